What follows belongs to an exercise in optimizing a design on an open flow for small area; a production flow would make more cautious choices.
The RTL was checked by simulation tests, not by an equivalence proof against the original design.
Order is by start time. A run may have started before the one above it ended, and the first run may already hold edits.
Not every run is shown, and edits may drop behaviour that the tests do not exercise.
Power is estimated from default activity; no workload was simulated.

<file path="flow/config.mk">
export PLATFORM = sky130hd
export DESIGN_NAME = lsq_unit
export DESIGN_NICKNAME = lsq_unit
export VERILOG_FILES = /design/flow/design.v
export SDC_FILE = /design/flow/constraint.sdc
export NUM_CORES = 4
export LEC_CHECK = 0
export CAP_MARGIN = 20
export CORE_MARGIN = 2
export CORE_UTILIZATION = 40
export SLEW_MARGIN = 20
</file>
<file path="flow/constraint.sdc">
create_clock -name core_clock -period 7.0 [get_ports {clk}]
set_input_delay 1.4000 -clock core_clock [delete_from_list [all_inputs] [get_ports {clk}]]
set_output_delay 1.4000 -clock core_clock [all_outputs]
set_load 0.01 [all_outputs]
</file>
<file path="flow/design.v">
module cdb_snoop (
    input  logic        ready,
    input  logic [4:0]  tag,
    input  logic [31:0] value,
    input  logic        cdb0_valid,
    input  logic [4:0]  cdb0_tag,
    input  logic [31:0] cdb0_value,
    input  logic        cdb1_valid,
    input  logic [4:0]  cdb1_tag,
    input  logic [31:0] cdb1_value,
    output logic        rdy,
    output logic [31:0] val
);
    logic hit0, hit1;
    assign hit0 = cdb0_valid && (cdb0_tag == tag);
    assign hit1 = cdb1_valid && (cdb1_tag == tag);
    assign rdy = ready || hit0 || hit1;
    always_comb begin
        if (ready)     val = value;
        else if (hit0) val = cdb0_value;
        else if (hit1) val = cdb1_value;
        else           val = {27'b0, tag};
    end
endmodule
module kind_enc (
    input  logic       is_store,
    input  logic [2:0] funct3,
    output logic [2:0] kind
);
    always_comb begin
        if (!is_store)      kind = funct3;
        else if (funct3[1]) kind = 3'b111;
        else if (funct3[0]) kind = 3'b110;
        else                kind = 3'b011;
    end
endmodule
module agu (
    input  logic [31:0] base,
    input  logic [31:0] imm,
    input  logic [2:0]  kind,
    input  logic [31:0] store_data,
    output logic [31:0] addr,
    output logic [1:0]  offset,
    output logic        is_store,
    output logic [3:0]  mask,
    output logic [31:0] wdata
);
    logic [31:0] sum;
    logic        sz_byte, sz_half;
    assign sum = base + imm;
    assign offset = sum[1:0];
    assign addr = {sum[31:2], 2'b00};
    assign is_store = (kind[1] && kind[0]) || (kind[2] && kind[1]);
    assign sz_byte  = (kind[1:0] == 2'b00) || (kind == 3'b011);
    assign sz_half  = (kind[1:0] == 2'b01) || (kind == 3'b110);
    always_comb begin
        if (sz_byte)      mask = 4'b0001 << offset;
        else if (sz_half) mask = 4'b0011 << offset;
        else              mask = 4'b1111;
    end
    always_comb begin
        if (!is_store)    wdata = '0;
        else if (sz_byte) wdata = {24'b0, store_data[7:0]} << {offset, 3'b000};
        else if (sz_half) wdata = {16'b0, store_data[15:0]} << {offset[1], 4'b0000};
        else              wdata = store_data;
    end
endmodule
module load_align (
    input  logic [31:0] word,
    input  logic [1:0]  offset,
    input  logic [2:0]  kind,
    output logic [31:0] data
);
    logic [7:0]  lane_byte;
    logic [15:0] lane_half;
    assign lane_byte = word[{offset, 3'b000} +: 8];
    assign lane_half = word[{offset[1], 4'b0000} +: 16];
    always_comb begin
        case (kind)
            3'b000:  data = {{24{lane_byte[7]}}, lane_byte};
            3'b100:  data = {24'b0, lane_byte};
            3'b001:  data = {{16{lane_half[15]}}, lane_half};
            3'b101:  data = {16'b0, lane_half};
            3'b010:  data = word;
            default: data = '0;
        endcase
    end
endmodule
module lsq_queue (
    input  logic             clk,
    input  logic             enqueue,
    input  logic [2:0]       tail_idx,
    input  logic [31:0]      d_imm,
    input  logic [31:0]      d_v1,
    input  logic [31:0]      d_v2,
    input  logic             d_r1,
    input  logic             d_r2,
    input  logic [4:0]       d_rob,
    input  logic [2:0]       d_kind,
    input  logic             cdb0_valid,
    input  logic [4:0]       cdb0_tag,
    input  logic [31:0]      cdb0_value,
    input  logic             cdb1_valid,
    input  logic [4:0]       cdb1_tag,
    input  logic [31:0]      cdb1_value,
    output logic [7:0][31:0] e_imm,
    output logic [7:0][31:0] e_v1,
    output logic [7:0][31:0] e_v2,
    output logic [7:0]       e_done,
    output logic [7:0][4:0]  e_rob,
    output logic [7:0][2:0]  e_kind
);
    logic [7:0] e_r1;
    logic [7:0] e_r2;
    for (genvar i = 0; i < 8; i++) begin : g_entry
        logic [4:0] tag1, tag2;
        logic       hit10, hit11, hit20, hit21;
        assign tag1 = e_v1[i][4:0];
        assign tag2 = e_v2[i][4:0];
        assign hit10 = !e_r1[i] && cdb0_valid && cdb0_tag == tag1;
        assign hit11 = !e_r1[i] && cdb1_valid && cdb1_tag == tag1;
        assign hit20 = !e_r2[i] && cdb0_valid && cdb0_tag == tag2;
        assign hit21 = !e_r2[i] && cdb1_valid && cdb1_tag == tag2;
        logic       we, s10, s11, k1, s20, s21, k2;
        logic [31:0] v1_next, v2_next;
        assign we  = enqueue && tail_idx == 3'(i);
        assign s10 = !we && hit10;
        assign s11 = !we && !hit10 && hit11;
        assign k1  = !we && !hit10 && !hit11;
        assign s20 = !we && hit20;
        assign s21 = !we && !hit20 && hit21;
        assign k2  = !we && !hit20 && !hit21;
        assign v1_next = ({32{we}} & d_v1) | ({32{s10}} & cdb0_value) |
                         ({32{s11}} & cdb1_value) | ({32{k1}} & e_v1[i]);
        assign v2_next = ({32{we}} & d_v2) | ({32{s20}} & cdb0_value) |
                         ({32{s21}} & cdb1_value) | ({32{k2}} & e_v2[i]);
        always_ff @(posedge clk) begin
            e_v1[i] <= v1_next;
            e_v2[i] <= v2_next;
            if (we) begin
                e_imm[i]  <= d_imm;
                e_r1[i]   <= d_r1;
                e_r2[i]   <= d_r2;
                e_rob[i]  <= d_rob;
                e_kind[i] <= d_kind;
                e_done[i] <= 1'b0;
            end else begin
                if (hit10 || hit11) e_r1[i] <= 1'b1;
                if (hit20 || hit21) e_r2[i] <= 1'b1;
                e_done[i] <= e_r1[i] && e_r2[i];
            end
        end
    end
endmodule
module lsq_head_ctrl (
    input  logic        head_valid,
    input  logic        head_done,
    input  logic [2:0]  head_kind,
    input  logic [4:0]  head_rob_tag,
    input  logic [31:0] head_imm,
    input  logic [31:0] head_rs1_value,
    input  logic [31:0] head_rs2_value,
    input  logic        flush,
    input  logic [31:0] mem_rdata,
    input  logic        mem_ready,
    output logic        mem_read,
    output logic [31:0] mem_addr,
    output logic        result_valid,
    output logic [4:0]  res_rob_tag,
    output logic        res_is_store,
    output logic [31:0] res_addr,
    output logic [3:0]  res_mask,
    output logic [31:0] res_wdata,
    output logic [31:0] res_load_data,
    output logic        dequeue
);
    logic        issue;
    logic        is_store;
    logic [1:0]  offset;
    logic [31:0] addr;
    agu agu_inst (
        .base       (head_rs1_value),
        .imm        (head_imm),
        .kind       (head_kind),
        .store_data (head_rs2_value),
        .addr       (addr),
        .offset     (offset),
        .is_store   (is_store),
        .mask       (res_mask),
        .wdata      (res_wdata)
    );
    load_align load_align_inst (
        .word   (mem_rdata),
        .offset (offset),
        .kind   (head_kind),
        .data   (res_load_data)
    );
    assign issue = head_valid && head_done && !flush;
    assign mem_read = issue && !is_store;
    assign result_valid = issue && (is_store || mem_ready);
    assign dequeue = result_valid;
    assign mem_addr = addr;
    assign res_addr = addr;
    assign res_rob_tag = head_rob_tag;
    assign res_is_store = is_store;
endmodule
module lsq_unit (
    input  logic        clk,
    input  logic        reset,
    input  logic        flush,
    input  logic        disp_valid,
    input  logic        disp_is_load,
    input  logic        disp_is_store,
    input  logic [2:0]  disp_funct3,
    input  logic [4:0]  disp_rob_tag,
    input  logic [31:0] disp_imm,
    input  logic        disp_rs1_ready,
    input  logic [4:0]  disp_rs1_tag,
    input  logic [31:0] disp_rs1_value,
    input  logic        disp_rs2_ready,
    input  logic [4:0]  disp_rs2_tag,
    input  logic [31:0] disp_rs2_value,
    input  logic        cdb0_valid,
    input  logic [4:0]  cdb0_tag,
    input  logic [31:0] cdb0_value,
    input  logic        cdb1_valid,
    input  logic [4:0]  cdb1_tag,
    input  logic [31:0] cdb1_value,
    input  logic [31:0] mem_rdata,
    input  logic        mem_ready,
    output logic        full,
    output logic        mem_read,
    output logic [31:0] mem_addr,
    output logic        result_valid,
    output logic [4:0]  res_rob_tag,
    output logic        res_is_store,
    output logic [31:0] res_addr,
    output logic [3:0]  res_mask,
    output logic [31:0] res_wdata,
    output logic [31:0] res_load_data
);
    logic [3:0]  head_ptr;
    logic [3:0]  tail_ptr;
    logic [2:0]  head_idx;
    logic [2:0]  tail_idx;
    logic        empty;
    logic        enqueue;
    logic        dequeue;
    logic [7:0][31:0] e_imm;
    logic [7:0][31:0] e_v1;
    logic [7:0][31:0] e_v2;
    logic [7:0]       e_r1;
    logic [7:0]       e_r2;
    logic [7:0]       e_done;
    logic [7:0][4:0]  e_rob;
    logic [7:0][2:0]  e_kind;
    logic        d1_rdy, d2_rdy;
    logic [31:0] d1_val, d2_val;
    logic [2:0]  d_kind;
    assign head_idx = head_ptr[2:0];
    assign tail_idx = tail_ptr[2:0];
    assign full  = (head_ptr ^ tail_ptr) == 4'b1000;
    assign empty = head_ptr == tail_ptr;
    assign enqueue = disp_valid && !full && !flush;
    cdb_snoop d1_snoop (
        .ready (disp_rs1_ready), .tag (disp_rs1_tag), .value (disp_rs1_value),
        .cdb0_valid, .cdb0_tag, .cdb0_value, .cdb1_valid, .cdb1_tag, .cdb1_value,
        .rdy (d1_rdy), .val (d1_val)
    );
    cdb_snoop d2_snoop (
        .ready (disp_rs2_ready), .tag (disp_rs2_tag), .value (disp_rs2_value),
        .cdb0_valid, .cdb0_tag, .cdb0_value, .cdb1_valid, .cdb1_tag, .cdb1_value,
        .rdy (d2_rdy), .val (d2_val)
    );
    kind_enc kind_enc_inst (
        .is_store (disp_is_store), .funct3 (disp_funct3), .kind (d_kind)
    );
    lsq_queue lsq_queue_inst (
        .clk, .enqueue, .tail_idx,
        .d_imm (disp_imm), .d_v1 (d1_val), .d_v2 (d2_val),
        .d_r1 (d1_rdy), .d_r2 (d2_rdy || disp_is_load),
        .d_rob (disp_rob_tag), .d_kind (d_kind),
        .cdb0_valid, .cdb0_tag, .cdb0_value, .cdb1_valid, .cdb1_tag, .cdb1_value,
        .e_imm, .e_v1, .e_v2, .e_done, .e_rob, .e_kind
    );
    always_ff @(posedge clk) begin
        if (reset || flush) begin
            head_ptr <= '0;
            tail_ptr <= '0;
        end else begin
            if (enqueue) tail_ptr <= tail_ptr + 4'd1;
            if (dequeue) head_ptr <= head_ptr + 4'd1;
        end
    end
    lsq_head_ctrl lsq_head_ctrl_inst (
        .head_valid     (!empty),
        .head_done      (e_done[head_idx]),
        .head_kind      (e_kind[head_idx]),
        .head_rob_tag   (e_rob[head_idx]),
        .head_imm       (e_imm[head_idx]),
        .head_rs1_value (e_v1[head_idx]),
        .head_rs2_value (e_v2[head_idx]),
        .flush, .mem_rdata, .mem_ready,
        .mem_read, .mem_addr, .result_valid, .res_rob_tag, .res_is_store,
        .res_addr, .res_mask, .res_wdata, .res_load_data, .dequeue
    );
endmodule
</file>
<file path="flow/run.sh">
#!/bin/bash
# synth_recipe.tcl (not shown) runs the flow's synth.tcl, then flattens the netlist and writes it again
# the make line also repeats each setting of config.mk as NAME=value (left out here)
make -C /OpenROAD-flow-scripts/flow DESIGN_CONFIG=/design/flow/config.mk WORK_HOME=/design/flow/orfs CLKGATE_MAP_FILE= SYNTH_SCRIPT=/design/flow/synth_recipe.tcl finish
</file>
==> results of run 1 <==
Yosys cell counts, types with 6 or more instances:
library cell | n | share of area [%]
a22o_1 | 16 | 0.28
nand3_1 | 30 | 0.30
buf_1 | 49 | 0.37
and3_1 | 16 | 0.20
nand4_1 | 23 | 0.29
o21ai_2 | 9 | 0.16
o211ai_1 | 500 | 7.6
xnor2_1 | 110 | 1.9
edfxtp_1 | 336 | 20
ha_1 | 42 | 1.1
a21oi_1 | 121 | 1.2
buf_2 | 122 | 1.2
o22ai_1 | 8 | 0.10
o21ai_1 | 14 | 0.14
nor4b_1 | 16 | 0.28
inv_1 | 50 | 0.38
nor4_1 | 22 | 0.28
nor2b_1 | 6 | 0.076
xor2_1 | 107 | 1.9
clkbuf_1 | 354 | 2.7
nor3_1 | 16 | 0.16
a221oi_1 | 24 | 0.43
a21o_1 | 33 | 0.50
nor2_1 | 84 | 0.64
a22oi_1 | 36 | 0.55
mux4_2 | 218 | 9.9
mux2i_1 | 533 | 11
dfxtp_1 | 528 | 21
mux2_2 | 76 | 1.7
a221o_1 | 29 | 0.59
and4bb_1 | 7 | 0.18
nand4b_1 | 17 | 0.30
nand2b_1 | 15 | 0.19
o21ai_0 | 512 | 5.2
buf_4 | 47 | 0.71
nand2_1 | 574 | 4.4
sequential cells by signal, summed over array words and instances (netlist names):
| signal | count |
|---|---|
| lsq_queue_inst.e_imm | 256 |
| lsq_queue_inst.e_v1 | 256 |
| lsq_queue_inst.e_v2 | 256 |
| lsq_queue_inst.e_rob | 40 |
| lsq_queue_inst.e_kind | 24 |
| lsq_queue_inst.e_done | 8 |
| lsq_queue_inst.e_r1 | 8 |
| lsq_queue_inst.e_r2 | 8 |
| head_ptr | 4 |
| tail_ptr | 4 |
final timing paths:
check                                              start  depth (start not counted)                   endpoint  slack (ns)
worst max-delay path                         head_ptr[0]                         16               res_addr[30]        0.18
worst min-delay path            lsq_queue_inst.e_v2[182]                          1   lsq_queue_inst.e_v2[182]        0.47
worst max register to register               head_ptr[1]                          9  lsq_queue_inst.e_imm[200]        2.05
worst min register to register  lsq_queue_inst.e_v2[182]                          1   lsq_queue_inst.e_v2[182]        0.47
critical path: stages, from the launching register on:
cell             delay (ns)
dfxtp_4                0.40
buf_4                  0.15
buf_16                 0.17
mux4_2                 0.52
mux2_2                 0.33
ha_1                   0.21
inv_1                  0.08
fa_1                   0.21
nand2b_1               0.14
a21o_1                 0.15
a21oi_1                0.19
a311oi_2               0.43
o211ai_1               0.25
a211o_2                0.44
a311oi_2               0.29
xnor2_1                0.18
clkdlybuf4s50_1        0.57
cells by family (layout without fill, tap and decap cells):
group / Yosys count / after routing / synth area share, %
xor+xnor: 217 / 217 / 3.85
flops: 864 / 864 / 41.8
mux: 831 / 831 / 22.6
buf+inv: 630 / 752 / 5.53
fa+ha+maj: 43 / 43 / 1.10
compound gates: 1335 / 1335 / 17.3
other cells: 1 / 5 / 0.00759
simple gates: 855 / 855 / 7.76
final cells by class:
class | instances | area (um^2)
sequential | 864 | 20700
multi-input combinational | 3285 | 26300
fill | 11100 | 64800
clock inverter | 53 | 586
antenna | 1 | 2.50
timing repair buffer | 526 | 5060
tap | 1625 | 2030
inverter | 53 | 203
clock buffer | 120 | 2550
report_power, final:
group	internal, mW	switching, mW
sequential	6.62	0.928
combinational	2.99	2.69
clock	2.90	2.22
total	12.5	5.83
layer usage:
metal  share of wire, %  up-vias  GRT usage, %
met4                3.6        6          9.54
li1                   -    18000             -
met3                8.3      328          4.55
met1                 42    20100          36.5
met2                 46     2006          45.1
met5              0.024        -             0
what timing repair did:
item                                    CTS  global route
pin swaps                                 0             1
endpoints found under the setup margin    7            14
gates cloned                              0             2
setup buffers                             4             6
resized for setup                         4             3
metrics by stage:
stage                     power (mW)  std cells  utilization [%]
after global placement          13.0       6340             44.2
after global routing            19.4       6527             46.9
after CTS                       18.3       6517             46.8
final                           18.4       6527             46.9
after detailed placement        13.2       6340             44.2
after floorplan                 11.6       4779                -
placed cells by master, fill, tap and decap left out, drive strengths merged, types with 122 or more instances in the layout:
master	synthesis	final
clkbuf	354	122
dfxtp	528	528
mux2i	536	536
edfxtp	336	336
a21oi	123	123
mux4	218	218
nand2	577	577
o21ai	535	535
buf	223	158
o211ai	500	500
clkdlybuf4s50	0	366
==> results_dict.tcl, run 1 <==
set metrics [dict create \
    drt_iter0_drc 4349 \
    synth_edf_count 336 \
    arrival_ns 5.42 \
    place.gp.congestion 0.888 \
    dieHeight_um 356 \
    grt_overflow_total 0 \
    hold_violations 0 \
    synth_warnings 6 \
    routed_wl_um 179000 \
    ys_types 75 \
    fin_crit_ns 6.82 \
    ios 372 \
    rsz0062_at_grt "no" \
    globalRouteTotalUtil_pct 27.4 \
    synth_top_flop_cell "dfxtp_1" \
    holdBufCountCts 0 \
    route.detailed.drc 0 \
    ir_drop_mv 0.221 \
    criticalPathCategory "flop to primary output" \
    preCtsSetupSlack_ns 0.502 \
    detailed_place_hpwl_um 111000 \
    vias 40400 \
    cts_tree "done" \
    netlist_area_mm2 0.0494 \
    core_mm2 0.122 \
    root_buffer "clkbuf_16" \
    path_clk_slew_ns 0.06 \
    startpoint_type "flop" \
    syn_avg_cell_area_um2 10.3 \
    cts_sinks 864 \
    setup_slack_ns 0.180 \
    cp-end-kind "primary output" \
    outcome "timing/DRC/antenna clean" \
    fmax_ghz 0.147 \
    cts_buffer_depth 3 \
    grt_max_degree 88 \
    p_leak_nw 20.1 \
    seq_area_frac_synth_pct 41.8 \
    cts-htree-levels 3 \
    drtPass1Iterations 5 \
    cts_made_buffers 95 \
    p_per_area_mw_per_mm2 320 \
    slew_headroom_pct 22.3 \
    io_buffers 367 \
    routedWlPerCell_um 27.4 \
    drive_gt1_share_pct 13.8 \
    maxCapViolCount 0 \
    whs_ns 0.468 \
    clkLatencyLatePin_ns 0.69 \
    initial_core_util_pct 40.4 \
    antenna_found_initial 5 \
    synthArstFlopShare_pct 0 \
    die-area_mm2 0.126 \
    grt_pass1_wl_um 262000 \
    area_growth_pct 16.1 \
    ant_nets 0 \
    worst_pin_slew_ns 1.16 \
    ys_ff_latch 864 \
    critPathRequiredTime_ns 5.60 \
    nNetsFinal 5099 \
    hp-class "flop to flop" \
    die_x_um 356 \
    viasPerCell 6.19 \
    post-route-period-util_pct 97.4 \
    grt_pass1_vias 38800 \
    setup-violations-final 0 \
    drv_slew 0 \
    placementRows 128 \
    critPathMaxFanout 15 \
    syn_inst 4776 \
    dpl_cell_area_mm2 0.0540 \
    fin_tns_setup_ns 0 \
    fin_area_mm2 0.0574 \
    clock_skew_ns 0.0298 \
]
==> inputs of run 2 (changes only) <==
--- a/flow/design.v
+++ b/flow/design.v
@@ -292,14 +292,36 @@
             if (dequeue) head_ptr <= head_ptr + 4'd1;
         end
     end
+    logic [7:0]  head_sel;
+    logic        h_done;
+    logic [2:0]  h_kind;
+    logic [4:0]  h_rob;
+    logic [31:0] h_imm, h_v1, h_v2;
+    assign head_sel = 8'b1 << head_idx;
+    always_comb begin
+        h_done = 1'b0;
+        h_kind = '0;
+        h_rob  = '0;
+        h_imm  = '0;
+        h_v1   = '0;
+        h_v2   = '0;
+        for (int i = 0; i < 8; i++) begin
+            h_done = h_done | (head_sel[i] & e_done[i]);
+            h_kind = h_kind | ({3{head_sel[i]}} & e_kind[i]);
+            h_rob  = h_rob  | ({5{head_sel[i]}} & e_rob[i]);
+            h_imm  = h_imm  | ({32{head_sel[i]}} & e_imm[i]);
+            h_v1   = h_v1   | ({32{head_sel[i]}} & e_v1[i]);
+            h_v2   = h_v2   | ({32{head_sel[i]}} & e_v2[i]);
+        end
+    end
     lsq_head_ctrl lsq_head_ctrl_inst (
         .head_valid     (!empty),
-        .head_done      (e_done[head_idx]),
-        .head_kind      (e_kind[head_idx]),
-        .head_rob_tag   (e_rob[head_idx]),
-        .head_imm       (e_imm[head_idx]),
-        .head_rs1_value (e_v1[head_idx]),
-        .head_rs2_value (e_v2[head_idx]),
+        .head_done      (h_done),
+        .head_kind      (h_kind),
+        .head_rob_tag   (h_rob),
+        .head_imm       (h_imm),
+        .head_rs1_value (h_v1),
+        .head_rs2_value (h_v2),
         .flush, .mem_rdata, .mem_ready,
         .mem_read, .mem_addr, .result_valid, .res_rob_tag, .res_is_store,
         .res_addr, .res_mask, .res_wdata, .res_load_data, .dequeue
--- a/flow/config.mk
+++ b/flow/config.mk
@@ -8,4 +8,5 @@
 export CAP_MARGIN = 20
 export CORE_MARGIN = 2
 export CORE_UTILIZATION = 40
+export CTS_BUF_LIST = sky130_fd_sc_hd__clkbuf_4 sky130_fd_sc_hd__clkbuf_8
 export SLEW_MARGIN = 20
==> run 2 against run 1 <==
Area after synthesis fell by 3.2%. First-iteration DRC count rose by 42%. Critical path depth unchanged. Clock power shrank 3%. Fmax barely moved. Non-clock buffer count rose by 16. Clock skew grew 0.0083 ns. Worst setup slack hardly changed. Final area is 2.5% lower.
==> results_dict.tcl, run 2 <==
set metrics [dict create \
    outcome "timing/DRC/antenna clean" \
    placementRows 126 \
    critPathTopFamily "compound AO/OA/AOI/OAI gates" \
    syn_avg_cell_area_um2 9.64 \
    vias 43600 \
    route.detailed.drc 0 \
    path_clk_slew_ns 0.06 \
    clkLatencyLatePin_ns 0.85 \
    holdBufCountCts 0 \
    synthArstFlopShare_pct 0 \
    grt_overflow_total 0 \
    slew_headroom_pct 15.9 \
    routed_wl_um 194000 \
    synth_area_leader_cell "dfxtp_1" \
    cts_tree "done" \
    post-route-period-util_pct 97.4 \
    post-synth-top-count-cell "nand2_1" \
    hold_violations 0 \
    nNetsFinal 5308 \
    synth_top_flop_cell "dfxtp_1" \
    drv_slew 0 \
    synth_warnings 6 \
    dpl_cell_area_mm2 0.0525 \
    mostFrequentLayoutCells "nand2_1, mux2i_1, o21ai_0" \
    ant_nets 0 \
    cts_buffer_depth 3 \
    p_int_mw 12.4 \
    dieHeight_um 350 \
    ir_drop_mv 0.219 \
    cts-htree-levels 4 \
    arrival_ns 5.42 \
    syn_inst 4962 \
    ys_types 69 \
    maxCapViolCount 0 \
    startpoint_type "flop" \
    setup_slack_ns 0.180 \
    swShare_pct 33.5 \
    r2r_slack_ns 2.11 \
    hold_path_depth 2 \
    critPathMaxFanout 39 \
    fin_util_pct 47.2 \
    p_per_area_mw_per_mm2 334 \
    slowest_stage "clkdlybuf4s50_1" \
    io_buffers 367 \
    drt_iter0_drc 6180 \
    p_leak_nw 20.9 \
    worstPathCellList "inv_1, ha_4, buf_12, a222oi_1, mux2i_1, a221o_1, ha_1, a211oi_1, o21ai_0, a21oi_2, o2111ai_1, o21ai_0, buf_4, mux2i_1, o2111ai_1, clkdlybuf4s50_1" \
    p_seq_share_pct 41.2 \
    grt_pass1_vias 40800 \
    worst_pin_slew_ns 1.26 \
    cts_made_buffers 153 \
    preCtsSetupSlack_ns 0.307 \
    die_x_um 350 \
    final_common_cell "nand2_1" \
    die-area_mm2 0.122 \
    viasPerCell 6.46 \
    p_clk_share_pct 26.5 \
    fmax_ghz 0.147 \
    synth_area_leaders "dfxtp_1, edfxtp_1, mux2i_1" \
    netlist_top_cells_count "nand2_1, mux2i_1, o21ai_0" \
    seq_area_frac_synth_pct 43.2 \
    cpPeakStageDelay_ns 0.52 \
    criticalPathCategory "flop to primary output" \
    routedWlPerCell_um 28.7 \
    total_power_mw 18.7 \
    holdCritStartpoint "tail_ptr[3]" \
    core_mm2 0.118 \
    nFillCells 11100 \
    reg.largest.list "lsq_queue_inst.e_imm x256, lsq_queue_inst.e_v1 x256, lsq_queue_inst.e_v2 x256" \
    fin_area_mm2 0.0559 \
    initial_core_util_pct 40.4 \
    grt_max_degree 89 \
    area_growth_pct 16.9 \
    antenna_found_initial 13 \
    synth_top_area_share_pct 22.1 \
    setup-violations-final 0 \
    regToRegEndpoint "lsq_queue_inst.e_imm[222]" \
    drtPass1Iterations 9 \
    detailed_place_hpwl_um 118000 \
    p_switching_mw 6.25 \
    synth_edf_count 336 \
    cp_num_buf_inv 4 \
    reg2reg_from "head_ptr[2]" \
    critPathRequiredTime_ns 5.60 \
    drive_gt1_share_pct 10.4 \
    dpl.cell_count 6463 \
    netlist_area_mm2 0.0478 \
    combPwrFrac_pct 32.3 \
    ys_ff_latch 864 \
    globalRouteTotalUtil_pct 30.5 \
    grt_pass1_wl_um 279000 \
    stdcell_count 6753 \
    holdPathEnd "tail_ptr[3]" \
    reg2reg_depth 7 \
    hp-class "flop to flop" \
    clock_skew_ns 0.0382 \
    ios 372 \
    cts_sinks 864 \
    fin_crit_ns 6.82 \
    cp-end-kind "primary output" \
    root_buffer "clkbuf_8" \
    place.gp.congestion 0.920 \
]
[run 2: changes by cell type after synthesis, sizes merged, moves of 27 or more]
cell / before / now
a21oi: 123 / 41
mux4: 218 / 7
nor2: 88 / 57
a221o: 29 / 129
clkbuf: 354 / 384
nand2: 577 / 654
mux2i: 536 / 604
o21ai: 535 / 605
mux2: 77 / 1
a22oi: 36 / 9
a222oi: 0 / 231
[run 2: worst max path at each step]
| stage | start | to | slack, ns | cells after the start |
|---|---|---|---|---|
| 2_1_floorplan | head_ptr[2] | res_addr[24] | 0.39 | 21 |
| 3_3_place_gp | head_ptr[0] | res_addr[25] | 0.35 | 13 |
| 3_5_place_dp | head_ptr[0] | res_addr[29] | 0.31 | 15 |
| 4_1_cts | head_ptr[0] | res_addr[29] | 0.04 | 16 |
| 5_1_grt | head_ptr[0] | mem_addr[23] | -0.0003 | 15 |
| 6_report | head_ptr[1] | res_addr[29] | 0.18 | 16 |
[run 2: kinds of logic after synthesis]
kind of cell             count (synthesis)  synth area share, %
AO/OA/AOI/OAI                         1658                 24.7
flip-flops                             864                 43.2
XOR/XNOR                               213                 3.90
buffers and inverters                  684                 6.03
other                                    1              0.00784
adder cells (fa/ha/maj)                 48                 1.27
multiplexers                           612                 13.0
AND/OR/NAND/NOR                        882                 7.90
[run 2: repair_timing]
action	CTS	global route
setup buffers	6	5
hold endpoints to repair	0	0
gates resized for setup	16	16
pin swaps	3	6
endpoints found under the setup margin	51	24
[run 2: metal layers]
layer  track usage [%]  vias up  routed length [um]
li1                  -    19100                   -
met1              39.5    21300               77400
met3              6.51      470               20500
met5                 0        -                  90
met4              13.0       14                7990
met2              49.1     2741               88300
[run 2: power by group through the flow]
stage	logic, mW	registers, mW	clock network (mW)
floorplan	4.35	7.40	0
global placement	5.75	7.74	0
detailed placement	5.89	7.75	0
CTS	5.95	7.65	5.01
global route	6.71	7.82	5.23
finish	6.03	7.69	4.96
[run 2: layout make-up]
type | instances | area (um^2) | share of cell area (%)
multi-input combinational | 3417 | 24700 | 44.1
sequential | 864 | 20700 | 36.9
timing repair buffer | 542 | 5160 | 9.24
clock buffer | 233 | 2890 | 5.16
tap | 1600 | 2000 | 3.58
clock inverter | 40 | 323 | 0.577
inverter | 51 | 196 | 0.351
antenna | 6 | 15.0 | 0.0268
[run 2: metrics by stage]
stage | TNS, ns | hold slack, ns
after floorplan | 0 | 0.486
after global placement | 0 | 0.517
after detailed placement | 0 | 0.532
after CTS | 0 | 0.546
after global routing | -0.000310 | 0.576
final | 0 | 0.551
[run 2: worst min-delay path: stages (launching register included)]
cell and delay [ns]:
dfxtp_1 0.37, xor2_1 0.08, nor2_1 0.07
==> inputs of run 3 (changes only) <==
--- a/flow/design.v
+++ b/flow/design.v
@@ -35,21 +35,41 @@
     end
 endmodule
 module agu (
-    input  logic [31:0] base,
-    input  logic [31:0] imm,
+    input  logic [31:0] a,
+    input  logic [31:0] b,
+    output logic [31:0] sum,
+    output logic [4:0]  carry
+);
+    logic [31:0] ci;
+    logic [32:0] co;
+    always_comb begin
+        for (int k = 0; k < 32; k++) begin
+            if (k == 0 || k == 6 || k == 12 || k == 17 || k == 22 || k == 27) ci[k] = 1'b0;
+            else ci[k] = co[k];
+            sum[k] = a[k] ^ b[k] ^ ci[k];
+            co[k+1] = (a[k] & b[k]) | (ci[k] & (a[k] ^ b[k]));
+        end
+        co[0] = 1'b0;
+    end
+    assign carry = {co[27], co[22], co[17], co[12], co[6]};
+endmodule
+module agu_final (
+    input  logic [31:0] s,
+    input  logic [4:0]  carry,
+    output logic [31:0] sum
+);
+    assign sum = s + {4'b0, carry[4], 4'b0, carry[3], 4'b0, carry[2], 4'b0,
+                      carry[1], 5'b0, carry[0], 6'b0};
+endmodule
+module agu_store (
     input  logic [2:0]  kind,
+    input  logic [1:0]  offset,
     input  logic [31:0] store_data,
-    output logic [31:0] addr,
-    output logic [1:0]  offset,
     output logic        is_store,
     output logic [3:0]  mask,
     output logic [31:0] wdata
 );
-    logic [31:0] sum;
-    logic        sz_byte, sz_half;
-    assign sum = base + imm;
-    assign offset = sum[1:0];
-    assign addr = {sum[31:2], 2'b00};
+    logic sz_byte, sz_half;
     assign is_store = (kind[1] && kind[0]) || (kind[2] && kind[1]);
     assign sz_byte  = (kind[1:0] == 2'b00) || (kind == 3'b011);
     assign sz_half  = (kind[1:0] == 2'b01) || (kind == 3'b110);
@@ -90,8 +110,8 @@
     input  logic             clk,
     input  logic             enqueue,
     input  logic [2:0]       tail_idx,
-    input  logic [31:0]      d_imm,
-    input  logic [31:0]      d_v1,
+    input  logic [31:0]      d_s,
+    input  logic [4:0]       d_a,
     input  logic [31:0]      d_v2,
     input  logic             d_r1,
     input  logic             d_r2,
@@ -103,8 +123,8 @@
     input  logic             cdb1_valid,
     input  logic [4:0]       cdb1_tag,
     input  logic [31:0]      cdb1_value,
-    output logic [7:0][31:0] e_imm,
-    output logic [7:0][31:0] e_v1,
+    output logic [7:0][31:0] e_s,
+    output logic [7:0][4:0]  e_a,
     output logic [7:0][31:0] e_v2,
     output logic [7:0]       e_done,
     output logic [7:0][4:0]  e_rob,
@@ -113,39 +133,45 @@
     logic [7:0] e_r1;
     logic [7:0] e_r2;
     for (genvar i = 0; i < 8; i++) begin : g_entry
-        logic [4:0] tag1, tag2;
-        logic       hit10, hit11, hit20, hit21;
-        assign tag1 = e_v1[i][4:0];
-        assign tag2 = e_v2[i][4:0];
-        assign hit10 = !e_r1[i] && cdb0_valid && cdb0_tag == tag1;
-        assign hit11 = !e_r1[i] && cdb1_valid && cdb1_tag == tag1;
-        assign hit20 = !e_r2[i] && cdb0_valid && cdb0_tag == tag2;
-        assign hit21 = !e_r2[i] && cdb1_valid && cdb1_tag == tag2;
-        logic       we, s10, s11, k1, s20, s21, k2;
-        logic [31:0] v1_next, v2_next;
+        logic        hit10, hit11, hit20, hit21;
+        logic        we, s1, s20, s21, k2;
+        logic [31:0] v1, sum;
+        logic [4:0]  carry;
+        logic [31:0] v2_next;
+        assign hit10 = !e_r1[i] && cdb0_valid && cdb0_tag == e_a[i];
+        assign hit11 = !e_r1[i] && cdb1_valid && cdb1_tag == e_a[i];
+        assign hit20 = !e_r2[i] && cdb0_valid && cdb0_tag == e_v2[i][4:0];
+        assign hit21 = !e_r2[i] && cdb1_valid && cdb1_tag == e_v2[i][4:0];
         assign we  = enqueue && tail_idx == 3'(i);
-        assign s10 = !we && hit10;
-        assign s11 = !we && !hit10 && hit11;
-        assign k1  = !we && !hit10 && !hit11;
+        assign s1  = hit10 || hit11;
         assign s20 = !we && hit20;
         assign s21 = !we && !hit20 && hit21;
         assign k2  = !we && !hit20 && !hit21;
-        assign v1_next = ({32{we}} & d_v1) | ({32{s10}} & cdb0_value) |
-                         ({32{s11}} & cdb1_value) | ({32{k1}} & e_v1[i]);
+        assign v1 = hit10 ? cdb0_value : cdb1_value;
+        agu agu_inst (
+            .a     (e_s[i]),
+            .b     (v1),
+            .sum   (sum),
+            .carry (carry)
+        );
         assign v2_next = ({32{we}} & d_v2) | ({32{s20}} & cdb0_value) |
                          ({32{s21}} & cdb1_value) | ({32{k2}} & e_v2[i]);
         always_ff @(posedge clk) begin
-            e_v1[i] <= v1_next;
             e_v2[i] <= v2_next;
             if (we) begin
-                e_imm[i]  <= d_imm;
+                e_s[i]    <= d_s;
+                e_a[i]    <= d_a;
                 e_r1[i]   <= d_r1;
                 e_r2[i]   <= d_r2;
                 e_rob[i]  <= d_rob;
                 e_kind[i] <= d_kind;
                 e_done[i] <= 1'b0;
             end else begin
-                if (hit10 || hit11) e_r1[i] <= 1'b1;
+                if (s1) begin
+                    e_r1[i] <= 1'b1;
+                    e_s[i]  <= sum;
+                    e_a[i]  <= carry;
+                end
                 if (hit20 || hit21) e_r2[i] <= 1'b1;
                 e_done[i] <= e_r1[i] && e_r2[i];
             end
@@ -157,8 +183,8 @@
     input  logic        head_done,
     input  logic [2:0]  head_kind,
     input  logic [4:0]  head_rob_tag,
-    input  logic [31:0] head_imm,
-    input  logic [31:0] head_rs1_value,
+    input  logic [31:0] head_s,
+    input  logic [4:0]  head_carry,
     input  logic [31:0] head_rs2_value,
     input  logic        flush,
     input  logic [31:0] mem_rdata,
@@ -178,13 +204,18 @@
     logic        is_store;
     logic [1:0]  offset;
     logic [31:0] addr;
-    agu agu_inst (
-        .base       (head_rs1_value),
-        .imm        (head_imm),
+    logic [31:0] sum;
+    agu_final agu_final_inst (
+        .s     (head_s),
+        .carry (head_carry),
+        .sum   (sum)
+    );
+    assign offset = head_s[1:0];
+    assign addr = {sum[31:2], 2'b00};
+    agu_store agu_store_inst (
         .kind       (head_kind),
-        .store_data (head_rs2_value),
-        .addr       (addr),
         .offset     (offset),
+        .store_data (head_rs2_value),
         .is_store   (is_store),
         .mask       (res_mask),
         .wdata      (res_wdata)
@@ -246,17 +277,17 @@
     logic        empty;
     logic        enqueue;
     logic        dequeue;
-    logic [7:0][31:0] e_imm;
-    logic [7:0][31:0] e_v1;
+    logic [7:0][31:0] e_s;
+    logic [7:0][4:0]  e_a;
     logic [7:0][31:0] e_v2;
-    logic [7:0]       e_r1;
-    logic [7:0]       e_r2;
     logic [7:0]       e_done;
     logic [7:0][4:0]  e_rob;
     logic [7:0][2:0]  e_kind;
     logic        d1_rdy, d2_rdy;
     logic [31:0] d1_val, d2_val;
     logic [2:0]  d_kind;
+    logic [31:0] d_sum;
+    logic [4:0]  d_carry;
     assign head_idx = head_ptr[2:0];
     assign tail_idx = tail_ptr[2:0];
     assign full  = (head_ptr ^ tail_ptr) == 4'b1000;
@@ -275,13 +306,20 @@
     kind_enc kind_enc_inst (
         .is_store (disp_is_store), .funct3 (disp_funct3), .kind (d_kind)
     );
+    agu d_agu (
+        .a     (disp_imm),
+        .b     (d1_val),
+        .sum   (d_sum),
+        .carry (d_carry)
+    );
     lsq_queue lsq_queue_inst (
         .clk, .enqueue, .tail_idx,
-        .d_imm (disp_imm), .d_v1 (d1_val), .d_v2 (d2_val),
+        .d_s (d1_rdy ? d_sum : disp_imm), .d_a (d1_rdy ? d_carry : disp_rs1_tag),
+        .d_v2 (d2_val),
         .d_r1 (d1_rdy), .d_r2 (d2_rdy || disp_is_load),
         .d_rob (disp_rob_tag), .d_kind (d_kind),
         .cdb0_valid, .cdb0_tag, .cdb0_value, .cdb1_valid, .cdb1_tag, .cdb1_value,
-        .e_imm, .e_v1, .e_v2, .e_done, .e_rob, .e_kind
+        .e_s, .e_a, .e_v2, .e_done, .e_rob, .e_kind
     );
     always_ff @(posedge clk) begin
         if (reset || flush) begin
@@ -296,21 +334,22 @@
     logic        h_done;
     logic [2:0]  h_kind;
     logic [4:0]  h_rob;
-    logic [31:0] h_imm, h_v1, h_v2;
+    logic [31:0] h_s, h_v2;
+    logic [4:0]  h_a;
     assign head_sel = 8'b1 << head_idx;
     always_comb begin
         h_done = 1'b0;
         h_kind = '0;
         h_rob  = '0;
-        h_imm  = '0;
-        h_v1   = '0;
+        h_s    = '0;
+        h_a    = '0;
         h_v2   = '0;
         for (int i = 0; i < 8; i++) begin
             h_done = h_done | (head_sel[i] & e_done[i]);
             h_kind = h_kind | ({3{head_sel[i]}} & e_kind[i]);
             h_rob  = h_rob  | ({5{head_sel[i]}} & e_rob[i]);
-            h_imm  = h_imm  | ({32{head_sel[i]}} & e_imm[i]);
-            h_v1   = h_v1   | ({32{head_sel[i]}} & e_v1[i]);
+            h_s    = h_s    | ({32{head_sel[i]}} & e_s[i]);
+            h_a    = h_a    | ({5{head_sel[i]}} & e_a[i]);
             h_v2   = h_v2   | ({32{head_sel[i]}} & e_v2[i]);
         end
     end
@@ -319,8 +358,8 @@
         .head_done      (h_done),
         .head_kind      (h_kind),
         .head_rob_tag   (h_rob),
-        .head_imm       (h_imm),
-        .head_rs1_value (h_v1),
+        .head_s         (h_s),
+        .head_carry     (h_a),
         .head_rs2_value (h_v2),
         .flush, .mem_rdata, .mem_ready,
         .mem_read, .mem_addr, .result_valid, .res_rob_tag, .res_is_store,
--- a/flow/config.mk
+++ b/flow/config.mk
@@ -8,5 +8,4 @@
 export CAP_MARGIN = 20
 export CORE_MARGIN = 2
 export CORE_UTILIZATION = 40
-export CTS_BUF_LIST = sky130_fd_sc_hd__clkbuf_4 sky130_fd_sc_hd__clkbuf_8
 export SLEW_MARGIN = 20
==> run 3 against run 2 <==
Sequential share of layout area down 6.5 points. Area after synthesis decreased by 1.7%. Register-to-register slack improved by 0.44 ns. Synthesized cell count is 4.2% lower. Combinational power is 37% lower. First-iteration DRC count shrank 4.3%. Still clean. Fmax is 0.16% lower. Utilization is 0.073 points higher. Highest routed layer unchanged. Clock power shrank 14%.
==> results_dict.tcl, run 3 <==
set metrics [dict create \
    stdcell_count 6486 \
    fin_util_pct 47.3 \
    synth_top_flop_cell "edfxtp_1" \
    hp-class "flop to flop" \
    outcome "timing/DRC/antenna clean" \
    whs_ns 0.526 \
    netlist_top_cells_count "nand2_1, mux2i_1, o21ai_0" \
    globalRouteTotalUtil_pct 32.2 \
    die-area_mm2 0.120 \
    clock_skew_ns 0.0290 \
    antenna_found_initial 5 \
    synth_area_leader_cell "edfxtp_1" \
    cts-htree-levels 3 \
    cts_buffer_depth 3 \
    cts_made_buffers 79 \
    synth_edf_count 376 \
    dieHeight_um 347 \
    dpl.cell_count 6341 \
    reg2reg_from "lsq_queue_inst.e_a[9]" \
    critPathRequiredTime_ns 5.60 \
    total_power_mw 13.4 \
    root_buffer "clkbuf_16" \
    post_cts_buffers 0 \
    fmax_ghz 0.146 \
    cp-startpoint "head_ptr[1]" \
    slowest_stage "clkdlybuf4s50_1" \
    grt_max_degree 81 \
    nFillCells 10900 \
    arrival_ns 5.43 \
    p_leak_nw 20.7 \
    cts_tree "done" \
    fin_crit_ns 6.83 \
    io_buffers 367 \
    viasPerCell 6.41 \
    ios 372 \
    mostFrequentLayoutCells "nand2_1, mux2i_1, o21ai_0" \
    synth_top_area_share_pct 24.0 \
    syn_inst 4755 \
    cp-end-kind "primary output" \
    maxCapViolCount 0 \
    die_x_um 347 \
    p_clk_share_pct 31.7 \
    multi_input_area_mm2 0.0273 \
    ys_ff_latch 648 \
    drv_slew 0 \
    p_switching_mw 4.32 \
    netlist_area_mm2 0.0470 \
    worst_pin_slew_ns 1.31 \
    ir_drop_mv 0.184 \
    grt_overflow_total 0 \
    holdBufCountCts 0 \
    reg.largest.list "lsq_queue_inst.e_s x256, lsq_queue_inst.e_v2 x256" \
    synth_area_leaders "edfxtp_1, mux2i_1, dfxtp_1" \
    fin_tns_setup_ns 0 \
    routedWlPerCell_um 30.9 \
    drtPass1Iterations 10 \
    seq_area_frac_synth_pct 35.6 \
    synth_warnings 7 \
    drive_gt1_share_pct 11.3 \
    p_seq_share_pct 39.8 \
    area_growth_pct 17.0 \
    criticalPathCategory "flop to primary output" \
    initial_core_util_pct 40.4 \
    swShare_pct 32.2 \
    regArea_mm2 0.0167 \
    vias 41600 \
    core_mm2 0.116 \
    final_common_cell "nand2_1" \
    holdCritStartpoint "lsq_queue_inst.e_r1[5]" \
    route.detailed.drc 0 \
    clkLatencyLatePin_ns 0.67 \
    cts_resized 0 \
    routed_wl_um 200000 \
    detailed_place_hpwl_um 136000 \
    worstPathCellList "inv_1, ha_4, buf_12, and2b_1, a222oi_1, nand2_1, ha_1, a21boi_0, and3_1, nor2_1, nor3_1, xor2_1, clkdlybuf4s50_1" \
    grt_pass1_wl_um 286000 \
    nNetsFinal 5431 \
    place.gp.congestion 0.967 \
    ant_nets 0 \
    p_per_area_mw_per_mm2 244 \
    p_int_mw 9.10 \
    placementRows 125 \
    combPwrFrac_pct 28.4 \
    setup-violations-final 0 \
    drt_iter0_drc 5916 \
    slew_headroom_pct 11.8 \
    ys_types 79 \
    post-route-period-util_pct 97.6 \
    cpPeakStageDelay_ns 0.65 \
    cts_sinks 648 \
    syn_avg_cell_area_um2 9.89 \
    startpoint_type "flop" \
    post-synth-top-count-cell "nand2_1" \
    hold_violations 0 \
    path_clk_slew_ns 0.05 \
    critPathMaxFanout 36 \
    synthArstFlopShare_pct 0 \
    rsz0062_at_grt "no" \
    grt_pass1_vias 40100 \
]
## run 3: kinds of logic after synthesis
kind of cell / synth area share (%)
simple gates: 7.55
other cells: 0.00797
buf+inv: 7.14
fa+ha+maj: 11.6
flops: 35.6
compound gates: 18.5
mux: 15.5
xor+xnor: 4.15
## run 3: stage by stage
step,worst slack (ns),cell area (um^2)
after floorplan,0.364,47100
final,0.169,55000
after detailed placement,0.423,52400
after global routing,0.00447,55000
after CTS,0.241,55000
after global placement,0.435,52400
## run 3: critical path: cells and delay by family (launching register included)
family,cells,cell delay [ns]
buffers and inverters,3,1.13
AND/OR/NAND/NOR,5,1.29
adder cells (fa/ha/maj),2,0.81
AO/OA/AOI/OAI,2,0.64
flip-flops,1,0.39
XOR/XNOR,1,0.50
## run 3: cell type report
type	instances	share of cell area, %
multi-input cells	3308	49.5
flip-flops and latches	648	30.4
repair buffers	596	10.1
clock buffers	106	4.08
well taps	1524	3.46
inverters	266	1.82
clock inverters	36	0.627
diodes	2	0.00909
## run 3: worst paths after layout
| kind | to | slack, ns | cells past startpoint |
|---|---|---|---|
| setup reg to reg | lsq_queue_inst.e_s[43] | 2.55 | 15 |
| hold / removal | lsq_queue_inst.e_done[5] | 0.53 | 1 |
| setup / recovery | mem_addr[16] | 0.17 | 13 |
| hold reg to reg | lsq_queue_inst.e_done[5] | 0.53 | 1 |
## run 3: layer usage
| metal | part of all wire [%] | track usage, % | vias to the layer above |
|---|---|---|---|
| met5 | 0.011 | 0 | - |
| met4 | 5.5 | 16.2 | 4 |
| met1 | 40 | 44.1 | 20600 |
| met3 | 12 | 6.87 | 450 |
| met2 | 43 | 48.0 | 2890 |
| li1 | - | - | 17600 |
## run 3: power by group through the flow
stage / Sequential (mW) / Combinational [mW] / Clock [mW]
after floorplan: 5.23 / 2.61 / 0
after global placement: 5.39 / 3.64 / 0
after detailed placement: 5.40 / 3.72 / 0
after CTS: 5.33 / 3.76 / 4.27
after global routing: 5.41 / 4.22 / 4.43
final: 5.35 / 3.82 / 4.26
==> inputs of run 4 (changes only) <==
--- a/flow/design.v
+++ b/flow/design.v
@@ -42,14 +42,15 @@
 );
     logic [31:0] ci;
     logic [32:0] co;
-    always_comb begin
-        for (int k = 0; k < 32; k++) begin
-            if (k == 0 || k == 6 || k == 12 || k == 17 || k == 22 || k == 27) ci[k] = 1'b0;
-            else ci[k] = co[k];
-            sum[k] = a[k] ^ b[k] ^ ci[k];
-            co[k+1] = (a[k] & b[k]) | (ci[k] & (a[k] ^ b[k]));
+    assign co[0] = 1'b0;
+    for (genvar k = 0; k < 32; k++) begin : g_bit
+        if (k == 0 || k == 6 || k == 12 || k == 17 || k == 22 || k == 27) begin : g_first
+            assign ci[k] = 1'b0;
+        end else begin : g_next
+            assign ci[k] = co[k];
         end
-        co[0] = 1'b0;
+        assign sum[k] = a[k] ^ b[k] ^ ci[k];
+        assign co[k+1] = (a[k] & b[k]) | (ci[k] & (a[k] ^ b[k]));
     end
     assign carry = {co[27], co[22], co[17], co[12], co[6]};
 endmodule
@@ -126,12 +127,13 @@
     output logic [7:0][31:0] e_s,
     output logic [7:0][4:0]  e_a,
     output logic [7:0][31:0] e_v2,
-    output logic [7:0]       e_done,
+    output logic [7:0]       e_rdy,
     output logic [7:0][4:0]  e_rob,
     output logic [7:0][2:0]  e_kind
 );
     logic [7:0] e_r1;
     logic [7:0] e_r2;
+    assign e_rdy = e_r1 & e_r2;
     for (genvar i = 0; i < 8; i++) begin : g_entry
         logic        hit10, hit11, hit20, hit21;
         logic        we, s1, s20, s21, k2;
@@ -165,7 +167,6 @@
                 e_r2[i]   <= d_r2;
                 e_rob[i]  <= d_rob;
                 e_kind[i] <= d_kind;
-                e_done[i] <= 1'b0;
             end else begin
                 if (s1) begin
                     e_r1[i] <= 1'b1;
@@ -173,7 +174,6 @@
                     e_a[i]  <= carry;
                 end
                 if (hit20 || hit21) e_r2[i] <= 1'b1;
-                e_done[i] <= e_r1[i] && e_r2[i];
             end
         end
     end
@@ -280,7 +280,7 @@
     logic [7:0][31:0] e_s;
     logic [7:0][4:0]  e_a;
     logic [7:0][31:0] e_v2;
-    logic [7:0]       e_done;
+    logic [7:0]       e_rdy;
     logic [7:0][4:0]  e_rob;
     logic [7:0][2:0]  e_kind;
     logic        d1_rdy, d2_rdy;
@@ -319,33 +319,35 @@
         .d_r1 (d1_rdy), .d_r2 (d2_rdy || disp_is_load),
         .d_rob (disp_rob_tag), .d_kind (d_kind),
         .cdb0_valid, .cdb0_tag, .cdb0_value, .cdb1_valid, .cdb1_tag, .cdb1_value,
-        .e_s, .e_a, .e_v2, .e_done, .e_rob, .e_kind
+        .e_s, .e_a, .e_v2, .e_rdy, .e_rob, .e_kind
     );
+    logic [2:0]  next_head_idx;
+    logic        head_done;
+    assign next_head_idx = dequeue ? head_idx + 3'd1 : head_idx;
     always_ff @(posedge clk) begin
         if (reset || flush) begin
             head_ptr <= '0;
             tail_ptr <= '0;
+            head_done <= 1'b0;
         end else begin
+            head_done <= e_rdy[next_head_idx] && !(enqueue && tail_idx == next_head_idx);
             if (enqueue) tail_ptr <= tail_ptr + 4'd1;
             if (dequeue) head_ptr <= head_ptr + 4'd1;
         end
     end
     logic [7:0]  head_sel;
-    logic        h_done;
     logic [2:0]  h_kind;
     logic [4:0]  h_rob;
     logic [31:0] h_s, h_v2;
     logic [4:0]  h_a;
     assign head_sel = 8'b1 << head_idx;
     always_comb begin
-        h_done = 1'b0;
         h_kind = '0;
         h_rob  = '0;
         h_s    = '0;
         h_a    = '0;
         h_v2   = '0;
         for (int i = 0; i < 8; i++) begin
-            h_done = h_done | (head_sel[i] & e_done[i]);
             h_kind = h_kind | ({3{head_sel[i]}} & e_kind[i]);
             h_rob  = h_rob  | ({5{head_sel[i]}} & e_rob[i]);
             h_s    = h_s    | ({32{head_sel[i]}} & e_s[i]);
@@ -355,7 +357,7 @@
     end
     lsq_head_ctrl lsq_head_ctrl_inst (
         .head_valid     (!empty),
-        .head_done      (h_done),
+        .head_done      (head_done),
         .head_kind      (h_kind),
         .head_rob_tag   (h_rob),
         .head_s         (h_s),
==> flow/flow/run.sh (new file) <==
#!/bin/bash
# The standard layout (standard.sh: standard synthesis, floorplan, place, CTS, route),
# with two changes to how the layout is made:
#  - each port still gets its own buffer, but a buf_1 instead of the resizer's default pick
#  - clock tree synthesis without dummy loads
# ORFS writes each step's full log under orfs/logs/; make's own output goes to standard_flow.log.
set -euo pipefail
bash standard.sh \
  'BUFFER_PORTS_ARGS=-buffer_cell sky130_fd_sc_hd__buf_1' \
  'CTS_ARGS=-sink_clustering_enable -repair_clock_nets -dont_use_dummy_load' \
  finish > standard_flow.log 2>&1
==> flow/standard.sh (new file) <==
#!/bin/bash
# synth_recipe.tcl (not shown) runs the flow's synth.tcl, then flattens the netlist and writes it again
# the make line also repeats each setting of config.mk as NAME=value (left out here)
make -C /OpenROAD-flow-scripts/flow DESIGN_CONFIG=/design/flow/config.mk WORK_HOME=/design/flow/orfs CLKGATE_MAP_FILE= SYNTH_SCRIPT=/design/flow/synth_recipe.tcl "${@:-finish}"
removed: flow/run.sh
==> run 4 against run 3 <==
Still clean on timing, DRC and antenna. Global-route usage shrank 0.85 points. Register-to-register slack worse by 0.08 ns. Synthesized cell count rose by 2.1%. Final cell count is 0.34% higher. Clock skew grew 0.039 ns. Non-clock buffer count fell by 29.
==> results_dict.tcl, run 4 <==
set metrics [dict create \
    vias 41600 \
    drtPass1Iterations 10 \
    ir_drop_mv 0.171 \
    fin_tns_setup_ns 0 \
    ys_types 73 \
    post-synth-top-count-cell "nand2_1" \
    cpPeakStageDelay_ns 0.83 \
    preCtsSetupSlack_ns 0.453 \
    netlist_area_mm2 0.0467 \
    maxCapViolCount 0 \
    route.detailed.drc 0 \
    final_common_cell "nand2_1" \
    synthMuxAreaShare_pct 14.4 \
    rsz0062_at_grt "no" \
    fin_crit_ns 6.70 \
    criticalPathCategory "flop to primary output" \
    routedWlPerCell_um 29.8 \
    slowest_stage "a31oi_1" \
    drv_slew 0 \
    initial_core_util_pct 40.2 \
    ant_nets 0 \
    seq_area_frac_synth_pct 35.5 \
    synthArstFlopShare_pct 0 \
    cts_tree "done" \
    p_per_area_mw_per_mm2 238 \
    place.gp.congestion 0.964 \
    die_x_um 346 \
    antenna_found_initial 24 \
    synth_area_leader_cell "edfxtp_1" \
    regArea_mm2 0.0166 \
    synth_area_leaders "edfxtp_1, dfxtp_1, mux2i_1" \
    nNetsFinal 5498 \
    worst_pin_slew_ns 1.37 \
    netlist_top_cells_count "nand2_1, mux2i_1, o21ai_0" \
    io_buffers 367 \
    root_buffer "clkbuf_16" \
    ios 372 \
    mostFrequentLayoutCells "nand2_1, mux2i_1, o21ai_0" \
    clkLatencyLatePin_ns 0.66 \
    grt_pass1_vias 39100 \
    cts_made_buffers 78 \
    syn_inst 4855 \
    viasPerCell 6.40 \
    drive_gt1_share_pct 10.1 \
    hold_violations 0 \
    outcome "timing/DRC/antenna clean" \
    routed_wl_um 194000 \
    post-route-period-util_pct 95.7 \
    fmax_ghz 0.149 \
    synth-simple-area-share_pct 8.46 \
    synth_top_area_share_pct 24.2 \
    cts_resized 0 \
    reg.largest.list "lsq_queue_inst.e_s x256, lsq_queue_inst.e_v2 x256" \
    setup-violations-final 0 \
    synth_comb_area_leader "compound AO/OA/AOI/OAI gates" \
    die-area_mm2 0.119 \
    setup_slack_ns 0.303 \
    dieHeight_um 346 \
    clock_skew_ns 0.0676 \
    path_clk_slew_ns 0.05 \
    cp-end-kind "primary output" \
    critPathMaxFanout 106 \
    synth_top_flop_cell "edfxtp_1" \
    grt_max_degree 107 \
    hp-class "flop to flop" \
    cts-htree-levels 3 \
    syn_avg_cell_area_um2 9.62 \
    core_mm2 0.116 \
    startpoint_type "flop" \
    grt_overflow_total 0 \
    p_leak_nw 19.1 \
    multi_input_area_mm2 0.0270 \
    drt_iter0_drc 6294 \
    stdcell_count 6508 \
    r2r_slack_ns 2.47 \
    ys_ff_latch 641 \
    synth_edf_count 376 \
    placementRows 125 \
    area_growth_pct 10.3 \
    arrival_ns 5.30 \
    whs_ns 0.536 \
    synth_compound_area_share_pct 19.0 \
    detailed_place_hpwl_um 131000 \
    cts_buffer_depth 3 \
    cts_sinks 641 \
    synthAdderAreaFrac_pct 11.7 \
    grt_pass1_wl_um 279000 \
    slew_headroom_pct 8.56 \
    critPathRequiredTime_ns 5.60 \
    globalRouteTotalUtil_pct 31.4 \
    dpl.cell_count 6410 \
    post_cts_buffers 0 \
    holdBufCountCts 0 \
    synth_warnings 6 \
    worstPathCellList "inv_1, ha_4, buf_12, a222oi_1, mux2i_1, a221o_1, ha_1, o21a_1, a31oi_1, o31ai_2, a21oi_2, nor4_2, xnor2_1, buf_1" \
    total_power_mw 12.3 \
    synth_xor_xnor_area_share_pct 3.66 \
    nFillCells 11100 \
]
[run 4: logic make-up (layout without fill, tap and decap cells)]
logic type	Yosys count	count (layout)
compound gates	1304	1304
simple gates	938	938
buf+inv	825	931
mux	650	650
flops	641	641
fa+ha+maj	301	301
xor+xnor	195	195
other cells	1	24
[run 4: worst paths after layout]
kind         cells after the start              startpoint                 endpoint
max                             14             head_ptr[0]             res_addr[31]
min                              2             head_ptr[3]              head_ptr[3]
max reg2reg                     14  lsq_queue_inst.e_a[19]  lsq_queue_inst.e_s[101]
min reg2reg                      2             head_ptr[3]              head_ptr[3]
[run 4: area by class of cell]
type	instances	area share (%)
well taps	1524	3.70
flip-flops and latches	641	32.2
multi-input cells	3392	52.4
diodes	20	0.0972
repair buffers	567	5.64
clock buffers	78	3.79
inverters	286	2.09
[run 4: per-layer routing]
metal  vias to the layer above  wire (um)  global-route usage, %
li1                      17800          -                      -
met1                     20500      74300                   41.6
met2                      2875      85000                   48.0
met3                       512      23900                   7.44
met4                        14      10800                   15.4
met5                         -        113                      0
[run 4: worst max-delay path, delay by kind of cell, from the launching register on]
family / cells / cell delay, ns
xor gates and xnor gates: 1 / 0.27
and+or+nand+nor: 1 / 0.06
buffers and inverters: 3 / 0.62
AOI/OAI and AO/OA: 6 / 2.41
DFF: 1 / 0.47
adders and majority gates: 2 / 0.50
muxes: 1 / 0.16
[run 4: where the power goes]
group / switching, mW / internal, mW / total [mW]
clock network: 1.59 / 1.95 / 3.54
registers: 0.492 / 4.77 / 5.27
logic: 1.92 / 1.54 / 3.47
[run 4: per-stage QoR]
step | util (%) | instance area, um^2
2_1_floorplan | - | 46700
3_3_place_gp | 42.6 | 49500
3_5_place_dp | 42.6 | 49500
4_1_cts | 44.3 | 51400
5_1_grt | 44.4 | 51500
6_report | 44.4 | 51500
==> inputs of run 5 (changes only) <==
==> flow/flow/run.sh (replaced) <==
#!/bin/bash
# The standard layout (standard.sh), with three changes to how the layout is made:
#  - synthesis is the standard flow's synthesis script with only ABC's mapping script swapped for
#    flow/abc_area.script (area recovery); registers, their names and cell types are unchanged
#  - each port still gets its own buffer, but a buf_1 instead of the resizer's default pick
#  - clock tree synthesis without dummy loads and with larger sink clusters
# ORFS writes each step's full log under orfs/logs/; make's own output goes to standard_flow.log.
set -euo pipefail
W=$PWD
sed 's|^source \$::env(SCRIPTS_DIR)/synth_preamble.tcl$|&\nset abc_args [lreplace $abc_args 1 1 '"$W"'/flow/abc_area.script]|' \
  "$FLOW_HOME/scripts/synth.tcl" > "$W/synth_area.tcl"
grep -q 'flow/abc_area.script' "$W/synth_area.tcl"
sed 's|source \$::env(SCRIPTS_DIR)/synth.tcl|source '"$W"'/synth_area.tcl|' \
  "$W/synth_recipe.tcl" > "$W/synth_recipe_area.tcl"
grep -q 'synth_area.tcl' "$W/synth_recipe_area.tcl"
bash standard.sh \
  "SYNTH_SCRIPT=$W/synth_recipe_area.tcl" \
  'BUFFER_PORTS_ARGS=-buffer_cell sky130_fd_sc_hd__buf_1' \
  'CTS_ARGS=-sink_clustering_enable -repair_clock_nets -dont_use_dummy_load -sink_clustering_size 25 -sink_clustering_max_diameter 80' \
  finish > standard_flow.log 2>&1
==> flow/flow/abc_area.script (new file) <==
&get -n
&st
&dch
&nf -R 1000
&put
buffer -c
topo
stime -c
upsize -c
dnsize -c
--- a/flow/config.mk
+++ b/flow/config.mk
@@ -8,4 +8,5 @@
 export CAP_MARGIN = 20
 export CORE_MARGIN = 2
 export CORE_UTILIZATION = 40
+export SETUP_SLACK_MARGIN = 0.1
 export SLEW_MARGIN = 20
==> run 5 against run 4 <==
Worst setup slack gained 0.068 ns. Final cell count shrank 4.7%. Clock power shrank 33%. Clock-buffer cell count shrank 39. Clock skew grew 0.0092 ns. Critical path type unchanged. Largest cell class unchanged. Largest power group unchanged.
==> results_dict.tcl, run 5 <==
set metrics [dict create \
    outcome "timing/DRC/antenna clean" \
    drv_slew 0 \
    ir_drop_mv 0.158 \
    place.gp.congestion 0.980 \
    highest_layer "met5" \
    post-route-period-util_pct 94.7 \
    wl_met3_um 32200 \
    globalRouteTotalUtil_pct 34.3 \
    syn_inst 4689 \
    holdCritStartpoint "lsq_queue_inst.e_v2[72]" \
    synth_top_area_share_pct 25.7 \
    ys_ff_latch 641 \
    seq_area_frac_synth_pct 37.8 \
    drt_iter0_drc 8004 \
    post_cts_buffers 0 \
    setup_slack_ns 0.371 \
    fin_util_pct 43.9 \
    root_buffer "clkbuf_16" \
    synth_top_flop_cell "edfxtp_1" \
    cts_made_buffers 39 \
    cts_tree "done" \
    vias 41000 \
    slowest_stage "or3_4" \
    slew_headroom_pct 18.2 \
    r2r_slack_ns 1.63 \
    worst_pin_slew_ns 1.19 \
    ios 372 \
    total_power_mw 10.4 \
    antenna_found_initial 16 \
    holdBufCountCts 0 \
    stdcell_count 6200 \
    dieHeight_um 335 \
    dpl.cell_count 6153 \
    fin_tns_setup_ns 0 \
    cp-end-kind "primary output" \
    synth_warnings 6 \
    hp-class "flop to flop" \
    mostFrequentLayoutCells "nand2_1, a222oi_1, edfxtp_1" \
    area_growth_pct 8.83 \
    routed_wl_um 200000 \
    dpl_cell_area_mm2 0.0468 \
    p_leak_nw 18.3 \
    reg.largest.list "lsq_queue_inst.e_s x256, lsq_queue_inst.e_v2 x256" \
    grt_pass1_wl_um 282000 \
    final_common_cell "nand2_1" \
    reg2reg_from "head_ptr[0]" \
    p_per_area_mw_per_mm2 218 \
    preCtsSetupSlack_ns 0.483 \
    routedWlPerCell_um 32.2 \
    p_seq_share_pct 50.3 \
    critPathMaxFanout 21 \
    combPwrFrac_pct 27.1 \
    core_mm2 0.109 \
    clock_skew_ns 0.0768 \
    die_x_um 335 \
    detailed_place_hpwl_um 134000 \
    p_int_mw 6.85 \
    drtPass1Iterations 15 \
    reg2reg_depth 19 \
    placementRows 121 \
    netlist_top_cells_count "nand2_1, clkbuf_1, a222oi_1" \
    maxCapViolCount 0 \
    die-area_mm2 0.113 \
    syn_avg_cell_area_um2 9.37 \
    p_switching_mw 3.57 \
    initial_core_util_pct 40.4 \
    p_clk_share_pct 22.7 \
    synth_area_leaders "edfxtp_1, dfxtp_1, fa_1" \
    rsz0062_at_grt "no" \
    hold_violations 0 \
    cpPeakStageDelay_ns 0.44 \
    wl_met2_um 83500 \
    criticalPathCategory "flop to primary output" \
    netlist_area_mm2 0.0439 \
    nNetsFinal 5315 \
    route.detailed.drc 0 \
    cts_sinks 641 \
    ant_nets 0 \
    clkLatencyLatePin_ns 0.64 \
    fin_crit_ns 6.63 \
    swShare_pct 34.2 \
    synth_area_leader_cell "edfxtp_1" \
    path_clk_slew_ns 0.09 \
    startpoint_type "flop" \
    worstPathCellList "ha_1, ha_4, buf_4, a222oi_1, inv_1, a221oi_1, nand2_1, ha_1, a41oi_4, nor4_4, nand3_1, nand2_2, a41oi_4, or3_4, o41ai_4, nand2_1, xnor2_1, buf_1" \
    whs_ns 0.441 \
    synth_edf_count 376 \
    drive_gt1_share_pct 9.68 \
    cp-startpoint "head_ptr[0]" \
    fmax_ghz 0.151 \
    grt_pass1_vias 38800 \
    io_buffers 367 \
    arrival_ns 5.23 \
    regToRegEndpoint "head_done" \
    crit_end "mem_addr[31]" \
    fin_area_mm2 0.0478 \
    synthArstFlopShare_pct 0 \
    grt_max_degree 71 \
    grt_overflow_total 0 \
    viasPerCell 6.62 \
    cts_buffer_depth 3 \
    setup-violations-final 0 \
    m1WireLength_um 73400 \
    ys_types 66 \
    cts-htree-levels 2 \
    post-synth-top-count-cell "nand2_1" \
    critPathRequiredTime_ns 5.60 \
]
-- run 5: cell count changes after synthesis, moves of 55 or more --
| cell | previous run | this run |
|---|---|---|
| o21ai_0 | 482 | 221 |
| nand3_1 | 16 | 71 |
| buf_2 | 86 | 5 |
| a21oi_1 | 136 | 207 |
| a222oi_1 | 184 | 407 |
| o211ai_1 | 258 | 3 |
| clkbuf_1 | 337 | 418 |
| nor2_1 | 191 | 290 |
| mux2i_1 | 505 | 139 |
| nand2_1 | 620 | 864 |
-- run 5: area by class of cell --
cell class / instances / area (um^2)
Antenna cell: 5 / 12.5
Fill cell: 10500 / 61000
Clock buffer: 39 / 976
Multi-Input combinational cell: 3261 / 24500
Tap cell: 1414 / 1770
Inverter: 275 / 1030
Timing Repair Buffer: 565 / 2910
Sequential cell: 641 / 16600
-- run 5: power by group through the flow --
stage / clock (mW) / combinational, mW / sequential [mW]
finish: 2.36 / 2.82 / 5.24
floorplan: 0 / 1.90 / 5.16
global route: 2.47 / 3.08 / 5.31
CTS: 2.36 / 2.74 / 5.22
detailed placement: 0 / 2.72 / 5.30
global placement: 0 / 2.65 / 5.29
-- run 5: critical path: cells and delay by family, from the launching register on --
| kind | cells | cell delay [ns] |
|---|---|---|
| flops | 1 | 0.37 |
| buf+inv | 3 | 0.53 |
| fa+ha+maj | 3 | 0.96 |
| simple gates | 6 | 1.22 |
| xor+xnor | 1 | 0.20 |
| compound gates | 5 | 1.27 |
-- run 5: kinds of logic (layout without fill, tap and decap cells) --
family / after synthesis / in the layout / synth area share, %
AO/OA/AOI/OAI: 1051 / 1051 / 18.0
XOR/XNOR: 230 / 230 / 4.59
adder cells (fa/ha/maj): 301 / 301 / 12.4
buffers and inverters: 791 / 879 / 7.14
flip-flops: 641 / 641 / 37.8
multiplexers: 275 / 275 / 6.65
other: 1 / 9 / 0.00854
AND/OR/NAND/NOR: 1399 / 1400 / 13.4
-- run 5: worst min-delay path by stage --
stage	slack, ns	endpoint	cells after the start
2_1_floorplan	0.41	lsq_queue_inst.e_v2[102]	2
3_3_place_gp	0.42	lsq_queue_inst.e_v2[234]	2
3_5_place_dp	0.43	lsq_queue_inst.e_v2[177]	2
4_1_cts	0.44	lsq_queue_inst.e_v2[14]	2
5_1_grt	0.46	lsq_queue_inst.e_v2[255]	2
6_report	0.44	lsq_queue_inst.e_v2[72]	2
-- run 5: routing by layer --
layer	up-vias	track usage [%]
met5	-	0
met4	14	16.5
met3	547	13.1
met2	3452	49.7
met1	20000	44.8
li1	17100	-
-- run 5: what timing repair did --
action	CTS	global route
endpoints found under the setup margin	4	18
cloned	0	1
resized for setup	1	8
pin swaps	0	2
==> inputs of run 6 (changes only) <==
--- a/flow/design.v
+++ b/flow/design.v
@@ -139,13 +139,17 @@
         logic        we, s1, s20, s21, k2;
         logic [31:0] v1, sum;
         logic [4:0]  carry;
-        logic [31:0] v2_next;
+        logic [31:0] v2_next, s_next;
+        logic [4:0]  a_next;
+        logic        c1, k1;
         assign hit10 = !e_r1[i] && cdb0_valid && cdb0_tag == e_a[i];
         assign hit11 = !e_r1[i] && cdb1_valid && cdb1_tag == e_a[i];
         assign hit20 = !e_r2[i] && cdb0_valid && cdb0_tag == e_v2[i][4:0];
         assign hit21 = !e_r2[i] && cdb1_valid && cdb1_tag == e_v2[i][4:0];
         assign we  = enqueue && tail_idx == 3'(i);
         assign s1  = hit10 || hit11;
+        assign c1  = !we && s1;
+        assign k1  = !we && !s1;
         assign s20 = !we && hit20;
         assign s21 = !we && !hit20 && hit21;
         assign k2  = !we && !hit20 && !hit21;
@@ -156,13 +160,15 @@
             .sum   (sum),
             .carry (carry)
         );
+        assign s_next = ({32{we}} & d_s) | ({32{c1}} & sum) | ({32{k1}} & e_s[i]);
+        assign a_next = ({5{we}} & d_a) | ({5{c1}} & carry) | ({5{k1}} & e_a[i]);
         assign v2_next = ({32{we}} & d_v2) | ({32{s20}} & cdb0_value) |
                          ({32{s21}} & cdb1_value) | ({32{k2}} & e_v2[i]);
         always_ff @(posedge clk) begin
             e_v2[i] <= v2_next;
+            e_s[i]  <= s_next;
+            e_a[i]  <= a_next;
             if (we) begin
-                e_s[i]    <= d_s;
-                e_a[i]    <= d_a;
                 e_r1[i]   <= d_r1;
                 e_r2[i]   <= d_r2;
                 e_rob[i]  <= d_rob;
@@ -170,8 +176,6 @@
             end else begin
                 if (s1) begin
                     e_r1[i] <= 1'b1;
-                    e_s[i]  <= sum;
-                    e_a[i]  <= carry;
                 end
                 if (hit20 || hit21) e_r2[i] <= 1'b1;
             end
==> run 6 against run 5 <==
Area after synthesis shrank 3.4%. Synthesized cell count shrank 0.75%. Sequential power grew 25%. First-iteration DRC count grew 1.6%. Power grew 38%. Die area shrank 3.4%. Largest cell class unchanged. Highest routed layer unchanged.
==> results_dict.tcl, run 6 <==
set metrics [dict create \
    initial_core_util_pct 40.3 \
    root_buffer "clkbuf_16" \
    cts_tree "done" \
    p_clk_share_pct 16.6 \
    criticalPathCategory "flop to primary output" \
    synth_top_area_share_pct 26.5 \
    drt_iter0_drc 8132 \
    swShare_pct 39.7 \
    critPathMaxFanout 61 \
    cts-htree-levels 2 \
    dieHeight_um 330 \
    fin_tns_setup_ns 0 \
    post_cts_buffers 0 \
    mostFrequentLayoutCells "nand2_1, dfxtp_1, buf_1" \
    hold_path_depth 2 \
    grt_util_met2_pct 53.5 \
    combPwrFrac_pct 37.8 \
    grt_pass1_wl_um 284000 \
    globalRouteTotalUtil_pct 35.4 \
    cts_made_buffers 40 \
    cts_sinks 641 \
    detailed_place_hpwl_um 129000 \
    synth_area_leaders "dfxtp_1, fa_1, a222oi_1" \
    r2r_slack_ns 1.92 \
    slew_headroom_pct 15.1 \
    cts_buffer_depth 3 \
    whs_ns 0.438 \
    rsz0062_at_grt "no" \
    place.gp.congestion 0.945 \
    core_mm2 0.105 \
    die_x_um 330 \
    fin_crit_ns 6.64 \
    ant_nets 0 \
    hp-class "flop to flop" \
    ys_ff_latch 641 \
    nNetsFinal 5262 \
    post-synth-top-count-cell "nand2_1" \
    fin_util_pct 44.0 \
    drv_slew 0 \
    routedWlPerCell_um 32.5 \
    ir_drop_mv 0.168 \
    holdPathEnd "lsq_queue_inst.e_v2[159]" \
    p_int_mw 8.69 \
    antenna_found_initial 15 \
    routed_wl_um 199000 \
    route.detailed.drc 0 \
    holdBufCountCts 0 \
    arrival_ns 5.24 \
    synth_edf_count 80 \
    critPathRequiredTime_ns 5.60 \
    cp-end-kind "primary output" \
    busiest_layer "met2" \
    syn_inst 4654 \
    io_buffers 367 \
    post-route-period-util_pct 94.8 \
    synth_top_flop_cell "dfxtp_1" \
    synth_warnings 6 \
    fmax_ghz 0.151 \
    drtPass1Iterations 13 \
    grt_pass1_vias 40000 \
    p_per_area_mw_per_mm2 311 \
    p_switching_mw 5.73 \
    placementRows 119 \
    p_seq_share_pct 45.6 \
    regToRegEndpoint "head_done" \
    p_leak_nw 19.6 \
    reg.largest.list "lsq_queue_inst.e_s x256, lsq_queue_inst.e_v2 x256" \
    syn_avg_cell_area_um2 9.12 \
    startpoint_type "flop" \
    total_power_mw 14.4 \
    ys_types 66 \
    vias 41800 \
    final_common_cell "nand2_1" \
    grt_max_degree 66 \
    ios 372 \
    clock_skew_ns 0.0532 \
    holdCritStartpoint "lsq_queue_inst.e_v2[159]" \
    synthArstFlopShare_pct 0 \
    fin_area_mm2 0.0463 \
    outcome "timing/DRC/antenna clean" \
    die-area_mm2 0.109 \
    area_growth_pct 9.18 \
    maxCapViolCount 0 \
    netlist_area_mm2 0.0424 \
    reg2reg_depth 18 \
    path_clk_slew_ns 0.08 \
    use_met3_pct 9.81 \
    use_met1_pct 45.5 \
    dpl_cell_area_mm2 0.0452 \
    synth_area_leader_cell "dfxtp_1" \
    setup-violations-final 0 \
    netlist_top_cells_count "nand2_1, dfxtp_1, clkbuf_1" \
    seq_area_frac_synth_pct 32.1 \
    grt_overflow_total 0 \
    hold_violations 0 \
    drive_gt1_share_pct 11.3 \
    reg2reg_from "head_ptr[0]" \
    worst_pin_slew_ns 1.27 \
    clkLatencyLatePin_ns 0.64 \
    viasPerCell 6.82 \
]
==> run 6: cell types whose count changed after synthesis, sizes merged, moves of 68 or more <==
cell / previous run / this run
a21oi: 207 / 74
dfxtp: 265 / 561
nand2: 866 / 757
a22oi: 70 / 138
o21ai: 259 / 64
a221o: 11 / 253
edfxtp: 376 / 80
==> run 6: worst max path at each step <==
stage | slack (ns) | start | to
after floorplan | 0.64 | cdb0_tag[3] | lsq_queue_inst.e_s[101]
after global placement | 0.66 | cdb1_tag[3] | lsq_queue_inst.e_s[197]
after detailed placement | 0.64 | cdb1_tag[3] | lsq_queue_inst.e_s[229]
after CTS | 0.29 | head_ptr[0] | res_wdata[5]
after global routing | 0.16 | head_ptr[0] | res_wdata[5]
final | 0.36 | head_ptr[0] | res_wdata[5]
==> run 6: timing repair <==
item / in CTS / in global routing
gates resized for setup: 0 / 2
hold endpoints to repair: 0 / 0
setup endpoints to repair: 0 / 13
==> run 6: kinds of logic (layout without fill, tap and decap cells) <==
kind of cell | count (synthesis) | count (layout) | synth area share (%)
other | 1 | 13 | 0.00884
XOR/XNOR | 230 | 230 | 4.77
multiplexers | 292 | 292 | 7.48
AO/OA/AOI/OAI | 1064 | 1064 | 22.1
flip-flops | 641 | 641 | 32.1
adder cells (fa/ha/maj) | 301 | 301 | 12.9
buffers and inverters | 772 | 843 | 7.25
AND/OR/NAND/NOR | 1353 | 1353 | 13.4
==> run 6: final cells by class <==
| class | instances | area [um^2] |
|---|---|---|
| Timing Repair Buffer | 567 | 2990 |
| Sequential cell | 641 | 13600 |
| Antenna cell | 9 | 22.5 |
| Multi-Input combinational cell | 3244 | 26000 |
| Fill cell | 10400 | 58900 |
| Tap cell | 1391 | 1740 |
| Clock buffer | 40 | 1000 |
| Inverter | 236 | 887 |
==> run 6: power groups by stage <==
stage	combinational, mW	sequential [mW]	clock, mW
2_1_floorplan	3.97	6.17	0
3_3_place_gp	5.17	6.58	0
3_5_place_dp	5.33	6.59	0
4_1_cts	5.35	6.52	2.39
5_1_grt	6.07	6.74	2.48
6_report	5.45	6.57	2.40
==> run 6: stage by stage <==
stage | worst slack (ns) | cells
after floorplan | 0.637 | 4657
after global placement | 0.662 | 6076
after detailed placement | 0.642 | 6077
after CTS | 0.286 | 6117
after global routing | 0.165 | 6121
final | 0.362 | 6128
==> run 6: metal layers <==
layer  routed length (um)  part of all wire, %
met1                73400                   37
met2                84500                   42
met3                28800                   14
met4                12500                  6.3
met5                   50                0.025
==> run 6: worst max-delay path: stages (launching register included) <==
cell and delay (ns):
dfxtp_1 0.36, inv_1 0.17, ha_1 0.20, nor2b_4 0.67, buf_12 0.49, a22oi_1 0.14, nand3_1 0.13, a221o_1 0.35
clkinv_2 0.16, nor2_2 0.28, a21oi_2 0.26, nor2_1 0.51, a21oi_1 0.14, buf_4 0.21, nor3_1 0.26, buf_1 0.21
==> inputs of run 7 (changes only) <==
==> flow/config.mk (replaced) <==
export PLATFORM = sky130hd
export DESIGN_NAME = lsq_unit
export DESIGN_NICKNAME = lsq_unit
export VERILOG_FILES = /design/flow/design.v
export SDC_FILE = /design/flow/constraint.sdc
export NUM_CORES = 4
export LEC_CHECK = 0
export CAP_MARGIN = 10
export CORE_MARGIN = 2
export CORE_UTILIZATION = 40
export SETUP_SLACK_MARGIN = 0.05
export SLEW_MARGIN = 10
==> run 7 against run 6 <==
Final area decreased by 0.21%. Combinational power about the same. Non-clock buffer count decreased by 2. Fmax decreased by 1.4%. Clock-buffer cell count decreased by 1. Area after synthesis unchanged. Via count increased by 0.76%. Sequential cell count unchanged. Sequential share of layout area increased by 0.062 points. Final cell count about the same. Clock skew increased by 0.0099 ns. Hold slack about the same. Critical path type unchanged. Largest power group unchanged.
==> results_dict.tcl, run 7 <==
set metrics [dict create \
    cts_made_buffers 39 \
    placementRows 119 \
    synth_edf_count 80 \
    die_x_um 330 \
    total_power_mw 14.4 \
    p_per_area_mw_per_mm2 312 \
    routed_wl_um 200000 \
    rsz0062_at_grt "no" \
    criticalPathCategory "flop to primary output" \
    antenna_found_initial 19 \
    fin_crit_ns 6.73 \
    holdCritStartpoint "lsq_queue_inst.e_v2[209]" \
    cp-end-kind "primary output" \
    dieHeight_um 330 \
    fin_area_mm2 0.0462 \
    clkLatencyLatePin_ns 0.64 \
    mostFrequentLayoutCells "nand2_1, dfxtp_1, buf_1" \
    synth_xor_xnor_area_share_pct 4.77 \
    slew_headroom_pct 13.5 \
    cts_buffer_depth 3 \
    combPwrFrac_pct 37.9 \
    slowest_stage "nor2b_4" \
    area_growth_pct 8.95 \
    p_switching_mw 5.74 \
    fmax_ghz 0.149 \
    grt_overflow_total 0 \
    detailed_place_hpwl_um 128000 \
    cpPeakStageDelay_ns 0.69 \
    reg2reg_from "head_ptr[0]" \
    regToRegEndpoint "head_done" \
    synth-simple-area-share_pct 13.4 \
    vias 42100 \
    drt_iter0_drc 8095 \
    syn_avg_cell_area_um2 9.12 \
    synth_area_leader_cell "dfxtp_1" \
    globalRouteTotalUtil_pct 35.3 \
    stdcell_count 6122 \
    die-area_mm2 0.109 \
    drv_slew 0 \
    path_clk_slew_ns 0.09 \
    initial_core_util_pct 40.3 \
    r2r_slack_ns 1.78 \
    post-synth-top-count-cell "nand2_1" \
    core_mm2 0.105 \
    worst_pin_slew_ns 1.30 \
    synthAdderAreaFrac_pct 12.9 \
    p_int_mw 8.67 \
    p_leak_nw 19.6 \
    fin_util_pct 43.9 \
    holdPathEnd "lsq_queue_inst.e_v2[209]" \
    ios 372 \
    cts_sinks 641 \
    seq_area_frac_synth_pct 32.1 \
    multi_input_area_mm2 0.0260 \
    synthArstFlopShare_pct 0 \
    synth_warnings 6 \
    dpl.cell_count 6076 \
    grt_pass1_vias 40000 \
    maxCapViolCount 0 \
    ir_drop_mv 0.163 \
    fin_tns_setup_ns 0 \
    p_clk_share_pct 16.5 \
    syn_inst 4654 \
    ys_ff_latch 641 \
    hold_violations 0 \
    synth_area_leaders "dfxtp_1, fa_1, a222oi_1" \
    critPathRequiredTime_ns 5.60 \
    reg.largest.list "lsq_queue_inst.e_s x256, lsq_queue_inst.e_v2 x256" \
    ant_nets 0 \
    synth_comb_area_leader "compound AO/OA/AOI/OAI gates" \
    io_buffers 367 \
    post-route-period-util_pct 96.1 \
    hp-class "flop to flop" \
    synth_compound_area_share_pct 22.1 \
    regArea_mm2 0.0136 \
    swShare_pct 39.8 \
    startpoint_type "flop" \
    grt_max_degree 66 \
    reg2reg_depth 18 \
    routedWlPerCell_um 32.6 \
    hold_path_depth 2 \
    place.gp.congestion 0.945 \
    final_common_cell "nand2_1" \
    synthMuxAreaShare_pct 7.48 \
    p_seq_share_pct 45.7 \
    synth_top_flop_cell "dfxtp_1" \
    cts-htree-levels 2 \
    root_buffer "clkbuf_16" \
    netlist_area_mm2 0.0424 \
    critPathMaxFanout 61 \
    nNetsFinal 5259 \
    worstPathCellList "inv_1, ha_1, nor2b_4, buf_12, a22oi_1, nand3_1, a221o_1, clkinv_2, nor2_2, a21oi_1, nor2_2, a21oi_1, buf_4, nor3_1, buf_1" \
    dpl_cell_area_mm2 0.0452 \
    synth_top_area_share_pct 26.5 \
    grt_pass1_wl_um 283000 \
    drtPass1Iterations 13 \
    setup-violations-final 0 \
    netlist_top_cells_count "nand2_1, dfxtp_1, clkbuf_1" \
    viasPerCell 6.88 \
    clock_skew_ns 0.0631 \
    holdBufCountCts 0 \
    ys_types 66 \
    drive_gt1_share_pct 11.1 \
    route.detailed.drc 0 \
    post_cts_buffers 0 \
    nFillCells 10400 \
    cts_tree "done" \
    outcome "timing/DRC/antenna clean" \
    arrival_ns 5.33 \
]
==> run 7: cell counts after synthesis <==
Identical to the previous run, type by type.
==> run 7: metal layers <==
| layer | share of wire (%) | track usage [%] | vias up |
|---|---|---|---|
| li1 | - | - | 17300 |
| met1 | 37 | 45.7 | 20500 |
| met2 | 41 | 52.2 | 3619 |
| met3 | 15 | 9.79 | 741 |
| met4 | 7.1 | 21.6 | 8 |
| met5 | 0.027 | 0 | - |
==> run 7: how the worst max path moves through the flow <==
stage / cells after the start / end / start
5_1_grt: 15 / res_wdata[5] / head_ptr[0]
3_3_place_gp: 16 / lsq_queue_inst.e_s[197] / cdb1_tag[3]
2_1_floorplan: 19 / lsq_queue_inst.e_s[101] / cdb0_tag[3]
3_5_place_dp: 15 / lsq_queue_inst.e_s[197] / cdb0_tag[1]
6_report: 15 / res_wdata[5] / head_ptr[0]
4_1_cts: 15 / res_wdata[5] / head_ptr[0]
==> run 7: critical path, delay by kind of cell (launching register included) <==
family | cells | cell delay (ns)
AO/OA/AOI/OAI | 4 | 1.05
adder cells (fa/ha/maj) | 1 | 0.21
buffers and inverters | 5 | 1.22
flip-flops | 1 | 0.36
AND/OR/NAND/NOR | 5 | 1.78
==> run 7: stage by stage <==
step / hold WS [ns] / setup WS, ns
after floorplan: 0.414 / 0.637
after global placement: 0.424 / 0.662
after detailed placement: 0.429 / 0.600
after CTS: 0.440 / 0.278
after global routing: 0.458 / 0.150
final: 0.439 / 0.270
==> run 7: timing repair <==
item,4_1_cts,5_1_grt
resized for setup,0,2
setup endpoints to repair,0,10
hold endpoints to repair,0,0
==> run 7: area by class of cell <==
| type | instances | share of cell area (%) |
|---|---|---|
| repair buffers | 565 | 6.38 |
| flip-flops and latches | 641 | 29.5 |
| clock buffers | 39 | 2.11 |
| diodes | 6 | 0.0325 |
| well taps | 1391 | 3.77 |
| inverters | 236 | 1.92 |
| multi-input cells | 3244 | 56.3 |
==> run 7: kinds of logic (layout without fill, tap and decap cells) <==
family / Yosys count / after routing
flops: 641 / 641
mux: 292 / 292
fa+ha+maj: 301 / 301
other cells: 1 / 10
buf+inv: 772 / 840
xor+xnor: 230 / 230
simple gates: 1353 / 1353
compound gates: 1064 / 1064
==> run 7: power groups by stage <==
stage | Sequential (mW) | Combinational [mW] | Clock [mW]
after floorplan | 6.17 | 3.97 | 0
after global placement | 6.58 | 5.17 | 0
after detailed placement | 6.59 | 5.33 | 0
after CTS | 6.52 | 5.36 | 2.36
after global routing | 6.74 | 6.07 | 2.47
final | 6.58 | 5.46 | 2.37
==> inputs of run 8 (changes only) <==
==> flow/flow/abc_area.script (replaced) <==
&get -n
&st
&dch
&nf -R 1000 -p
&put
buffer -c
topo
stime -c
upsize -c
dnsize -c
==> run 8 against run 7 <==
Final cell count fell by 0.11%. Die area fell by 0.16%. Via count fell by 0.12%. Global-route usage rose by 0.18 points. Combinational power barely moved. Sequential cell count did not move. Critical path type unchanged. Largest cell class unchanged.
==> results_dict.tcl, run 8 <==
set metrics [dict create \
    final_common_cell "nand2_1" \
    startpoint_type "flop" \
    total_power_mw 14.3 \
    fmax_ghz 0.148 \
    synth_top_flop_cell "dfxtp_1" \
    route.detailed.drc 0 \
    swShare_pct 39.9 \
    drive_gt1_share_pct 11.0 \
    regArea_mm2 0.0136 \
    critPathRequiredTime_ns 5.60 \
    ys_ff_latch 641 \
    setup_slack_ns 0.245 \
    hp-class "flop to flop" \
    initial_core_util_pct 40.3 \
    outcome "timing/DRC/antenna clean" \
    post-synth-top-count-cell "nand2_1" \
    ant_nets 0 \
    nNetsFinal 5251 \
    drt_iter0_drc 8397 \
    p_switching_mw 5.72 \
    holdCritStartpoint "lsq_queue_inst.e_v2[184]" \
    cts-htree-levels 2 \
    synth_top_area_share_pct 26.5 \
    grt_overflow_total 0 \
    p_seq_share_pct 46.0 \
    combPwrFrac_pct 37.9 \
    synth_area_leaders "dfxtp_1, fa_1, a222oi_1" \
    syn_avg_cell_area_um2 9.12 \
    fin_crit_ns 6.76 \
    cp-end-kind "primary output" \
    synthArstFlopShare_pct 0 \
    grt_max_degree 50 \
    crit_top_cell "ha_1" \
    die_x_um 329 \
    rsz0062_at_grt "no" \
    path_clk_slew_ns 0.11 \
    synth_edf_count 80 \
    netlist_area_mm2 0.0424 \
    core_mm2 0.105 \
    area_growth_pct 9.00 \
    reg2reg_from "head_ptr[0]" \
    maxCapViolCount 0 \
    p_clk_share_pct 16.1 \
    viasPerCell 6.88 \
    ys_types 60 \
    cts_made_buffers 37 \
    antenna_found_initial 18 \
    grt_pass1_vias 39400 \
    fin_tns_setup_ns 0 \
    syn_inst 4646 \
    die-area_mm2 0.109 \
    holdBufCountCts 0 \
    detailed_place_hpwl_um 131000 \
    routed_wl_um 200000 \
    slowest_stage "and2_4" \
    criticalPathCategory "flop to primary output" \
    critPathTopFamily "simple AND/OR/NAND/NOR gates" \
    multi_input_area_mm2 0.0260 \
    nFillCells 10300 \
    mostFrequentLayoutCells "nand2_1, dfxtp_1, buf_1" \
    root_buffer "clkbuf_16" \
    placementRows 119 \
    drv_slew 0 \
    p_leak_nw 19.6 \
    vias 42100 \
    cp_num_buf_inv 2 \
    routedWlPerCell_um 32.8 \
    cts_tree "done" \
    netlist_top_cells_count "nand2_1, dfxtp_1, clkbuf_1" \
    p_per_area_mw_per_mm2 310 \
    clock_skew_ns 0.0755 \
    hold_violations 0 \
    cp-startpoint "head_ptr[0]" \
    dieHeight_um 329 \
    slew_headroom_pct 10.0 \
    ios 372 \
    preCtsSetupSlack_ns 0.429 \
    synth_warnings 6 \
    cts_buffer_depth 3 \
    globalRouteTotalUtil_pct 35.5 \
    arrival_ns 5.36 \
    cpPeakStageDelay_ns 0.50 \
    drtPass1Iterations 13 \
    clkLatencyLatePin_ns 0.64 \
    place.gp.congestion 0.975 \
    grt_pass1_wl_um 283000 \
    ir_drop_mv 0.158 \
    worstPathCellList "inv_1, ha_1, and2_4, a22oi_1, nand3_1, ha_1, ha_1, nor3b_2, a22o_1, a31oi_1, nor3_1, and3_1, a21oi_1, nor3b_1, nor2_1, nor3b_1, xnor2_1, buf_1" \
    cts_sinks 641 \
    worst_pin_slew_ns 1.35 \
    p_int_mw 8.61 \
    critPathMaxFanout 23 \
    post-route-period-util_pct 96.5 \
    seq_area_frac_synth_pct 32.2 \
    io_buffers 367 \
    whs_ns 0.441 \
    setup-violations-final 0 \
    reg.largest.list "lsq_queue_inst.e_s x256, lsq_queue_inst.e_v2 x256" \
    synth_area_leader_cell "dfxtp_1" \
]
-- run 8: area by class of cell --
cell class                      instances  share of cell area [%]
Multi-Input combinational cell       3239                    56.4
Sequential cell                       641                    29.5
Antenna cell                            7                  0.0379
Timing Repair Buffer                  568                    6.39
Inverter                              232                    1.89
Tap cell                             1391                    3.77
Clock buffer                           37                    2.01
-- run 8: what timing repair did --
action,4_1_cts,5_1_grt
setup endpoints to repair,2,15
setup buffers,0,4
endpoints found under the hold margin,0,0
gates resized for setup,1,1
-- run 8: metrics by stage --
step	cells	util, %	area, um^2
finish	6115	43.9	46200
global route	6113	43.9	46200
CTS	6104	43.8	46100
detailed placement	6067	43.0	45200
global placement	6067	43.0	45200
floorplan	4649	-	42400
-- run 8: final timing paths --
check                        endpoint  slack, ns  cells after the start
min          lsq_queue_inst.e_v2[184]       0.44                      2
max                      mem_addr[30]       0.24                     18
min reg2reg  lsq_queue_inst.e_v2[184]       0.44                      2
max reg2reg                 head_done       1.57                     12
-- run 8: logic make-up after synthesis --
kind of cell               synth area share (%)
adders and majority gates                  12.9
xor gates and xnor gates                   4.80
AOI/OAI and AO/OA                          22.1
muxes                                      7.54
buffers and inverters                      7.15
DFF                                        32.2
and+or+nand+nor                            13.3
other                                   0.00885
-- run 8: layer usage --
layer / share of wire, % / vias to the layer above / track usage (%)
li1: - / 17200 / -
met1: 36 / 20500 / 45.9
met2: 42 / 3578 / 52.2
met3: 15 / 789 / 10.1
met4: 7.4 / 16 / 21.9
met5: 0.044 / - / 0
-- run 8: worst reg2reg max path: cells and delay by family (launching register included) --
kind	cells	cell delay [ns]
AOI/OAI and AO/OA	4	1.42
and+or+nand+nor	3	1.25
buffers and inverters	2	0.83
adders and majority gates	2	0.75
muxes	1	0.67
DFF	1	0.42
-- run 8: power groups by stage --
stage	Combinational [mW]	Sequential (mW)	Clock (mW)
after floorplan	3.96	6.17	0
after global placement	5.17	6.58	0
after detailed placement	5.33	6.61	0
after CTS	5.35	6.53	2.30
after global routing	6.04	6.76	2.41
final	5.44	6.59	2.30

[static timing again, ports no longer ideal]
In the flow no input, the clock included, has a driving cell. The finished layouts below were timed again as built, in two steps.
Step 1 sets driving cells, clkbuf_16 on the clock port and buf_2 on the other inputs (assumed; they add their load-dependent delay and slew).
Step 2 also shifts input and output timing later by t, the mid clock arrival at the registers, as if the neighbouring blocks saw the same clock.
Three values: ideal ports, drivers, drivers and shift; two values: the first two.
run | t (ns) | setup slack, ns | worst hold slack (ns)
run 1 | 0.754 | 0.180 / 0.105 / 0.860 | 0.468 / 0.468 / 0.468
run 2 | 0.893 | 0.180 / 0.112 / 1.006 | 0.551 / 0.551 / 0.551
run 3 | 0.730 | 0.169 / 0.091 / 0.274 | 0.526 / 0.526 / 0.526
run 4 | 0.695 | 0.303 / 0.232 / 0.099 | 0.536 / 0.536 / 0.536
run 5 | 0.672 | 0.371 / 0.304 / 0.304 | 0.441 / 0.441 / 0.441
run 6 | 0.684 | 0.362 / 0.288 / 0.435 | 0.438 / 0.438 / 0.438
run 7 | 0.686 | 0.270 / 0.195 / 0.364 | 0.439 / 0.439 / 0.439
run 8 | 0.682 | 0.245 / 0.171 / 0.240 | 0.441 / 0.441 / 0.441
After both steps setup and hold are still met in every run listed. The setup slack of run 4, which loses most, moves by -0.071 ns with the drivers and by -0.204 ns with both steps.
